Context: an optimization exercise on an open-source flow, tuned for small area and a short achievable clock period. The choices shown serve that exercise and are no tape-out recipe. The RTL was checked by simulation tests, not by an equivalence proof against the original design. Order is by start time. A run may have started before the one above it ended, and the first run may already hold edits. Some runs may be left out. An edit can pass the tests and still lose a function that they never use. Power figures rest on the tool's default switching activity, not on a simulated workload.

[config.mk]
export PLATFORM = sky130hd
export DESIGN_NAME = mipsCore
export DESIGN_NICKNAME = mipsCore
export VERILOG_FILES = /design/flow/design.v
export SDC_FILE = /design/flow/constraint.sdc
export NUM_CORES = 4
export LEC_CHECK = 0
export CAP_MARGIN = 20
export CORE_MARGIN = 2
export CORE_UTILIZATION = 40
export SETUP_SLACK_MARGIN = 2.0
export SLEW_MARGIN = 20
[constraint.sdc]
create_clock -name core_clock -period 11.0 [get_ports {clk}]
set_input_delay 2.2000 -clock core_clock [delete_from_list [all_inputs] [get_ports {clk}]]
set_output_delay 2.2000 -clock core_clock [all_outputs]
set_load 0.01 [all_outputs]
[design.v]
`timescale 1ns/1ps
`default_nettype none
package mipsPkg;
	localparam int wordWidth    = 32;
	localparam int regAddrWidth = 5;
	localparam int regCount     = 32;
	localparam int spIndex      = 29;                              
	localparam logic [wordWidth-1:0] stackInit = 32'h0000_4000;
	localparam logic [5:0] opR    = 6'b000000;
	localparam logic [5:0] opQb   = 6'b011111;                     
	localparam logic [5:0] opAddi = 6'b001000;
	localparam logic [5:0] opLw   = 6'b100011;
	localparam logic [5:0] opSw   = 6'b101011;
	localparam logic [5:0] opBeq  = 6'b000100;
	localparam logic [5:0] opJ    = 6'b000010;
	localparam logic [5:0] fnAdd   = 6'b100000;
	localparam logic [5:0] fnSub   = 6'b100010;
	localparam logic [5:0] fnAnd   = 6'b100100;
	localparam logic [5:0] fnOr    = 6'b100101;
	localparam logic [5:0] fnSlt   = 6'b101010;
	localparam logic [5:0] fnQbAdd = 6'b010000;
	localparam logic [4:0] shQbWrap = 5'b00000;                    
	localparam logic [4:0] shQbSat  = 5'b00100;                    
	typedef enum logic [3:0] {
		aluAnd      = 4'b0000,
		aluOr       = 4'b0001,
		aluAdd      = 4'b0010,
		aluSub      = 4'b0110,
		aluSlt      = 4'b0111,
		aluQbAdd    = 4'b1000,
		aluQbAddSat = 4'b1001,
		aluNone     = 4'b1111
	} aluOp_t;
	typedef struct packed {
		logic [5:0]              opcode;
		logic [regAddrWidth-1:0] rs;
		logic [regAddrWidth-1:0] rt;
		logic [regAddrWidth-1:0] rd;
		logic [4:0]              shamt;
		logic [5:0]              funct;
	} rFields_t;
	typedef struct packed {
		logic [5:0]              opcode;
		logic [regAddrWidth-1:0] rs;
		logic [regAddrWidth-1:0] rt;
		logic [15:0]             imm;
	} iFields_t;
	typedef struct packed {
		logic [5:0]  opcode;
		logic [25:0] target;
	} jFields_t;
	typedef union packed {
		rFields_t rForm;
		iFields_t iForm;
		jFields_t jForm;
	} instr_t;
endpackage
`default_nettype wire
`timescale 1ns/1ps
`default_nettype none
module instrDecoder (
	input  var mipsPkg::instr_t instruction,
	input  wire                 reset,
	output logic                writeEnable,
	output logic                ctrl_regWrite,
	output logic                ctrl_memToReg,
	output logic                ctrl_regDst,
	output logic                ctrl_aluSrc,
	output logic                ctrl_branch,
	output logic                ctrl_jump,
	output mipsPkg::aluOp_t     ctrl_aluOp
);
	always_comb begin
		logic isStore;
		isStore       = 1'b0;
		ctrl_regWrite = 1'b0;                                      
		ctrl_memToReg = 1'b0;
		ctrl_regDst   = 1'b0;
		ctrl_aluSrc   = 1'b0;
		ctrl_branch   = 1'b0;
		ctrl_jump     = 1'b0;
		ctrl_aluOp    = mipsPkg::aluNone;
		case (instruction.rForm.opcode)
			mipsPkg::opR: begin
				ctrl_regDst = 1'b1;
				case (instruction.rForm.funct)
					mipsPkg::fnAdd:   ctrl_aluOp = mipsPkg::aluAdd;
					mipsPkg::fnSub:   ctrl_aluOp = mipsPkg::aluSub;
					mipsPkg::fnAnd:   ctrl_aluOp = mipsPkg::aluAnd;
					mipsPkg::fnOr:    ctrl_aluOp = mipsPkg::aluOr;
					mipsPkg::fnSlt:   ctrl_aluOp = mipsPkg::aluSlt;
					default: ctrl_aluOp = mipsPkg::aluNone;                 
				endcase
				ctrl_regWrite = (ctrl_aluOp != mipsPkg::aluNone);
			end
			mipsPkg::opQb: begin
				ctrl_regDst = 1'b1;
				if (instruction.rForm.funct == mipsPkg::fnQbAdd) begin
					case (instruction.rForm.shamt)
						mipsPkg::shQbWrap: ctrl_aluOp = mipsPkg::aluQbAdd;
						mipsPkg::shQbSat:  ctrl_aluOp = mipsPkg::aluQbAddSat;
						default:  ctrl_aluOp = mipsPkg::aluNone;
					endcase
				end
				ctrl_regWrite = (ctrl_aluOp != mipsPkg::aluNone);
			end
			mipsPkg::opAddi: begin
				ctrl_regWrite = 1'b1;
				ctrl_aluSrc   = 1'b1;
				ctrl_aluOp    = mipsPkg::aluAdd;
			end
			mipsPkg::opLw: begin
				ctrl_regWrite = 1'b1;
				ctrl_memToReg = 1'b1;
				ctrl_aluSrc   = 1'b1;
				ctrl_aluOp    = mipsPkg::aluAdd;                            
			end
			mipsPkg::opSw: begin
				isStore     = 1'b1;
				ctrl_aluSrc = 1'b1;
				ctrl_aluOp  = mipsPkg::aluAdd;
			end
			mipsPkg::opBeq: begin
				ctrl_branch = 1'b1;
				ctrl_aluOp  = mipsPkg::aluSub;                              
			end
			mipsPkg::opJ: begin
				ctrl_jump = 1'b1;
			end
			default: begin
			end
		endcase
		writeEnable = isStore && !reset;                           
	end
endmodule
`default_nettype wire
`timescale 1ns/1ps
`default_nettype none
module alu (
	input  var mipsPkg::aluOp_t          op,
	input  wire [mipsPkg::wordWidth-1:0] srcA,
	input  wire [mipsPkg::wordWidth-1:0] srcB,
	output logic [mipsPkg::wordWidth-1:0] result,
	output logic                          zero
);
	localparam int laneCount = mipsPkg::wordWidth / 8;
	logic [mipsPkg::wordWidth-1:0] qbWrap;
	logic [mipsPkg::wordWidth-1:0] qbSat;
	always_comb begin
		logic [8:0] laneSum;
		qbWrap = '0;
		qbSat  = '0;
		for (int lane = 0; lane < laneCount; lane++) begin
			laneSum = {1'b0, srcA[lane*8 +: 8]} + {1'b0, srcB[lane*8 +: 8]};
			qbWrap[lane*8 +: 8] = laneSum[7:0];                    
			qbSat[lane*8 +: 8]  = laneSum[8] ? 8'hFF : laneSum[7:0];   
		end
	end
	always_comb begin
		case (op)
			mipsPkg::aluAdd:      result = srcA + srcB;
			mipsPkg::aluSub:      result = srcA - srcB;
			mipsPkg::aluAnd:      result = srcA & srcB;
			mipsPkg::aluOr:       result = srcA | srcB;
			mipsPkg::aluSlt:      result = {{(mipsPkg::wordWidth-1){1'b0}}, $signed(srcA) < $signed(srcB)};
			mipsPkg::aluQbAdd:    result = qbWrap;
			mipsPkg::aluQbAddSat: result = qbSat;
			default:     result = '0;                               
		endcase
	end
	assign zero = (result == '0);
endmodule
`default_nettype wire
`timescale 1ns/1ps
`default_nettype none
module regFile (
	input  wire                                clk,
	input  wire                                reset,
	input  wire [mipsPkg::regAddrWidth-1:0]    readAddrA,
	input  wire [mipsPkg::regAddrWidth-1:0]    readAddrB,
	input  wire [mipsPkg::regAddrWidth-1:0]    writeAddr,
	input  wire [mipsPkg::wordWidth-1:0]       writeData,
	input  wire                                writeEn,
	output logic [mipsPkg::wordWidth-1:0]      readDataA,
	output logic [mipsPkg::wordWidth-1:0]      readDataB
);
	logic [mipsPkg::wordWidth-1:0] regs [mipsPkg::regCount];
	always_ff @(posedge clk) begin
		if (reset) begin
			for (int idx = 0; idx < mipsPkg::regCount; idx++) begin
				regs[idx] <= (idx == mipsPkg::spIndex) ? mipsPkg::stackInit : '0;    
			end
		end else if (writeEn && writeAddr != '0) begin         
			regs[writeAddr] <= writeData;
		end
	end
	assign readDataA = regs[readAddrA];
	assign readDataB = regs[readAddrB];
endmodule
`default_nettype wire
`timescale 1ns/1ps
`default_nettype none
module pcUnit (
	input  wire                           clk,
	input  wire                           reset,
	input  wire                           branchTaken,
	input  wire                           jump,
	input  wire [mipsPkg::wordWidth-1:0]  branchOffset,
	input  wire [25:0]                    jumpTarget,
	output logic [mipsPkg::wordWidth-1:0] pc
);
	logic [mipsPkg::wordWidth-1:0] pcPlus4;
	logic [mipsPkg::wordWidth-1:0] branchAddr;
	logic [mipsPkg::wordWidth-1:0] jumpAddr;
	logic [mipsPkg::wordWidth-1:0] pcNext;
	assign pcPlus4    = pc + 32'd4;
	assign branchAddr = pcPlus4 + {branchOffset[mipsPkg::wordWidth-3:0], 2'b00};   
	assign jumpAddr   = {pcPlus4[mipsPkg::wordWidth-1:mipsPkg::wordWidth-4], jumpTarget, 2'b00};
	always_comb begin
		if (jump) begin
			pcNext = jumpAddr;
		end else if (branchTaken) begin
			pcNext = branchAddr;
		end else begin
			pcNext = pcPlus4;
		end
	end
	always_ff @(posedge clk) begin
		if (reset) begin
			pc <= '0;
		end else begin
			pc <= pcNext;
		end
	end
endmodule
`default_nettype wire
`timescale 1ns/1ps
`default_nettype none
module dataPath (
	input  wire                           clk,
	input  wire                           reset,
	input  var mipsPkg::instr_t           instruction,
	input  wire [mipsPkg::wordWidth-1:0]  dataFromMem,
	input  wire                           ctrl_regWrite,
	input  wire                           ctrl_memToReg,
	input  wire                           ctrl_regDst,
	input  wire                           ctrl_aluSrc,
	input  wire                           ctrl_branch,
	input  wire                           ctrl_jump,
	input  var mipsPkg::aluOp_t           ctrl_aluOp,
	output logic [mipsPkg::wordWidth-1:0] pc,
	output logic [mipsPkg::wordWidth-1:0] addressToMem,
	output logic [mipsPkg::wordWidth-1:0] dataToMem
);
	logic [mipsPkg::wordWidth-1:0]    readDataA;
	logic [mipsPkg::wordWidth-1:0]    readDataB;
	logic [mipsPkg::wordWidth-1:0]    signImm;
	logic [mipsPkg::wordWidth-1:0]    srcB;
	logic [mipsPkg::wordWidth-1:0]    aluResult;
	logic [mipsPkg::wordWidth-1:0]    writeData;
	logic [mipsPkg::regAddrWidth-1:0] writeAddr;
	logic                    zero;
	logic                    branchTaken;
	assign signImm   = {{(mipsPkg::wordWidth-16){instruction.iForm.imm[15]}}, instruction.iForm.imm};
	assign srcB      = ctrl_aluSrc ? signImm : readDataB;
	assign writeAddr = ctrl_regDst ? instruction.rForm.rd : instruction.iForm.rt;
	assign writeData = ctrl_memToReg ? dataFromMem : aluResult;
	assign branchTaken = ctrl_branch && zero;                    
	assign addressToMem = aluResult;
	assign dataToMem    = readDataB;                             
	regFile regs (
		.clk       (clk),
		.reset     (reset),
		.readAddrA (instruction.rForm.rs),
		.readAddrB (instruction.rForm.rt),
		.writeAddr (writeAddr),
		.writeData (writeData),
		.writeEn   (ctrl_regWrite),
		.readDataA (readDataA),
		.readDataB (readDataB)
	);
	alu aluUnit (
		.op     (ctrl_aluOp),
		.srcA   (readDataA),
		.srcB   (srcB),
		.result (aluResult),
		.zero   (zero)
	);
	pcUnit pcGen (
		.clk          (clk),
		.reset        (reset),
		.branchTaken  (branchTaken),
		.jump         (ctrl_jump),
		.branchOffset (signImm),
		.jumpTarget   (instruction.jForm.target),
		.pc           (pc)
	);
endmodule
`default_nettype wire
`timescale 1ns/1ps
`default_nettype none
module mipsCore (
	input  wire                           clk,
	input  wire                           reset,
	output logic [mipsPkg::wordWidth-1:0] pc,
	input  wire [mipsPkg::wordWidth-1:0]  instruction,
	output logic                          writeEnable,
	output logic [mipsPkg::wordWidth-1:0] addressToMem,
	output logic [mipsPkg::wordWidth-1:0] dataToMem,
	input  wire [mipsPkg::wordWidth-1:0]  dataFromMem
);
	mipsPkg::instr_t instrWord;
	logic   ctrl_regWrite;
	logic   ctrl_memToReg;
	logic   ctrl_regDst;
	logic   ctrl_aluSrc;
	logic   ctrl_branch;
	logic   ctrl_jump;
	mipsPkg::aluOp_t ctrl_aluOp;
	assign instrWord = instruction;                              
	instrDecoder decoder (
		.instruction (instrWord),
		.reset       (reset),
		.writeEnable (writeEnable),
		.ctrl_regWrite (ctrl_regWrite),
		.ctrl_memToReg (ctrl_memToReg),
		.ctrl_regDst   (ctrl_regDst),
		.ctrl_aluSrc   (ctrl_aluSrc),
		.ctrl_branch   (ctrl_branch),
		.ctrl_jump     (ctrl_jump),
		.ctrl_aluOp    (ctrl_aluOp)
	);
	dataPath path (
		.clk          (clk),
		.reset        (reset),
		.instruction  (instrWord),
		.dataFromMem  (dataFromMem),
		.ctrl_regWrite (ctrl_regWrite),
		.ctrl_memToReg (ctrl_memToReg),
		.ctrl_regDst   (ctrl_regDst),
		.ctrl_aluSrc   (ctrl_aluSrc),
		.ctrl_branch   (ctrl_branch),
		.ctrl_jump     (ctrl_jump),
		.ctrl_aluOp    (ctrl_aluOp),
		.pc           (pc),
		.addressToMem (addressToMem),
		.dataToMem    (dataToMem)
	);
endmodule
`default_nettype wire
[run.sh]
#!/bin/bash
# synth_recipe.tcl (not shown) runs the flow's synth.tcl, then flattens the netlist and writes it again
# the make line also repeats each setting of config.mk as NAME=value (left out here)
make -C /OpenROAD-flow-scripts/flow DESIGN_CONFIG=/design/flow/config.mk WORK_HOME=/design/flow/orfs CLKGATE_MAP_FILE= SYNTH_SCRIPT=/design/flow/synth_recipe.tcl finish
==> results of run 1 <==
synthesized netlist by cell type, types with 10 or more instances:
cell type | n | area, µm²
nor3_1 | 44 | 220
a21oi_1 | 99 | 495
a211oi_1 | 38 | 285
and2_1 | 11 | 68.8
mux2_2 | 64 | 721
nor2_1 | 1160 | 4350
nand3_1 | 38 | 190
or2_2 | 23 | 144
o21ai_0 | 88 | 440
or3_1 | 12 | 75.1
xor2_1 | 22 | 193
buf_1 | 52 | 195
nor4_1 | 21 | 131
ha_1 | 130 | 1630
and3_1 | 27 | 169
a31oi_1 | 10 | 62.6
o22ai_1 | 11 | 68.8
a21o_1 | 25 | 188
clkbuf_1 | 357 | 1340
dfxtp_1 | 30 | 601
buf_2 | 12 | 60.1
mux4_2 | 640 | 14400
inv_1 | 115 | 432
nand2_1 | 154 | 578
a211o_1 | 10 | 87.6
nand2b_1 | 31 | 194
a221oi_1 | 15 | 131
nand4_1 | 24 | 150
xnor2_1 | 66 | 578
nor2b_1 | 15 | 93.8
o31ai_1 | 18 | 135
o21a_1 | 14 | 105
o211ai_1 | 25 | 188
mux2i_1 | 57 | 571
edfxtp_1 | 1024 | 30700
state kept, by name, summed over array words and instances (netlist names):
signal,count
path.regs.regs,1024
path.pcGen.pc,30
power groups by stage:
stage | registers (mW) | logic (mW) | clock network (mW)
finish | 4.61 | 3.05 | 4.09
global route | 4.62 | 3.16 | 4.25
CTS | 4.61 | 2.83 | 4.09
detailed placement | 4.69 | 2.49 | 0
global placement | 4.68 | 2.49 | 0
floorplan | 4.66 | 1.50 | 0
layer usage:
layer  vias up  global-route usage [%]
met5         -                       0
met4         6                    15.8
met3       767                    8.37
met2      3566                    48.0
met1     24000                    39.8
li1      18600                       -
cell families after synthesis:
kind of cell / after synthesis / synth area share (%)
AO/OA/AOI/OAI: 474 / 5.33
XOR/XNOR: 88 / 1.25
adder cells (fa/ha/maj): 136 / 2.82
buffers and inverters: 546 / 3.41
flip-flops: 1054 / 50.7
multiplexers: 761 / 25.4
other: 1 / 0.00606
AND/OR/NAND/NOR: 1613 / 11.1
metrics by stage:
| step | instance area (µm²) | power (mW) |
|---|---|---|
| 4_1_cts | 74700 | 11.5 |
| 3_3_place_gp | 67200 | 7.17 |
| 5_1_grt | 75800 | 12.0 |
| 2_1_floorplan | 62200 | 6.16 |
| 6_report | 75800 | 11.7 |
| 3_5_place_dp | 67300 | 7.18 |
worst max-delay path: cells and delay by family:
kind,cells,cell delay (ns)
buffers and inverters,8,1.16
muxes,3,1.38
AOI/OAI and AO/OA,7,1.33
adders and majority gates,2,0.40
and+or+nand+nor,3,0.48
area by class of cell:
class / count / area (µm²) / share of cell area [%]
antenna: 3 / 7.51 / 0.00991
clock buffer: 133 / 2950 / 3.89
clock inverter: 77 / 998 / 1.32
inverter: 117 / 445 / 0.588
multi-input combinational: 3106 / 30600 / 40.3
sequential: 1054 / 31400 / 41.4
tap: 2044 / 2560 / 3.38
timing repair buffer: 629 / 6900 / 9.10
how the worst max path moves through the flow:
stage                     from               end  cells after the start
2_1_floorplan  instruction[17]  addressToMem[28]                     18
3_3_place_gp   instruction[16]  addressToMem[27]                     18
3_5_place_dp   instruction[16]  addressToMem[27]                     18
4_1_cts        instruction[16]  addressToMem[31]                     20
5_1_grt        instruction[16]  addressToMem[31]                     23
6_report       instruction[16]  addressToMem[31]                     23
timing repair:
action	CTS	global route
pin swaps	79	69
resized for setup	385	135
hold buffers	0	0
setup buffers	132	46
cloned	32	2
setup endpoints to repair	40	32
==> run notes, run 1 <==
* Routed wl met3 at 31400 µm
* Pin count of the biggest net entering global routing at 50
* Maximum clock rate at 0.108 GHz
* Internal power at 8.21 mW
* Register bit count reported by yosys at 1054
* CTS tree: built
* Comb pwr share at 25.9%
* Final Hold Viols at 0
* Most common cell after layout, fill and taps aside: nor2_1
* Synth Cell Area at 61800 µm²
* Worst vdd ir at 0.137 mV
* Post-route DRC at 0
* R2r startpoint: path.regs.regs[15][8]$_SDFFCE_PN0P_
* Switch share at 30.1%
* Post-Route WL at 247000 µm
* Synth Flop Type: edfxtp_1
* Vias per inst at 6.55
* CP required at 8.80 ns
* Worst skew pair latency at 0.78 ns
* Reg2Reg Depth at 24
* Status: no timing/DRC/antenna violations
* Worst hold slack at 0.620 ns
* Global Route Usage Sum at 30.9%
* HP Class: register to register
* Final min period at 9.23 ns
* Arr. time, crit path at 7.03 ns
* Sequential area share after synthesis at 50.7%
* Pre-Repair DR Iteration Count at 5
* Via count at 46900
* Critical-path maximum fanout at 8
* Core box area at 154000 µm²
* Clk Tree Root Cell: clkbuf_16
* Largest stage delay on the critical path at 0.54 ns
* Total congestion overflow at 0
* Row Count at 144
* First-pass GRT wire length at 345000 µm
* Crit Path Class: input pin to output port
* Final setup vio count at 0
* Setup_tns at 0 ns
* Initial antenna violation count at 8
* Wire per inst at 34.5 µm
* YS warnings at 4
* Top Metal Used: met5
* Worst Hold Path Cells at 3
* Ports at 163
* Worst path setup slack after routing at 1.77 ns
* Pwr/cell area at 155 nW/µm²
* Cts bufs inserted at 115
* Share of layout cells above drive strength 1 at 33.5%
* Post-placement cell count at 6732
* EDFF count, synth at 1024
* I/O Buffers at 160
* R2R setup slack at 3.81 ns
* Critical path cell sequence: buf_16 > buf_16 > clkbuf_16 > buf_16 > mux4_2 > mux4_2 > mux2_4 > o21ai_4 > inv_2 > ha_4 > inv_2 > fa_2 > o21ba_4 > nor2b_2 > o21ai_2 > a2111oi_4 > buf_4 > a2111oi_4 > o311a_1 > o41a_1 > nor2_1 > or3_1 > buf_2
* CP dominant cell by count: buf_16
* Die X at 397 µm
* Hold_sp: path.pcGen.pc[31]$_SDFF_PP0_
* Starting Density at 40.2%
* Element type at the critical path start: input pin
* Post-Synthesis Cells at 4673
* Layout area overhead at 22.5%
* Clk sinks at 1054
* Number of global-route vias before repair at 45700
* Synth cell types at 93
* Reg clk slew, reported paths at 0.05 ns
* Slew Limit Fails at 0
* Dpl hpwl at 147000 µm
* DRT iter0 DRCs at 6881
* Clk pwr share at 34.8%
* Final cell count without fillers at 7163
* CP max stage cell: mux4_2
* Max Cap Viol at 0
* Metal2 WL at 113000 µm
* CP Capture Type: output port
* Worst Hold Path EP: path.pcGen.pc[31]$_SDFF_PP0_
* Worst slack, placed at 0.174 ns
* GPL Wtd Cong at 0.943
* Commonest cells after routing, fill and taps aside: nor2_1, edfxtp_1, mux4_2
* Deepest clock path buffer count at 3
* Wire length on met1 at 87400 µm
* ANT nets after route at 0
* Seq pwr share at 39.3%
* Lkg Pwr at 26.6 nW
* Final net count at 5225
* Asr flop ratio synth at 0%
* Syn Area/Cell at 13.2 µm²
* Post-route core utilization at 49.2%
* RSZ-0062 raised after global routing: true
* Max H-tree Level at 3
* Die Ht at 397 µm
* NetSw at 3.53 mW
* Max-Slew Margin vs Limit at 22.8%
* Worst slew pin tran at 1.13 ns
* Clk_skew at 0.100 ns
* DIE AREA at 158000 µm²
* Final cycle utilization of the critical path at 83.9%
* FILL cells at 13100
* Worst r2r dst: path.pcGen.pc[18]$_SDFF_PP0_
==> run 2, diff against run 1 <==
==> design.v (replaced) <==
`timescale 1ns/1ps
`default_nettype none
package mipsPkg;
	localparam int wordWidth    = 32;
	localparam int regAddrWidth = 5;
	localparam int regCount     = 32;
	localparam int spIndex      = 29;                              
	localparam logic [wordWidth-1:0] stackInit = 32'h0000_4000;
	localparam logic [5:0] opR    = 6'b000000;
	localparam logic [5:0] opQb   = 6'b011111;                     
	localparam logic [5:0] opAddi = 6'b001000;
	localparam logic [5:0] opLw   = 6'b100011;
	localparam logic [5:0] opSw   = 6'b101011;
	localparam logic [5:0] opBeq  = 6'b000100;
	localparam logic [5:0] opJ    = 6'b000010;
	localparam logic [5:0] fnAdd   = 6'b100000;
	localparam logic [5:0] fnSub   = 6'b100010;
	localparam logic [5:0] fnAnd   = 6'b100100;
	localparam logic [5:0] fnOr    = 6'b100101;
	localparam logic [5:0] fnSlt   = 6'b101010;
	localparam logic [5:0] fnQbAdd = 6'b010000;
	localparam logic [4:0] shQbWrap = 5'b00000;                    
	localparam logic [4:0] shQbSat  = 5'b00100;                    
endpackage
`default_nettype wire
`timescale 1ns/1ps
`default_nettype none
module instrDecoder (
	input  wire [31:0] instruction,
	input  wire        reset,
	output logic       writeEnable,    
	output logic       regWrite,       
	output logic       regDst,         
	output logic       memToReg,       
	output logic       useImm,         
	output logic       subtract,       
	output logic       quadByte,       
	output logic       saturate,       
	output logic       selArith,       
	output logic       selAnd,
	output logic       selOr,
	output logic       selSlt,
	output logic       branch,         
	output logic       jump            
);
	logic [5:0] op;
	logic [5:0] funct;
	logic [4:0] shamt;
	logic       isR, isQb, isAddi, isLw, isSw;
	logic       rAdd, rSub, rAnd, rOr, rSlt, qbWrap, qbSat;
	assign op    = instruction[31:26];
	assign funct = instruction[5:0];
	assign shamt = instruction[10:6];
	assign isR    = (op == mipsPkg::opR);
	assign isQb   = (op == mipsPkg::opQb);
	assign isAddi = (op == mipsPkg::opAddi);
	assign isLw   = (op == mipsPkg::opLw);
	assign isSw   = (op == mipsPkg::opSw);
	assign branch = (op == mipsPkg::opBeq);
	assign jump   = (op == mipsPkg::opJ);
	assign rAdd   = isR && (funct == mipsPkg::fnAdd);
	assign rSub   = isR && (funct == mipsPkg::fnSub);
	assign rAnd   = isR && (funct == mipsPkg::fnAnd);
	assign rOr    = isR && (funct == mipsPkg::fnOr);
	assign rSlt   = isR && (funct == mipsPkg::fnSlt);
	assign qbWrap = isQb && (funct == mipsPkg::fnQbAdd) && (shamt == mipsPkg::shQbWrap);
	assign qbSat  = isQb && (funct == mipsPkg::fnQbAdd) && (shamt == mipsPkg::shQbSat);
	assign regDst   = isR || isQb;
	assign memToReg = isLw;
	assign useImm   = isAddi || isLw || isSw;
	assign subtract = rSub || rSlt;
	assign quadByte = qbWrap || qbSat;
	assign saturate = qbSat;
	assign selArith = rAdd || rSub || qbWrap || qbSat || isAddi || isLw || isSw;
	assign selAnd   = rAnd;
	assign selOr    = rOr;
	assign selSlt   = rSlt;
	assign regWrite = rAdd || rSub || rAnd || rOr || rSlt || qbWrap || qbSat || isAddi || isLw;
	assign writeEnable = isSw && !reset;                        
endmodule
`default_nettype wire
`timescale 1ns/1ps
`default_nettype none
module alu (
	input  wire [31:0] srcA,
	input  wire [31:0] srcB,           
	input  wire        subtract,
	input  wire        quadByte,
	input  wire        saturate,
	input  wire        selArith,
	input  wire        selAnd,
	input  wire        selOr,
	input  wire        selSlt,
	output logic [31:0] sum,           
	output logic [31:0] result
);
	logic [31:0] opB;
	logic        spacer;
	logic [36:0] x, y, s;
	logic [3:0]  laneCarry;
	logic [31:0] satMask;
	logic        less;
	assign opB    = subtract ? ~srcB : srcB;
	assign spacer = ~quadByte;
	assign x = {1'b0, srcA[31:24], spacer, srcA[23:16], spacer, srcA[15:8], spacer, srcA[7:0], 1'b1};
	assign y = {1'b0, opB[31:24],  1'b0,   opB[23:16],  1'b0,   opB[15:8],  1'b0,   opB[7:0],  subtract};
	assign s = x + y;
	assign sum       = {s[35:28], s[26:19], s[17:10], s[8:1]};
	assign laneCarry = {s[36], s[27], s[18], s[9]};
	assign satMask   = {{8{saturate & laneCarry[3]}}, {8{saturate & laneCarry[2]}},
	                    {8{saturate & laneCarry[1]}}, {8{saturate & laneCarry[0]}}};
	assign less = (srcA[31] != srcB[31]) ? srcA[31] : sum[31];
	assign result = ({32{selArith}} & (sum | satMask))
	              | ({32{selAnd}}   & (srcA & srcB))
	              | ({32{selOr}}    & (srcA | srcB))
	              | {31'd0, selSlt & less};
endmodule
`default_nettype wire
`timescale 1ns/1ps
`default_nettype none
module regFile (
	input  wire         clk,
	input  wire         reset,
	input  wire  [4:0]  readAddrA,
	input  wire  [4:0]  readAddrB,
	input  wire  [4:0]  writeAddr,
	input  wire  [31:0] writeData,
	input  wire         writeEn,
	output logic [31:0] readDataA,
	output logic [31:0] readDataB
);
	logic [31:0] regs [1:31];
	logic [31:0] loadData;
	assign loadData = reset ? 32'd0 : writeData;
	for (genvar idx = 1; idx < 32; idx++) begin : gReg
		logic [31:0] loadValue;
		if (idx == mipsPkg::spIndex)
			assign loadValue = loadData | (reset ? mipsPkg::stackInit : 32'd0);
		else
			assign loadValue = loadData;
		always_ff @(posedge clk) begin
			if (reset || (writeEn && writeAddr == 5'(idx)))
				regs[idx] <= loadValue;
		end
	end
	always_comb begin
		readDataA = '0;
		readDataB = '0;
		for (int idx = 1; idx < 32; idx++) begin
			readDataA = readDataA | (regs[idx] & {32{readAddrA == 5'(idx)}});
			readDataB = readDataB | (regs[idx] & {32{readAddrB == 5'(idx)}});
		end
	end
endmodule
`default_nettype wire
`timescale 1ns/1ps
`default_nettype none
module pcUnit (
	input  wire         clk,
	input  wire         reset,
	input  wire         branchTaken,
	input  wire         jump,
	input  wire  [15:0] branchOffset,    
	input  wire  [25:0] jumpTarget,
	output logic [31:0] pc
);
	logic [29:0] pcWord;                 
	logic [29:0] pcPlus4;
	logic [29:0] branchAddr;
	logic [29:0] pcNext;
	assign pcPlus4    = pcWord + 30'd1;
	assign branchAddr = pcPlus4 + {{14{branchOffset[15]}}, branchOffset};
	always_comb begin
		if (jump)
			pcNext = {pcPlus4[29:26], jumpTarget};
		else if (branchTaken)
			pcNext = branchAddr;
		else
			pcNext = pcPlus4;
	end
	always_ff @(posedge clk) begin
		if (reset)
			pcWord <= '0;
		else
			pcWord <= pcNext;
	end
	assign pc = {pcWord, 2'b00};
endmodule
`default_nettype wire
`timescale 1ns/1ps
`default_nettype none
module dataPath (
	input  wire         clk,
	input  wire         reset,
	input  wire  [31:0] instruction,
	input  wire  [31:0] dataFromMem,
	input  wire         regWrite,
	input  wire         regDst,
	input  wire         memToReg,
	input  wire         useImm,
	input  wire         subtract,
	input  wire         quadByte,
	input  wire         saturate,
	input  wire         selArith,
	input  wire         selAnd,
	input  wire         selOr,
	input  wire         selSlt,
	input  wire         branch,
	input  wire         jump,
	output logic [31:0] pc,
	output logic [31:0] addressToMem,
	output logic [31:0] dataToMem
);
	logic [4:0]  rs, rt, rd;
	logic [15:0] imm;
	logic [31:0] readDataA, readDataB;
	logic [31:0] srcB;
	logic [31:0] sum, aluResult;
	logic [31:0] writeData;
	logic [4:0]  writeAddr;
	logic        branchTaken;
	assign rs  = instruction[25:21];
	assign rt  = instruction[20:16];
	assign rd  = instruction[15:11];
	assign imm = instruction[15:0];
	assign srcB        = useImm ? {{16{imm[15]}}, imm} : readDataB;
	assign writeAddr   = regDst ? rd : rt;
	assign writeData   = memToReg ? dataFromMem : aluResult;
	assign branchTaken = branch && (readDataA == readDataB);
	assign addressToMem = sum;                                   
	assign dataToMem    = readDataB;                             
	regFile regs (
		.clk       (clk),
		.reset     (reset),
		.readAddrA (rs),
		.readAddrB (rt),
		.writeAddr (writeAddr),
		.writeData (writeData),
		.writeEn   (regWrite),
		.readDataA (readDataA),
		.readDataB (readDataB)
	);
	alu aluUnit (
		.srcA     (readDataA),
		.srcB     (srcB),
		.subtract (subtract),
		.quadByte (quadByte),
		.saturate (saturate),
		.selArith (selArith),
		.selAnd   (selAnd),
		.selOr    (selOr),
		.selSlt   (selSlt),
		.sum      (sum),
		.result   (aluResult)
	);
	pcUnit pcGen (
		.clk          (clk),
		.reset        (reset),
		.branchTaken  (branchTaken),
		.jump         (jump),
		.branchOffset (imm),
		.jumpTarget   (instruction[25:0]),
		.pc           (pc)
	);
endmodule
`default_nettype wire
`timescale 1ns/1ps
`default_nettype none
module mipsCore (
	input  wire         clk,
	input  wire         reset,
	output logic [31:0] pc,
	input  wire  [31:0] instruction,
	output logic        writeEnable,
	output logic [31:0] addressToMem,
	output logic [31:0] dataToMem,
	input  wire  [31:0] dataFromMem
);
	logic regWrite, regDst, memToReg, useImm, subtract, quadByte, saturate;
	logic selArith, selAnd, selOr, selSlt, branch, jump;
	instrDecoder decoder (
		.instruction (instruction),
		.reset       (reset),
		.writeEnable (writeEnable),
		.regWrite    (regWrite),
		.regDst      (regDst),
		.memToReg    (memToReg),
		.useImm      (useImm),
		.subtract    (subtract),
		.quadByte    (quadByte),
		.saturate    (saturate),
		.selArith    (selArith),
		.selAnd      (selAnd),
		.selOr       (selOr),
		.selSlt      (selSlt),
		.branch      (branch),
		.jump        (jump)
	);
	dataPath path (
		.clk          (clk),
		.reset        (reset),
		.instruction  (instruction),
		.dataFromMem  (dataFromMem),
		.regWrite     (regWrite),
		.regDst       (regDst),
		.memToReg     (memToReg),
		.useImm       (useImm),
		.subtract     (subtract),
		.quadByte     (quadByte),
		.saturate     (saturate),
		.selArith     (selArith),
		.selAnd       (selAnd),
		.selOr        (selOr),
		.selSlt       (selSlt),
		.branch       (branch),
		.jump         (jump),
		.pc           (pc),
		.addressToMem (addressToMem),
		.dataToMem    (dataToMem)
	);
endmodule
`default_nettype wire
==> run notes, run 2 <==
* Status: no timing/DRC/antenna violations
* Post-route DRC at 0 (unchanged)
* Die Ht at 354 µm (-11%)
* Asr flop ratio synth at 0% (unchanged)
* Register bit count reported by yosys at 1022 (-3.0%)
* Die X at 354 µm (-11%)
* Layout area overhead at 25.6%
* First-pass GRT wire length at 356000 µm (+3.3%)
* Syn Area/Cell at 12.8 µm² (-3.1%)
* DIE AREA at 125000 µm² (-21%)
* Via count at 45700 (-2.5%)
* Worst Hold Path Cells at 3 (unchanged)
* Clk Tree Root Cell: clkbuf_16
* Reg2Reg Depth at 23 (-4.2%)
* Synth cell types at 78 (-16%)
* Top post-synthesis cells by area: edfxtp_1, a22oi_1, a221oi_1
* ANT nets after route at 0 (unchanged)
* Post-Synthesis Cells at 3819 (-18%)
* Post-Route WL at 269000 µm (+8.7%)
* Most common cell after layout, fill and taps aside: edfxtp_1
* Synth Flop Type: edfxtp_1
* CP Capture Type: output port
* Worst vdd ir at 0.131 mV (-4.6%)
* DP Area at 55100 µm² (-18%)
* Worst Hold Path EP: path.pcGen.pcWord[29]$_SDFF_PP0_
* Final net count at 4474 (-14%)
* Dpl hpwl at 164000 µm (+11%)
* HP Class: register to register
* I/O Buffers at 160 (unchanged)
* Final Hold Viols at 0 (unchanged)
* Max H-tree Level at 3 (unchanged)
* DRT iter0 DRCs at 10800 (+57%)
* Synth cell count leaders: edfxtp_1, a22oi_1, nor2_1
* Largest Register: path.regs.regs
* Deepest clock path buffer count at 3 (unchanged)
* Synth top area share at 60.9% (+11 points)
* Pin count of the biggest net entering global routing at 58 (+16%)
* CP required at 8.80 ns (about the same)
* Arr. time, crit path at 7.02 ns (about the same)
* Starting Density at 40.3% (+0.081 points)
* Clk sinks at 1022 (-3.0%)
* Max Cap Viol at 0 (unchanged)
* Pwr/cell area at 162 nW/µm² (+4.6%)
* Pre-Repair DR Iteration Count at 11 (+6)
* Final setup vio count at 0 (unchanged)
* Row Count at 128 (-11%)
* Worst skew pair latency at 0.75 ns (-0.03 ns)
* Worst slew pin tran at 1.24 ns (+0.104 ns)
* Worst r2r dst: path.regs.regs[15][31]$_DFFE_PP_
* Maximum clock rate at 0.108 GHz (about the same)
* Setup_tns at 0 ns (unchanged)
* Lkg Pwr at 22.3 nW (-16%)
* EDFF count, synth at 992 (-3.1%)
* Sequential area share after synthesis at 62.1% (+11 points)
* Reg clk slew, reported paths at 0.06 ns (about the same)
* Final min period at 9.22 ns (-0.00762 ns)
* Share of layout cells above drive strength 1 at 22.8% (-11 points)
* R2r startpoint: path.regs.regs[24][1]$_DFFE_PP_
* Max reg flops at 992 (-3.1%)
* Synth Cell Area at 48900 µm² (-21%)
* YS warnings at 3 (-1)
* Count leader, synth: edfxtp_1
* Wire per inst at 44.3 µm (+28%)
* Crit Path Class: input pin to output port
* FILL cells at 10400 (-20%)
* Max-Slew Margin vs Limit at 17.5% (-5.3 points)
* Cts bufs inserted at 108 (-6.1%)
* CTS tree: built
* Number of global-route vias before repair at 42100 (-7.8%)
* RSZ-0062 raised after global routing: true
* Regs by FF count: path.regs.regs: 992 flops, path.pcGen.pcWord: 30 flops
* Initial antenna violation count at 9 (+1)
* Ports at 163 (unchanged)
* Yosys top cell by area: edfxtp_1
* Element type at the critical path start: input pin
* Hold_sp: path.pcGen.pcWord[29]$_SDFF_PP0_
* Vias per inst at 7.54 (+15%)
* GPL Wtd Cong at 1.06 (+12%)
* Core box area at 122000 µm² (-21%)
* Global Route Usage Sum at 41.4% (+11 points)
* Fin area at 61500 µm² (-19%)
* Critical-path maximum fanout at 15 (+7)
* Clk_skew at 0.0354 ns (-0.0648 ns)
* R2R setup slack at 5.19 ns (+1.38 ns)
* Final cycle utilization of the critical path at 83.8% (about the same)
* Slew Limit Fails at 0 (unchanged)
* Commonest cells after routing, fill and taps aside: edfxtp_1, a22oi_1, buf_4
* Total congestion overflow at 0 (unchanged)
==> run 2: changes by cell type after synthesis, moves of 66 or more <==
| cell | delta |
|---|---|
| a221oi_1 | +102 |
| a22o_1 | +112 |
| a22oi_1 | +650 |
| clkbuf_1 | -174 |
| ha_1 | -66 |
| inv_1 | -92 |
| mux4_2 | -640 |
| nand3_1 | +106 |
| nand4_1 | +85 |
| nor2_1 | -958 |
==> run 2: cell families (layout without fill, tap and decap cells) <==
logic type      Yosys count  in the layout  share of synthesized area [%]
compound gates         1317           1317                           20.3
simple gates            911            913                           9.48
fa+ha+maj                95             95                           2.29
other cells               1             11                        0.00766
xor+xnor                140            140                           2.51
mux                      44             44                          0.953
flops                  1022           1022                           62.1
buf+inv                 289            899                           2.39
==> run 2: metrics by stage <==
step                      utilization, %  cells  power (mW)  hold WS, ns  setup WS, ns
final                               50.6   6066        9.97        0.642          1.78
after global routing                50.6   6057        10.1        0.706          1.79
after detailed placement            45.3   5672        6.10        0.629         0.190
after CTS                           49.9   6004        9.80        0.649          1.94
after floorplan                        -   3820        5.26        0.654          2.03
after global placement              45.3   5671        6.11        0.609         0.210
==> run 2: what timing repair did <==
item,CTS,global route
pin swaps,103,87
setup buffers,128,49
hold buffers,0,0
endpoints found under the setup margin,29,22
gates resized for setup,295,84
cloned,5,0
==> run 2: how the worst max path moves through the flow <==
stage	startpoint	to	slack (ns)	depth (start not counted)
floorplan	instruction[16]	addressToMem[31]	2.03	23
global placement	instruction[20]	addressToMem[25]	0.21	23
detailed placement	instruction[18]	addressToMem[31]	0.19	23
CTS	instruction[18]	addressToMem[31]	1.94	23
global route	instruction[18]	addressToMem[31]	1.79	24
finish	instruction[21]	addressToMem[31]	1.78	20
==> run 2: final cells by class <==
| cell class | instances | area (µm²) | area share [%] |
|---|---|---|---|
| Inverter | 23 | 86.3 | 0.140 |
| Timing Repair Buffer | 677 | 6190 | 10.1 |
| Tap cell | 1625 | 2030 | 3.31 |
| Antenna cell | 9 | 22.5 | 0.0366 |
| Clock buffer | 134 | 2800 | 4.55 |
| Multi-Input combinational cell | 2511 | 19300 | 31.4 |
| Sequential cell | 1022 | 30400 | 49.4 |
| Clock inverter | 65 | 674 | 1.10 |
==> run 2: report_power, final <==
group / total (mW) / internal [mW] / switching (mW)
Sequential: 4.60 / 4.46 / 0.135
Combinational: 1.70 / 0.611 / 1.09
Clock: 3.67 / 2.05 / 1.62
==> run 2: critical path: stages <==
cell and delay, ns:
buf_2 0.24, buf_6 0.24, nand2_2 0.11, buf_8 0.18, nor2_4 0.61, buf_4 0.49
a222oi_1 0.19, nand4_1 0.14, or3_1 0.41, ha_1 0.27, nand2_1 0.17, or3_1 0.44
o21ai_2 0.16, o311ai_2 0.12, o22ai_2 0.23, nand3_2 0.14, o21ai_1 0.19, buf_4 0.14
xor2_2 0.14, buf_2 0.15
==> run 2: metal layers <==
metal  up-vias  global-route usage (%)  part of all wire [%]
li1      16800                       -                     -
met1     22100                    49.9                    33
met2      5221                    57.6                    40
met3      1619                    20.0                    18
met4         8                    29.7                   9.5
met5         -                   0.868                 0.076
==> run 3, diff against run 2 <==
--- a/design.v
+++ b/design.v
@@ -68,7 +68,7 @@
 	assign regDst   = isR || isQb;
 	assign memToReg = isLw;
 	assign useImm   = isAddi || isLw || isSw;
-	assign subtract = rSub || rSlt;
+	assign subtract = rSub || rSlt || branch;                  
 	assign quadByte = qbWrap || qbSat;
 	assign saturate = qbSat;
 	assign selArith = rAdd || rSub || qbWrap || qbSat || isAddi || isLw || isSw;
@@ -91,30 +91,65 @@
 	input  wire        selAnd,
 	input  wire        selOr,
 	input  wire        selSlt,
-	output logic [31:0] sum,           
+	output logic        equal,         
 	output logic [31:0] result
 );
+	logic [31:0] sum;
 	logic [31:0] opB;
 	logic        spacer;
-	logic [36:0] x, y, s;
+	logic [34:0] x, y, s;
+	logic        carryOut;
 	logic [3:0]  laneCarry;
 	logic [31:0] satMask;
 	logic        less;
 	assign opB    = subtract ? ~srcB : srcB;
 	assign spacer = ~quadByte;
-	assign x = {1'b0, srcA[31:24], spacer, srcA[23:16], spacer, srcA[15:8], spacer, srcA[7:0], 1'b1};
-	assign y = {1'b0, opB[31:24],  1'b0,   opB[23:16],  1'b0,   opB[15:8],  1'b0,   opB[7:0],  subtract};
-	assign s = x + y;
-	assign sum       = {s[35:28], s[26:19], s[17:10], s[8:1]};
-	assign laneCarry = {s[36], s[27], s[18], s[9]};
+	assign x = {srcA[31:24], spacer, srcA[23:16], spacer, srcA[15:8], spacer, srcA[7:0]};
+	assign y = {opB[31:24],  1'b0,   opB[23:16],  1'b0,   opB[15:8],  1'b0,   opB[7:0]};
+	prefixAdd #(35) adder (.a(x), .b(y), .cin(subtract), .sum(s), .cout(carryOut));
+	assign sum       = {s[34:27], s[25:18], s[16:9], s[7:0]};
+	assign laneCarry = {carryOut, s[26], s[17], s[8]};
 	assign satMask   = {{8{saturate & laneCarry[3]}}, {8{saturate & laneCarry[2]}},
 	                    {8{saturate & laneCarry[1]}}, {8{saturate & laneCarry[0]}}};
+	assign equal = &(srcA ^ opB);
 	assign less = (srcA[31] != srcB[31]) ? srcA[31] : sum[31];
 	assign result = ({32{selArith}} & (sum | satMask))
 	              | ({32{selAnd}}   & (srcA & srcB))
 	              | ({32{selOr}}    & (srcA | srcB))
 	              | {31'd0, selSlt & less};
 endmodule
+module prefixAdd #(parameter int W = 16) (
+	input  wire  [W-1:0] a,
+	input  wire  [W-1:0] b,
+	input  wire          cin,
+	output logic [W-1:0] sum,
+	output logic         cout
+);
+	localparam int L = (W >= 32) ? 6 : (W >= 16) ? 5 : (W >= 8) ? 4 : (W >= 4) ? 3 : 2;    
+	logic [W:0] g [0:L];
+	logic [W:0] p [0:L];
+	always_comb begin
+		g[0][0] = cin;
+		p[0][0] = 1'b0;
+		for (int i = 0; i < W; i++) begin
+			g[0][i+1] = a[i] & b[i];
+			p[0][i+1] = a[i] ^ b[i];
+		end
+		for (int l = 0; l < L; l++) begin
+			for (int i = 0; i <= W; i++) begin
+				if ((i >> l) & 1) begin
+					g[l+1][i] = g[l][i] | (p[l][i] & g[l][((i >> l) << l) - 1]);
+					p[l+1][i] = p[l][i] & p[l][((i >> l) << l) - 1];
+				end else begin
+					g[l+1][i] = g[l][i];
+					p[l+1][i] = p[l][i];
+				end
+			end
+		end
+		for (int i = 0; i < W; i++) sum[i] = p[0][i+1] ^ g[L][i];
+		cout = g[L][W];
+	end
+endmodule
 `default_nettype wire
 `timescale 1ns/1ps
 `default_nettype none
@@ -129,9 +164,13 @@
 	output logic [31:0] readDataA,
 	output logic [31:0] readDataB
 );
-	logic [31:0] regs [1:31];
+	logic [31:0] regsN [1:31];                                   
 	logic [31:0] loadData;
+	logic [31:0] selA, selB, selW;
 	assign loadData = reset ? 32'd0 : writeData;
+	oneHot5 decA (.addr(readAddrA), .enable(1'b1),    .sel(selA));
+	oneHot5 decB (.addr(readAddrB), .enable(1'b1),    .sel(selB));
+	oneHot5 decW (.addr(writeAddr), .enable(writeEn), .sel(selW));
 	for (genvar idx = 1; idx < 32; idx++) begin : gReg
 		logic [31:0] loadValue;
 		if (idx == mipsPkg::spIndex)
@@ -139,19 +178,32 @@
 		else
 			assign loadValue = loadData;
 		always_ff @(posedge clk) begin
-			if (reset || (writeEn && writeAddr == 5'(idx)))
-				regs[idx] <= loadValue;
+			if (reset || selW[idx])
+				regsN[idx] <= ~loadValue;
 		end
 	end
 	always_comb begin
 		readDataA = '0;
 		readDataB = '0;
 		for (int idx = 1; idx < 32; idx++) begin
-			readDataA = readDataA | (regs[idx] & {32{readAddrA == 5'(idx)}});
-			readDataB = readDataB | (regs[idx] & {32{readAddrB == 5'(idx)}});
+			readDataA = readDataA | ~(regsN[idx] | {32{~selA[idx]}});
+			readDataB = readDataB | ~(regsN[idx] | {32{~selB[idx]}});
 		end
 	end
 endmodule
+module oneHot5 (
+	input  wire  [4:0]  addr,
+	input  wire         enable,
+	output logic [31:0] sel
+);
+	logic [3:0] lo;
+	logic [7:0] hi;
+	always_comb begin
+		for (int i = 0; i < 4; i++) lo[i] = (addr[1:0] == 2'(i));
+		for (int i = 0; i < 8; i++) hi[i] = enable && (addr[4:2] == 3'(i));
+		for (int i = 0; i < 32; i++) sel[i] = hi[i / 4] && lo[i % 4];
+	end
+endmodule
 `default_nettype wire
 `timescale 1ns/1ps
 `default_nettype none
@@ -165,11 +217,32 @@
 	output logic [31:0] pc
 );
 	logic [29:0] pcWord;                 
+	logic [13:0] upper, upperInc, upperDec;
+	logic [15:0] nextLow;                
+	logic        nextCarry;
+	logic [15:0] branchLow;              
+	logic        branchCarry;
 	logic [29:0] pcPlus4;
 	logic [29:0] branchAddr;
 	logic [29:0] pcNext;
-	assign pcPlus4    = pcWord + 30'd1;
-	assign branchAddr = pcPlus4 + {{14{branchOffset[15]}}, branchOffset};
+	logic        offsetNeg;
+	assign upper     = pcWord[29:16];
+	always_comb begin
+		for (int i = 0; i < 14; i++) begin
+			upperInc[i] = upper[i] ^ (&(upper | (14'h3FFF << i)));
+			upperDec[i] = upper[i] ^ ~(|(upper & ~(14'h3FFF << i)));
+		end
+		for (int i = 0; i < 16; i++)
+			nextLow[i] = pcWord[i] ^ (&(pcWord[15:0] | (16'hFFFF << i)));
+		nextCarry = &pcWord[15:0];
+	end
+	assign offsetNeg = branchOffset[15];
+	prefixAdd #(16) branchAdder (.a(pcWord[15:0]), .b(branchOffset), .cin(1'b1),
+	                             .sum(branchLow), .cout(branchCarry));
+	assign pcPlus4 = {nextCarry ? upperInc : upper, nextLow};
+	assign branchAddr[15:0]  = branchLow;
+	assign branchAddr[29:16] = (branchCarry == offsetNeg) ? upper
+	                         : (branchCarry ? upperInc : upperDec);
 	always_comb begin
 		if (jump)
 			pcNext = {pcPlus4[29:26], jumpTarget};
@@ -215,7 +288,8 @@
 	logic [15:0] imm;
 	logic [31:0] readDataA, readDataB;
 	logic [31:0] srcB;
-	logic [31:0] sum, aluResult;
+	logic [31:0] aluResult;
+	logic        equal;
 	logic [31:0] writeData;
 	logic [4:0]  writeAddr;
 	logic        branchTaken;
@@ -226,8 +300,12 @@
 	assign srcB        = useImm ? {{16{imm[15]}}, imm} : readDataB;
 	assign writeAddr   = regDst ? rd : rt;
 	assign writeData   = memToReg ? dataFromMem : aluResult;
-	assign branchTaken = branch && (readDataA == readDataB);
-	assign addressToMem = sum;                                   
+	assign branchTaken = branch && equal;                        
+	addrAdder addrGen (
+		.base    (readDataA),
+		.offset  (imm),
+		.address (addressToMem)                                  
+	);
 	assign dataToMem    = readDataB;                             
 	regFile regs (
 		.clk       (clk),
@@ -250,7 +328,7 @@
 		.selAnd   (selAnd),
 		.selOr    (selOr),
 		.selSlt   (selSlt),
-		.sum      (sum),
+		.equal    (equal),
 		.result   (aluResult)
 	);
 	pcUnit pcGen (
@@ -264,6 +342,15 @@
 	);
 endmodule
 `default_nettype wire
+module addrAdder (
+	input  wire  [31:0] base,
+	input  wire  [15:0] offset,
+	output logic [31:0] address
+);
+	logic carryOut;
+	prefixAdd #(32) adder (.a(base), .b({{16{offset[15]}}, offset}), .cin(1'b0), .sum(address), .cout(carryOut));
+endmodule
+`default_nettype wire
 `timescale 1ns/1ps
 `default_nettype none
 module mipsCore (
==> flow/run.sh (new file) <==
#!/bin/bash
# The standard layout (standard synthesis included), with two changes to
# how it is made:
#  - port buffers start as buf_2 instead of the resizer's default choice
#    (timing repair still resizes the ones on critical paths);
#  - clock tree synthesis inserts no dummy loads (same buffer list and
#    sink clustering as config.mk asks for).
# Each ORFS step keeps its full log under orfs/logs/; make's own output
# goes to make.log here.
set -euo pipefail
bash standard.sh \
  "BUFFER_PORTS_ARGS=-buffer_cell sky130_fd_sc_hd__buf_2" \
  "CTS_ARGS=-sink_clustering_enable -repair_clock_nets -dont_use_dummy_load -sink_clustering_size 20 -buf_list sky130_fd_sc_hd__clkbuf_8" \
  finish > make.log 2>&1
==> standard.sh (new file) <==
#!/bin/bash
# synth_recipe.tcl (not shown) runs the flow's synth.tcl, then flattens the netlist and writes it again
# the make line also repeats each setting of config.mk as NAME=value (left out here)
make -C /OpenROAD-flow-scripts/flow DESIGN_CONFIG=/design/flow/config.mk WORK_HOME=/design/flow/orfs CLKGATE_MAP_FILE= SYNTH_SCRIPT=/design/flow/synth_recipe.tcl "${@:-finish}"
==> config.mk (replaced) <==
export PLATFORM = sky130hd
export DESIGN_NAME = mipsCore
export DESIGN_NICKNAME = mipsCore
export VERILOG_FILES = /design/flow/design.v
export SDC_FILE = /design/flow/constraint.sdc
export NUM_CORES = 4
export LEC_CHECK = 0
export CAP_MARGIN = 5
export CORE_MARGIN = 2
export CORE_UTILIZATION = 45
export CTS_BUF_LIST = sky130_fd_sc_hd__clkbuf_8
export CTS_CLUSTER_SIZE = 20
export SETUP_SLACK_MARGIN = 4
export SLEW_MARGIN = 5
export TNS_END_PERCENT = 10
removed: run.sh
==> run notes, run 3 <==
* EDFF count, synth at 992 (unchanged)
* Total congestion overflow at 0 (unchanged)
* Bufs and invs on worst path at 5 (-1)
* CP Capture Point: addressToMem[30]
* Ports at 163 (unchanged)
* Pwr/cell area at 128 nW/µm² (-21%)
* Worst vdd ir at 0.107 mV (-18%)
* Post-Synthesis Cells at 4025 (+5.4%)
* Synth Cell Area at 48400 µm² (-1.1%)
* Initial antenna violation count at 15 (+6)
* Clk_skew at 0.126 ns (+0.0908 ns)
* Met2 Use GR at 62.3% (+4.7 points)
* Die X at 332 µm (-6.2%)
* R2r startpoint: path.regs.regsN[4][12]$_DFFE_PP_
* Layout area overhead at 24.5%
* Yosys top cell by area: edfxtp_1
* R2R setup slack at 5.60 ns (+0.41 ns)
* Pre-Repair DR Iteration Count at 22 (+11)
* Met1 usage at 53.6% (+3.7 points)
* Largest stage delay on the critical path at 0.41 ns (-0.20 ns)
* Status: no timing/DRC/antenna violations
* ANT nets after route at 0 (unchanged)
* Synth cell types at 86 (+10%)
* Wire per inst at 44.1 µm (-0.33%)
* Die Ht at 332 µm (-6.2%)
* RSZ-0062 raised after global routing: true
* Final net count at 4724 (+5.6%)
* Vias per inst at 7.92 (+5.0%)
* Worst skew pair latency at 0.93 ns (+0.18 ns)
* Regs by FF count: path.regs.regsN: 992 flops, path.pcGen.pcWord: 30 flops
* Share of layout cells above drive strength 1 at 25.2% (+2.4 points)
* Most common cell after layout, fill and taps aside: edfxtp_1
* GPL Wtd Cong at 1.02 (-3.4%)
* Max reg flops at 992 (unchanged)
* Syn Area/Cell at 12.0 µm² (-6.1%)
* CTS Hold Bufs at 0 (unchanged)
* Commonest cells after routing, fill and taps aside: edfxtp_1, o22ai_1, nor2_1
* Clk Tree Root Cell: clkbuf_8
* Clk sinks at 1022 (unchanged)
* Final setup vio count at 0 (unchanged)
* Critical path cell sequence: buf_8 > nor2_4 > buf_4 > nand2_4 > buf_6 > o22ai_1 > nor4_2 > nand3_1 > nor2_4 > inv_1 > ha_1 > nand4_1 > o21ai_2 > a21o_1 > a211o_1 > nand2_2 > or3_4 > a21boi_4 > o22a_1 > xor2_2 > buf_2
* CP max stage cell: or3_4
* YS warnings at 13 (+10)
* Top post-synthesis cells by area: edfxtp_1, o22ai_1, nor2_1
* Via count at 47300 (+3.4%)
* Count leader, synth: edfxtp_1
* Critical path startpoint: instruction[24]
* Slew Limit Fails at 0 (unchanged)
* CP dominant cell by count: nor2_4
* Register bit count reported by yosys at 1022 (unchanged)
* Element type at the critical path start: input pin
* Largest Register: path.regs.regsN
* CP Capture Type: output port
* DRT iter0 DRCs at 11200 (+4.1%)
* Critical path depth in cells at 21 (+5.0%)
* Final Total Pwr at 7.74 mW (-22%)
* First-pass GRT wire length at 347000 µm (-2.6%)
* Synth cell count leaders: edfxtp_1, o22ai_1, nor2_1
* Final cycle utilization of the critical path at 78.2% (-5.6 points)
* Post-route DRC at 0 (unchanged)
* Max H-tree Level at 4 (+1)
* Core box area at 107000 µm² (-12%)
* Family with the most delay on the worst path: simple AND/OR/NAND/NOR gates
* I/O Buffers at 160 (unchanged)
* Max Cap Viol at 0 (unchanged)
* Pin count of the biggest net entering global routing at 54 (-6.9%)
* Sequential area share after synthesis at 62.8% (+0.68 points)
* Max-Slew Margin vs Limit at 13.9% (-3.6 points)
* Setup_tns at 0 ns (unchanged)
* Synth top area share at 61.5% (+0.67 points)
* Arr. time, crit path at 6.40 ns (-0.62 ns)
* Number of global-route vias before repair at 42800 (+1.6%)
* Critical-path maximum fanout at 18 (+3)
* GR peak layer: met2
* Final min period at 8.60 ns (-0.619 ns)
* Lkg Pwr at 17.8 nW (-20%)
* Global Route Usage Sum at 45.8% (+4.4 points)
* Final Hold Viols at 0 (unchanged)
* Met3 usage at 25.7% (+5.7 points)
* Worst r2r dst: path.regs.regsN[1][11]$_DFFE_PP_
* Asr flop ratio synth at 0% (unchanged)
* Dpl hpwl at 146000 µm (-11%)
* Maximum clock rate at 0.116 GHz (+7.2%)
* Starting Density at 45.3% (+5.0 points)
* Worst slew pin tran at 1.29 ns (+0.0492 ns)
* Reg clk slew, reported paths at 0.06 ns (about the same)
* CTS tree: built
* Synth Flop Type: edfxtp_1
* Post-Route WL at 263000 µm (-1.9%)
* Deepest clock path buffer count at 3 (unchanged)
* Cts bufs inserted at 165 (+53%)
* Row Count at 120 (-6.3%)
* HP Class: register to register
* Reg2Reg Depth at 16 (-30%)
* Crit Path Class: input pin to output port
* CP required at 8.80 ns (about the same)
* DIE AREA at 110000 µm² (-12%)
[run 3: stage by stage]
step	hold WS (ns)	setup WS [ns]	cell area, µm²	util, %	instances
after floorplan	0.537	2.72	49300	-	4026
after global placement	0.532	1.25	52300	48.9	5504
after detailed placement	0.540	1.18	52300	48.9	5504
after CTS	0.547	2.61	58500	54.7	5853
after global routing	0.565	2.38	60300	56.4	5961
final	0.546	2.40	60300	56.4	5969
[run 3: how the worst min path moves through the flow]
stage / cells after the start / slack [ns] / from / endpoint
floorplan: 2 / 0.54 / path.pcGen.pcWord[18]$_SDFFE_PP0P_ / path.pcGen.pcWord[18]$_SDFFE_PP0P_
global placement: 2 / 0.53 / path.pcGen.pcWord[16]$_SDFFE_PP0P_ / path.pcGen.pcWord[16]$_SDFFE_PP0P_
detailed placement: 2 / 0.54 / path.pcGen.pcWord[19]$_SDFFE_PP0P_ / path.pcGen.pcWord[19]$_SDFFE_PP0P_
CTS: 2 / 0.55 / path.pcGen.pcWord[16]$_SDFFE_PP0P_ / path.pcGen.pcWord[16]$_SDFFE_PP0P_
global route: 2 / 0.56 / path.pcGen.pcWord[17]$_SDFFE_PP0P_ / path.pcGen.pcWord[17]$_SDFFE_PP0P_
finish: 2 / 0.55 / path.pcGen.pcWord[16]$_SDFFE_PP0P_ / path.pcGen.pcWord[16]$_SDFFE_PP0P_
[run 3: worst min-delay path, cell delays in order (launching register included)]
cell	delay, ns
dfxtp_1	0.34
nor2_1	0.11
a311oi_1	0.05
[run 3: cells by family after synthesis]
group | after synthesis | share of synthesized area, %
XOR/XNOR | 103 | 1.86
buffers and inverters | 341 | 2.76
other | 1 | 0.00775
multiplexers | 42 | 0.897
AO/OA/AOI/OAI | 1321 | 17.4
AND/OR/NAND/NOR | 1062 | 10.8
adder cells (fa/ha/maj) | 133 | 3.49
flip-flops | 1022 | 62.8
[run 3: repair_timing]
| item | CTS | global route |
|---|---|---|
| endpoints found under the setup margin | 1085 | 939 |
| setup buffers | 164 | 90 |
| cloned | 20 | 7 |
| resized for setup | 410 | 142 |
| pin swaps | 113 | 72 |
| endpoints found under the hold margin | 0 | 0 |
[run 3: report_power, final]
part / total (mW) / internal (mW) / switching (mW)
combinational: 0.689 / 0.177 / 0.512
clock: 2.75 / 1.32 / 1.44
sequential: 4.30 / 4.28 / 0.0136
[run 3: per-layer routing]
| layer | part of all wire, % | vias up |
|---|---|---|
| met4 | 10 | 39 |
| met1 | 31 | 22400 |
| met2 | 39 | 5718 |
| li1 | - | 17200 |
| met5 | 0.55 | - |
| met3 | 19 | 1904 |
[run 3: final cells by class]
| type | count | area, µm² |
|---|---|---|
| fill | 8632 | 46600 |
| sequential | 1022 | 30400 |
| multi-input combinational | 2678 | 19500 |
| timing repair buffer | 617 | 6000 |
| clock buffer | 165 | 2270 |
| tap | 1403 | 1760 |
| inverter | 70 | 287 |
| antenna | 14 | 35.0 |
==> run 4, diff against run 3 <==
--- a/design.v
+++ b/design.v
@@ -66,15 +66,15 @@
 	assign qbWrap = isQb && (funct == mipsPkg::fnQbAdd) && (shamt == mipsPkg::shQbWrap);
 	assign qbSat  = isQb && (funct == mipsPkg::fnQbAdd) && (shamt == mipsPkg::shQbSat);
 	assign regDst   = isR || isQb;
-	assign memToReg = isLw;
-	assign useImm   = isAddi || isLw || isSw;
+	assign memToReg = isLw && !reset;
+	assign useImm   = isAddi;
 	assign subtract = rSub || rSlt || branch;                  
 	assign quadByte = qbWrap || qbSat;
 	assign saturate = qbSat;
-	assign selArith = rAdd || rSub || qbWrap || qbSat || isAddi || isLw || isSw;
-	assign selAnd   = rAnd;
-	assign selOr    = rOr;
-	assign selSlt   = rSlt;
+	assign selArith = (rAdd || rSub || qbWrap || qbSat || isAddi) && !reset;
+	assign selAnd   = rAnd && !reset;
+	assign selOr    = rOr && !reset;
+	assign selSlt   = rSlt && !reset;
 	assign regWrite = rAdd || rSub || rAnd || rOr || rSlt || qbWrap || qbSat || isAddi || isLw;
 	assign writeEnable = isSw && !reset;                        
 endmodule
@@ -106,7 +106,7 @@
 	assign spacer = ~quadByte;
 	assign x = {srcA[31:24], spacer, srcA[23:16], spacer, srcA[15:8], spacer, srcA[7:0]};
 	assign y = {opB[31:24],  1'b0,   opB[23:16],  1'b0,   opB[15:8],  1'b0,   opB[7:0]};
-	prefixAdd #(35) adder (.a(x), .b(y), .cin(subtract), .sum(s), .cout(carryOut));
+	prefixAddBK #(35) adder (.a(x), .b(y), .cin(subtract), .sum(s), .cout(carryOut));
 	assign sum       = {s[34:27], s[25:18], s[16:9], s[7:0]};
 	assign laneCarry = {carryOut, s[26], s[17], s[8]};
 	assign satMask   = {{8{saturate & laneCarry[3]}}, {8{saturate & laneCarry[2]}},
@@ -150,6 +150,38 @@
 		cout = g[L][W];
 	end
 endmodule
+module prefixAddBK #(parameter int W = 16) (
+	input  wire  [W-1:0] a,
+	input  wire  [W-1:0] b,
+	input  wire          cin,
+	output logic [W-1:0] sum,
+	output logic         cout
+);
+	localparam int L = (W >= 32) ? 6 : (W >= 16) ? 5 : (W >= 8) ? 4 : (W >= 4) ? 3 : 2;    
+	logic [W:0] g, p;
+	always_comb begin
+		g[0] = cin;
+		p[0] = 1'b0;
+		for (int i = 0; i < W; i++) begin
+			g[i+1] = a[i] & b[i];
+			p[i+1] = a[i] ^ b[i];
+		end
+		for (int l = 0; l < L; l++)
+			for (int i = 0; i <= W; i++)
+				if ((i % (2 << l)) == (2 << l) - 1) begin
+					g[i] = g[i] | (p[i] & g[i - (1 << l)]);
+					p[i] = p[i] & p[i - (1 << l)];
+				end
+		for (int l = L - 2; l >= 0; l--)
+			for (int i = 0; i <= W; i++)
+				if (i >= (2 << l) && (i % (2 << l)) == (1 << l) - 1) begin
+					g[i] = g[i] | (p[i] & g[i - (1 << l)]);
+					p[i] = p[i] & p[i - (1 << l)];
+				end
+		for (int i = 0; i < W; i++) sum[i] = a[i] ^ b[i] ^ g[i];
+		cout = g[W];
+	end
+endmodule
 `default_nettype wire
 `timescale 1ns/1ps
 `default_nettype none
@@ -159,7 +191,7 @@
 	input  wire  [4:0]  readAddrA,
 	input  wire  [4:0]  readAddrB,
 	input  wire  [4:0]  writeAddr,
-	input  wire  [31:0] writeData,
+	input  wire  [31:0] writeData,       
 	input  wire         writeEn,
 	output logic [31:0] readDataA,
 	output logic [31:0] readDataB
@@ -167,7 +199,7 @@
 	logic [31:0] regsN [1:31];                                   
 	logic [31:0] loadData;
 	logic [31:0] selA, selB, selW;
-	assign loadData = reset ? 32'd0 : writeData;
+	assign loadData = writeData;                                 
 	oneHot5 decA (.addr(readAddrA), .enable(1'b1),    .sel(selA));
 	oneHot5 decB (.addr(readAddrB), .enable(1'b1),    .sel(selB));
 	oneHot5 decW (.addr(writeAddr), .enable(writeEn), .sel(selW));
@@ -299,7 +331,7 @@
 	assign imm = instruction[15:0];
 	assign srcB        = useImm ? {{16{imm[15]}}, imm} : readDataB;
 	assign writeAddr   = regDst ? rd : rt;
-	assign writeData   = memToReg ? dataFromMem : aluResult;
+	assign writeData   = ({32{memToReg}} & dataFromMem) | aluResult;    
 	assign branchTaken = branch && equal;                        
 	addrAdder addrGen (
 		.base    (readDataA),
--- a/config.mk
+++ b/config.mk
@@ -5,11 +5,12 @@
 export SDC_FILE = /design/flow/constraint.sdc
 export NUM_CORES = 4
 export LEC_CHECK = 0
+export ABC_AREA = 1
 export CAP_MARGIN = 5
 export CORE_MARGIN = 2
-export CORE_UTILIZATION = 45
+export CORE_UTILIZATION = 40
 export CTS_BUF_LIST = sky130_fd_sc_hd__clkbuf_8
 export CTS_CLUSTER_SIZE = 20
-export SETUP_SLACK_MARGIN = 4
+export SETUP_SLACK_MARGIN = 3
 export SLEW_MARGIN = 5
 export TNS_END_PERCENT = 10
==> run notes, run 4 <==
* Critical-path maximum fanout at 15 (-3)
* Bufs and invs on worst path at 7 (+2)
* Sequential cell area at 30400 µm² (unchanged)
* CP Capture Type: output port
* Layout area overhead at 20.4%
* Max reg flops at 992 (unchanged)
* Total congestion overflow at 0 (unchanged)
* Final min period at 8.47 ns (-0.130 ns)
* Slew Limit Fails at 0 (unchanged)
* Global Route Usage Sum at 39.8% (-6.0 points)
* Post-route DRC at 0 (unchanged)
* Final Hold Viols at 0 (unchanged)
* Largest stage delay on the critical path at 0.35 ns (-0.06 ns)
* Sequential area share after synthesis at 61.7% (-1.0 points)
* CTS Hold Bufs at 0 (unchanged)
* Xor and xnor area share after synthesis at 1.78% (-0.084 points)
* Worst skew pair latency at 0.89 ns (-0.04 ns)
* Dpl hpwl at 159000 µm (+9.5%)
* Commonest cells after routing, fill and taps aside: edfxtp_1, o22ai_1, nand2_1
* Regs by FF count: path.regs.regsN: 992 flops, path.pcGen.pcWord: 30 flops
* Max-Slew Margin vs Limit at 24.3% (+10 points)
* Post-Synthesis Cells at 4426 (+10%)
* Main combinational cell family by area after synthesis: compound AO/OA/AOI/OAI gates
* Synth Cell Area at 49200 µm² (+1.7%)
* Number of global-route vias before repair at 42600 (-0.45%)
* Clk Tree Root Cell: clkbuf_8
* Row Count at 128 (+6.7%)
* FILL cells at 11000 (+27%)
* GPL Wtd Cong at 1.04 (+1.9%)
* Status: no timing/DRC/antenna violations
* Most common cell after layout, fill and taps aside: edfxtp_1
* First-pass GRT wire length at 343000 µm (-0.92%)
* Top post-synthesis cells by area: edfxtp_1, o22ai_1, nand2_1
* Worst slack, placed at 1.41 ns (+0.228 ns)
* Arr. time, crit path at 6.27 ns (-0.13 ns)
* Ports at 163 (unchanged)
* Element type at the critical path start: input pin
* Worst vdd ir at 0.119 mV (+12%)
* R2R setup slack at 4.59 ns (-1.01 ns)
* Wire length on met1 at 85200 µm (+2.9%)
* Setup_tns at 0 ns (unchanged)
* Asr flop ratio synth at 0% (unchanged)
* Final net count at 5145 (+8.9%)
* YS warnings at 11 (-2)
* Core box area at 122000 µm² (+14%)
* Synth Flop Type: edfxtp_1
* Cts bufs inserted at 173 (+4.8%)
* Share of layout cells above drive strength 1 at 22.4% (-2.8 points)
* CP required at 8.80 ns (about the same)
* Deepest clock path buffer count at 3 (unchanged)
* Reg clk slew, reported paths at 0.05 ns (about the same)
* Max Cap Viol at 0 (unchanged)
* Via count at 46300 (-2.1%)
* CP max stage cell: nor4_1
* DP Area at 53700 µm² (+2.6%)
* Top Metal Used: met5
* Wire per inst at 39.4 µm (-11%)
* Critical path cell sequence: buf_6 > inv_2 > nand2_1 > nor2_2 > clkinv_4 > buf_4 > buf_4 > o21a_1 > o221ai_1 > nor4_1 > and2_4 > inv_1 > ha_1 > a21oi_2 > o21bai_2 > nand2_1 > nand3_2 > nand2_4 > nand2_4 > a21o_4 > a21oi_4 > o21ai_2 > xor2_1 > buf_2
* Simple-Gate Fraction of Synth Area at 13.0% (+2.2 points)
* Family with the most delay on the worst path: compound AO/OA/AOI/OAI gates
* Crit Path Class: input pin to output port
* Count leader, synth: edfxtp_1
* Area occupied by multi-input gates at 18200 µm² (-6.9%)
* RSZ-0062 raised after global routing: true
* Clk sinks at 1022 (unchanged)
* I/O Buffers at 160 (unchanged)
* Routed wl met3 at 45300 µm (-9.9%)
* CTS tree: built
* Post-synthesis adder-cell area fraction at 3.31% (-0.17 points)
* Register bit count reported by yosys at 1022 (unchanged)
* Post-Route WL at 260000 µm (-1.3%)
* Max H-tree Level at 4 (unchanged)
* Worst hold slack at 0.532 ns (-0.0135 ns)
* Synth cell count leaders: edfxtp_1, o22ai_1, nand2_1
* Maximum clock rate at 0.118 GHz (+1.5%)
* Pre-Repair DR Iteration Count at 10 (-55%)
* HP Class: register to register
* Initial antenna violation count at 15 (unchanged)
* Die X at 355 µm (+6.9%)
* Starting Density at 40.4% (-4.9 points)
* Compound-gate portion of the synthesized area at 15.4% (-2.0 points)
* Synth cell types at 63 (-27%)
* Lkg Pwr at 19.3 nW (+8.5%)
* Final cycle utilization of the critical path at 77.0% (-1.2 points)
* Final setup vio count at 0 (unchanged)
* ANT nets after route at 0 (unchanged)
* Pwr/cell area at 129 nW/µm² (+0.56%)
* Proportion of synthesized area in mux cells at 0.0610% (-0.84 points)
* DRT iter0 DRCs at 9239 (-18%)
* Fin area at 59300 µm² (-1.7%)
* Die Ht at 355 µm (+6.9%)
* Yosys top cell by area: edfxtp_1
* Syn Area/Cell at 11.1 µm² (-7.5%)
* Vias per inst at 7.01 (-11%)
* Worst path setup slack after routing at 2.53 ns (+0.130 ns)
* Clk_skew at 0.0801 ns (-0.0461 ns)
* Pin count of the biggest net entering global routing at 44 (-19%)
* Metal2 WL at 104000 µm (+2.3%)
* EDFF count, synth at 992 (unchanged)
* Worst slew pin tran at 1.14 ns (-0.151 ns)
* DIE AREA at 126000 µm² (+14%)
* Synth top area share at 60.5% (-1.0 points)
* Largest Register: path.regs.regsN
-- run 4: cell count changes after synthesis, sizes merged, moves of 29 or more --
cell / delta
o21ai: +101
o22ai: -317
o221ai: +85
nand3: +48
maj3: -29
xnor2: -54
xor2: +51
nor3: +46
mux2i: -31
nand2: +310
inv: +284
clkbuf: -55
or2: +59
a21oi: +46
-- run 4: final timing paths --
kind                                            from                            endpoint  cells after the start
setup / recovery                     instruction[21]                    addressToMem[26]                     24
setup reg to reg     path.regs.regsN[2][1]$_DFFE_PP_   path.regs.regsN[22][23]$_DFFE_PP_                     36
hold reg to reg   path.pcGen.pcWord[28]$_SDFFE_PP0P_  path.pcGen.pcWord[28]$_SDFFE_PP0P_                      2
hold / removal    path.pcGen.pcWord[28]$_SDFFE_PP0P_  path.pcGen.pcWord[28]$_SDFFE_PP0P_                      2
-- run 4: area by class of cell --
cell class | count | area share [%]
Tap cell | 1625 | 3.43
Multi-Input combinational cell | 2819 | 30.7
Clock buffer | 173 | 4.02
Antenna cell | 13 | 0.0549
Inverter | 368 | 2.49
Sequential cell | 1022 | 51.3
Timing Repair Buffer | 579 | 8.01
-- run 4: routing by layer --
layer	up-vias	track usage, %
met1	21900	46.6
met5	-	0.868
met3	1483	19.5
met4	18	29.5
met2	5030	56.2
li1	17800	-
-- run 4: timing repair --
item | CTS | global route
gates cloned | 2 | 3
setup buffers | 112 | 70
gates resized for setup | 213 | 143
setup endpoints to repair | 543 | 675
pin swaps | 52 | 53
-- run 4: power by group --
part           internal (mW)  leakage [nW]  switching, mW  total [mW]
combinational          0.115          11.1          0.440       0.554
clock                   1.38          1.24           1.43        2.81
sequential              4.28          7.02        0.00928        4.29
-- run 4: logic make-up after synthesis --
logic type | after synthesis
and+or+nand+nor | 1398
AOI/OAI and AO/OA | 1198
DFF | 1022
buffers and inverters | 588
adders and majority gates | 116
xor gates and xnor gates | 100
muxes | 3
other | 1
-- run 4: per-stage QoR --
step / utilization, % / cells / power (mW)
after detailed placement: 44.0 / 6226 / 4.83
after global placement: 44.0 / 6226 / 4.82
final: 48.6 / 6599 / 7.65
after floorplan: - / 4427 / 4.56
after global routing: 48.6 / 6589 / 7.78
after CTS: 47.6 / 6513 / 7.59
-- run 4: worst reg2reg max path: cells and delay by family, from the launching register on --
family	cells	cell delay (ns)
buffers and inverters	17	2.31
and+or+nand+nor	12	2.25
adders and majority gates	2	0.65
DFF	1	0.37
AOI/OAI and AO/OA	5	0.52
==> run 5, diff against run 4 <==
--- a/config.mk
+++ b/config.mk
@@ -8,7 +8,7 @@
 export ABC_AREA = 1
 export CAP_MARGIN = 5
 export CORE_MARGIN = 2
-export CORE_UTILIZATION = 40
+export CORE_UTILIZATION = 45
 export CTS_BUF_LIST = sky130_fd_sc_hd__clkbuf_8
 export CTS_CLUSTER_SIZE = 20
 export SETUP_SLACK_MARGIN = 3
==> run notes, run 5 <==
* Status: no timing/DRC/antenna violations
* Synth Flop Type: edfxtp_1
* Synth Cell Area at 49200 µm² (unchanged)
* Clk sinks at 1022 (unchanged)
* Initial antenna violation count at 14 (-1)
* GPL Wtd Cong at 1.02 (-1.9%)
* Worst hold slack at 0.519 ns (-0.0134 ns)
* EDFF count, synth at 992 (unchanged)
* Worst vdd ir at 0.115 mV (-3.3%)
* First-pass GRT wire length at 339000 µm (-1.3%)
* Final Hold Viols at 0 (unchanged)
* Core box area at 109000 µm² (-11%)
* Clk_skew at 0.0899 ns (+0.00988 ns)
* Synth top area share at 60.5% (unchanged)
* Max Cap Viol at 0 (unchanged)
* Most common cell after layout, fill and taps aside: edfxtp_1
* Ports at 163 (unchanged)
* Die X at 335 µm (-5.7%)
* Sequential area share after synthesis at 61.7% (unchanged)
* Element type at the critical path start: input pin
* Largest Register: path.regs.regsN
* Worst skew pair latency at 0.92 ns (+0.03 ns)
* Deepest clock path buffer count at 3 (unchanged)
* RSZ-0062 raised after global routing: true
* DRT iter0 DRCs at 9767 (+5.7%)
* Die Ht at 335 µm (-5.7%)
* Layout area overhead at 18.3%
* Reg2Reg Depth at 34 (-5.6%)
* Via count at 45800 (-1.1%)
* FILL cells at 9433 (-14%)
* Arr. time, crit path at 6.30 ns (+0.03 ns)
* Setup_tns at 0 ns (unchanged)
* Count leader, synth: edfxtp_1
* Max reg flops at 992 (unchanged)
* Regs by FF count: path.regs.regsN: 992 flops, path.pcGen.pcWord: 30 flops
* Post-route DRC at 0 (unchanged)
* I/O Buffers at 160 (unchanged)
* CTS Hold Bufs at 0 (unchanged)
* Top post-synthesis cells by area: edfxtp_1, o22ai_1, nand2_1
* Number of global-route vias before repair at 41800 (-1.9%)
* Register bit count reported by yosys at 1022 (unchanged)
* Global Route Usage Sum at 44.4% (+4.6 points)
* Slew Limit Fails at 0 (unchanged)
* Worst slew pin tran at 1.15 ns (+0.0111 ns)
* Post-Route WL at 256000 µm (-1.6%)
* Total congestion overflow at 0 (unchanged)
* Dpl hpwl at 155000 µm (-2.5%)
* CP required at 8.80 ns (about the same)
* Max H-tree Level at 4 (unchanged)
* Asr flop ratio synth at 0% (unchanged)
* Yosys top cell by area: edfxtp_1
* Post-route core utilization at 53.6% (+5.0 points)
* Final cycle utilization of the critical path at 77.3% (+0.30 points)
* Cts bufs inserted at 172 (-0.58%)
* Pwr/cell area at 131 nW/µm² (+1.7%)
* Final setup vio count at 0 (unchanged)
* Maximum clock rate at 0.118 GHz (-0.38%)
* YS warnings at 11 (unchanged)
* HP Class: register to register
* Worst Hold Path Cells at 2 (unchanged)
* Pin count of the biggest net entering global routing at 54 (+23%)
* Row Count at 121 (-5.5%)
* Clk Tree Root Cell: clkbuf_8
* Post-Synthesis Cells at 4426 (unchanged)
* DIE AREA at 112000 µm² (-11%)
* Reg clk slew, reported paths at 0.04 ns (about the same)
* ANT nets after route at 0 (unchanged)
* Final net count at 5083 (-1.2%)
* CTS tree: built
* Crit Path Class: input pin to output port
* Vias per inst at 7.24 (+3.2%)
* Wire per inst at 40.5 µm (+2.7%)
* Synth cell types at 63 (unchanged)
* Lkg Pwr at 19.0 nW (-2.0%)
* Starting Density at 45.3% (+4.9 points)
* Synth cell count leaders: edfxtp_1, o22ai_1, nand2_1
* Final min period at 8.50 ns (+0.0325 ns)
* Pre-Repair DR Iteration Count at 9 (-1)
* Max-Slew Margin vs Limit at 23.5% (-0.74 points)
* Critical-path maximum fanout at 5 (-10)
* R2R setup slack at 4.65 ns (+0.06 ns)
* CP Capture Type: output port
* Share of layout cells above drive strength 1 at 20.9% (-1.5 points)
* Commonest cells after routing, fill and taps aside: edfxtp_1, o22ai_1, nand2_1
* Syn Area/Cell at 11.1 µm² (unchanged)
run 5: cell types whose count changed in the layout (fill, tap and decap cells not counted), moves of 5 or more:
cell,change
buf_12,-15
buf_4,-36
buf_6,-6
buf_8,-7
clkinvlp_4,-11
inv_1,+5
nand2_4,-5
run 5: stage by stage:
stage	cells	setup WS, ns	total power [mW]	area (µm²)
finish	6326	2.50	7.65	58300
global route	6315	2.47	7.76	58200
global placement	5993	1.21	4.82	53300
detailed placement	5993	1.22	4.82	53300
CTS	6284	2.63	7.58	57600
floorplan	4427	2.87	4.56	49300
run 5: worst max-delay path, stage by stage:
cell	delay, ns
buf_12	0.12
nand2_8	0.08
clkinvlp_4	0.17
buf_6	0.20
nand2_8	0.11
o22ai_2	0.08
or4_4	0.56
nor3b_4	0.31
inv_2	0.09
buf_4	0.14
buf_4	0.12
buf_4	0.12
buf_4	0.12
buf_4	0.12
buf_4	0.13
buf_4	0.12
buf_4	0.12
buf_4	0.12
buf_4	0.12
buf_4	0.14
fa_1	0.40
xor2_1	0.38
buf_2	0.21
run 5: area by class of cell:
type                    instances  area (µm²)  share of cell area (%)
inverters                     368        1510                    2.59
flip-flops and latches       1022       30400                    52.2
diodes                         13        32.5                  0.0558
well taps                    1414        1770                    3.04
repair buffers                519        4080                    7.01
multi-input cells            2818       18100                    31.1
clock buffers                 172        2370                    4.06
run 5: logic make-up (layout without fill, tap and decap cells):
| family | count (synthesis) | after routing | synth area share [%] |
|---|---|---|---|
| other | 1 | 15 | 0.00762 |
| muxes | 3 | 3 | 0.0610 |
| and+or+nand+nor | 1398 | 1398 | 13.0 |
| AOI/OAI and AO/OA | 1198 | 1199 | 15.4 |
| DFF | 1022 | 1022 | 61.7 |
| xor gates and xnor gates | 100 | 100 | 1.78 |
| adders and majority gates | 116 | 116 | 3.31 |
| buffers and inverters | 588 | 1059 | 4.70 |
run 5: per-layer routing:
metal  vias up  part of all wire [%]  track usage [%]
met3      1333                    18             20.5
met2      4831                    40             61.7
met5         -                  0.12            0.391
met1     21900                    34             54.6
met4        16                   8.9             30.8
li1      17700                     -                -
run 5: what timing repair did:
action	4_1_cts	5_1_grt
gates resized for setup	218	87
setup buffers	115	27
pin swaps	34	35
setup endpoints to repair	429	771
cloned	4	2
run 5: final timing paths:
| kind | start | endpoint |
|---|---|---|
| worst max-delay path | instruction[22] | addressToMem[2] |
| worst min-delay path | path.pcGen.pcWord[27]$_SDFFE_PP0P_ | path.pcGen.pcWord[27]$_SDFFE_PP0P_ |
| worst max register to register | path.regs.regsN[16][1]$_DFFE_PP_ | path.regs.regsN[29][0]$_DFFE_PP_ |
| worst min register to register | path.pcGen.pcWord[27]$_SDFFE_PP0P_ | path.pcGen.pcWord[27]$_SDFFE_PP0P_ |
run 5: power breakdown:
group	total (mW)	internal, mW	leakage (nW)	switching [mW]
logic	0.543	0.108	10.7	0.434
clock network	2.82	1.37	1.24	1.45
registers	4.29	4.28	7.02	0.00922
==> run 6, diff against run 5 <==
--- a/config.mk
+++ b/config.mk
@@ -11,6 +11,6 @@
 export CORE_UTILIZATION = 45
 export CTS_BUF_LIST = sky130_fd_sc_hd__clkbuf_8
 export CTS_CLUSTER_SIZE = 20
-export SETUP_SLACK_MARGIN = 3
+export SETUP_SLACK_MARGIN = 2
 export SLEW_MARGIN = 5
 export TNS_END_PERCENT = 10
==> run notes, run 6 <==
* Asr flop ratio synth at 0% (unchanged)
* Post-route DRC at 0 (unchanged)
* Number of global-route vias before repair at 41200 (-1.4%)
* Internal power at 5.71 mW (-0.74%)
* Sequential area share after synthesis at 61.7% (unchanged)
* Comb pwr share at 6.4% (-0.7 points)
* Via count at 44800 (-2.1%)
* Seq pwr share at 56.8% (+0.8 points)
* NetSw at 1.84 mW (-3.1%)
* Max-Slew Margin vs Limit at 15.1% (-8.4 points)
* Slew Limit Fails at 0 (unchanged)
* Ports at 163 (unchanged)
* Lkg Pwr at 18.1 nW (-4.6%)
* YS warnings at 11 (unchanged)
* Register bit count reported by yosys at 1022 (unchanged)
* Core box area at 109000 µm² (unchanged)
* Post-Route WL at 242000 µm (-5.5%)
* First-pass GRT wire length at 324000 µm (-4.4%)
* Wire per inst at 38.9 µm (-3.9%)
* Max H-tree Level at 4 (unchanged)
* Synth top area share at 60.5% (unchanged)
* Worst hold slack at 0.536 ns (+0.0171 ns)
* Critical-path maximum fanout at 13 (+8)
* Share of layout cells above drive strength 1 at 17.6% (-3.3 points)
* Deepest clock path buffer count at 3 (unchanged)
* Row Count at 121 (unchanged)
* Total congestion overflow at 0 (unchanged)
* Clk_skew at 0.0883 ns (-0.00163 ns)
* CP required at 8.80 ns (about the same)
* Vias per inst at 7.21 (-0.36%)
* Switch share at 24.3% (-0.44 points)
* Syn Area/Cell at 11.1 µm² (unchanged)
* I/O Buffers at 160 (unchanged)
* Final Total Pwr at 7.55 mW (-1.3%)
* Arr. time, crit path at 6.71 ns (+0.41 ns)
* Pwr/cell area at 134 nW/µm² (+2.1%)
* Clk Tree Root Cell: clkbuf_8
* Top post-synthesis cells by area: edfxtp_1, o22ai_1, nand2_1
* Pin count of the biggest net entering global routing at 34 (-37%)
* Synth cell count leaders: edfxtp_1, o22ai_1, nand2_1
* Maximum clock rate at 0.112 GHz (-4.6%)
* Die Ht at 335 µm (unchanged)
* Synth Cell Area at 49200 µm² (unchanged)
* Reg2Reg Depth at 20 (-41%)
* Post-Synthesis Cells at 4426 (unchanged)
* GPL Wtd Cong at 1.04 (+1.5%)
* Max reg flops at 992 (unchanged)
* Die X at 335 µm (unchanged)
* Max Cap Viol at 0 (unchanged)
* Pre-Repair DR Iteration Count at 9 (unchanged)
* Synth cell types at 63 (unchanged)
* Final setup vio count at 0 (unchanged)
* Element type at the critical path start: input pin
* Clk sinks at 1022 (unchanged)
* Worst vdd ir at 0.118 mV (+2.7%)
* Synth Flop Type: edfxtp_1
* Status: no timing/DRC/antenna violations
* Final min period at 8.91 ns (+0.411 ns)
* Global Route Usage Sum at 42.0% (-2.4 points)
* Reg clk slew, reported paths at 0.05 ns (about the same)
* Cts bufs inserted at 169 (-1.7%)
* Starting Density at 45.3% (unchanged)
* Most common cell after layout, fill and taps aside: edfxtp_1
* Worst Hold Path Cells at 2 (unchanged)
* Final cycle utilization of the critical path at 81.0% (+3.7 points)
* Final net count at 4963 (-2.4%)
* Setup_tns at 0 ns (unchanged)
* R2R setup slack at 4.73 ns (+0.08 ns)
* Dpl hpwl at 153000 µm (-1.8%)
* Worst slew pin tran at 1.26 ns (+0.114 ns)
* Initial antenna violation count at 21 (+7)
* ANT nets after route at 0 (unchanged)
* Commonest cells after routing, fill and taps aside: edfxtp_1, o22ai_1, nand2_1
* Clk pwr share at 36.8% (about the same)
* EDFF count, synth at 992 (unchanged)
* DIE AREA at 112000 µm² (unchanged)
* Yosys top cell by area: edfxtp_1
* Regs by FF count: path.regs.regsN: 992 flops, path.pcGen.pcWord: 30 flops
* Layout area overhead at 14.4%
* HP Class: register to register
* Count leader, synth: edfxtp_1
* Final Hold Viols at 0 (unchanged)
* CP Capture Type: output port
* Crit Path Class: input pin to output port
* Largest Register: path.regs.regsN
* Worst skew pair latency at 0.89 ns (-0.03 ns)
* CTS tree: built
* DRT iter0 DRCs at 8279 (-15%)
* RSZ-0062 raised after global routing: false
## run 6: cell counts after synthesis
Identical to the previous run, type by type.
## run 6: critical path: stages
cell             delay (ns)
buf_2                  0.20
inv_1                  0.13
nand2_1                0.14
nor2_1                 0.08
clkinv_1               0.12
buf_4                  0.32
or2_2                  0.16
o21ai_0                0.10
nor4_1                 0.36
nand4_1                0.30
ha_1                   0.41
a21oi_2                0.21
o21ai_2                0.10
a21oi_2                0.18
o21bai_2               0.12
nand2_1                0.08
nand3_1                0.13
nand2_2                0.15
nand2_1                0.09
a21o_2                 0.28
a21oi_4                0.17
clkdlybuf4s18_2        0.28
o21ai_0                0.11
xor2_1                 0.15
buf_2                  0.14
## run 6: power by group through the flow
stage,Combinational [mW],Sequential (mW),Clock (mW)
after floorplan,0.183,4.37,0
after global placement,0.439,4.36,0
after detailed placement,0.442,4.36,0
after CTS,0.450,4.28,2.77
after global routing,0.478,4.28,2.92
final,0.485,4.28,2.78
## run 6: repair_timing
item | in CTS | in global routing
gates cloned | 0 | 0
gates resized for setup | 69 | 60
setup buffers | 29 | 16
setup endpoints to repair | 19 | 48
hold buffers | 0 | 0
pin swaps | 8 | 9
## run 6: path summary, 6_finish.rpt
check / from / to
hold / removal: path.pcGen.pcWord[29]$_SDFFE_PP0P_ / path.pcGen.pcWord[29]$_SDFFE_PP0P_
hold reg to reg: path.pcGen.pcWord[29]$_SDFFE_PP0P_ / path.pcGen.pcWord[29]$_SDFFE_PP0P_
setup / recovery: instruction[21] / addressToMem[25]
setup reg to reg: path.regs.regsN[7][10]$_DFFE_PP_ / path.regs.regsN[28][18]$_DFFE_PP_
## run 6: cell type report
| type | count | area, µm² |
|---|---|---|
| Fill cell | 9540 | 52400 |
| Multi-Input combinational cell | 2817 | 17500 |
| Timing Repair Buffer | 403 | 2880 |
| Tap cell | 1414 | 1770 |
| Antenna cell | 23 | 57.6 |
| Inverter | 368 | 1420 |
| Clock buffer | 169 | 2330 |
| Sequential cell | 1022 | 30400 |
## run 6: routing by layer
| metal | track usage (%) | vias to the layer above | routed length [µm] |
|---|---|---|---|
| met2 | 59.3 | 4583 | 97700 |
| met4 | 29.9 | 28 | 21700 |
| met1 | 51.4 | 21500 | 81800 |
| met5 | 1.82 | - | 463 |
| met3 | 18.0 | 1283 | 40200 |
| li1 | - | 17400 | - |
## run 6: logic make-up after synthesis
group / Yosys count / synth area share, %
compound gates: 1198 / 15.4
xor+xnor: 100 / 1.78
fa+ha+maj: 116 / 3.31
buf+inv: 588 / 4.70
flops: 1022 / 61.7
mux: 3 / 0.0610
other cells: 1 / 0.00762
simple gates: 1398 / 13.0
## run 6: metrics by stage
step	setup slack, ns	instance area, µm²	cells	util (%)
after floorplan	2.68	49200	4427	-
after global placement	1.06	53100	5979	48.9
after detailed placement	0.985	53100	5979	48.9
after CTS	2.04	55900	6177	51.4
after global routing	1.98	56300	6200	51.8
final	2.09	56300	6216	51.8

what the ideal ports hide:
The flow's constraints put no driver on any port. The routed layouts listed below were extracted and timed again, unchanged, in two steps.
Step 1, drivers: a clkbuf_16 drives clk and a buf_2 each remaining input, both assumed.
Step 2 moves the port delays by t, midway between the first and last clock arrival at a register: inputs arrive t later, outputs are due t later. That takes back most of the time a late clock gives input paths.
Slacks: ideal ports / drivers / drivers and shift; pairs: ideal ports / drivers.
run | t (ns) | slack for setup (ns) | worst register clock-pin slew, ns
run 1 | 0.816 | 1.773 / 1.526 / 1.448 | 0.07 / 0.07
run 2 | 0.813 | 1.781 / 1.757 / 1.757 | 0.07 / 0.07
run 3 | 0.935 | 2.399 / 2.203 / 2.203 | 0.07 / 0.07
run 4 | 0.940 | 2.529 / 2.469 / 2.015 | 0.07 / 0.07
run 5 | 0.958 | 2.497 / 2.448 / 1.772 | 0.07 / 0.07
run 6 | 0.921 | 2.086 / 2.011 / 1.195 | 0.07 / 0.07
After both steps every run listed still meets setup and hold. For run 6, which loses most, drivers alone change the setup slack by -0.075 ns; drivers and shift together by -0.891 ns.
